Context: an optimization exercise on an open-source flow, tuned for small area and a short achievable clock period. The choices shown serve that exercise and are no tape-out recipe.
Where RTL was checked, it was by simulation tests only, not by an equivalence proof against the original.
The runs stand in the order in which they began. Some may have run side by side, so a run need not build on the results above it, and the first need not be the original design.
Some runs may be left out. An edit can pass the tests and still lose a function that they never use.
No functional check of the RTL was part of run 2.

==> design/flow/design.v <==
`default_nettype none
package tkd_pkg;
    localparam int unsigned TKD_STACK_DEPTH = 64;
    localparam int unsigned KIND_W  = 4;
    localparam int unsigned DEPTH_W = 8;
    localparam int unsigned LEVEL_W = 9;
    localparam logic [DEPTH_W-1:0] DEPTH_MAX = 8'hFF;
    localparam logic [KIND_W-1:0] K_OTHER  = 4'd0;
    localparam logic [KIND_W-1:0] K_LBRACE = 4'd1;
    localparam logic [KIND_W-1:0] K_RBRACE = 4'd2;
    localparam logic [KIND_W-1:0] K_LPAREN = 4'd3;
    localparam logic [KIND_W-1:0] K_LBRK   = 4'd4;
    localparam logic [KIND_W-1:0] K_LBRK2  = 4'd5;
    localparam logic [KIND_W-1:0] K_RPAREN = 4'd6;
    localparam logic [KIND_W-1:0] K_RBRK   = 4'd7;
    localparam logic [KIND_W-1:0] K_RBRK2  = 4'd8;
    localparam logic [KIND_W-1:0] K_ELSE   = 4'd9;
    localparam logic [KIND_W-1:0] K_REPEAT = 4'd10;
    localparam logic [KIND_W-1:0] K_IF     = 4'd11;
    localparam logic [KIND_W-1:0] K_FOR    = 4'd12;
    localparam logic [KIND_W-1:0] K_WHILE  = 4'd13;
    typedef struct packed {
        logic take;    
        logic clear;   
        logic push;
        logic pop;
    } tkd_stk_cmd_t;
    typedef struct packed {
        logic empty;   
        logic full;    
        logic over;    
    } tkd_stk_stat_t;
endpackage
`default_nettype wire
`default_nettype none
module tkd_cell #(
    parameter int unsigned DATA_W = 8
) (
    input  wire logic              clk,
    input  wire logic              shift_dn,
    input  wire logic              shift_up,
    input  wire logic [DATA_W-1:0] prev_data,
    input  wire logic [DATA_W-1:0] next_data,
    output logic      [DATA_W-1:0] data
);
    logic [DATA_W-1:0] data_reg;
    logic [DATA_W-1:0] data_next;
    always_comb
    begin
        data_next = data_reg;
        if (shift_dn)
        begin
            data_next = prev_data;
        end
        else if (shift_up)
        begin
            data_next = next_data;
        end
    end
    always_ff @(posedge clk)
    begin
        data_reg <= data_next;
    end
    assign data = data_reg;
endmodule
`default_nettype wire
`default_nettype none
module tkd_stack
#(
    parameter int unsigned STACK_DEPTH = tkd_pkg::TKD_STACK_DEPTH,
    parameter int unsigned DATA_W      = 8
) (
    input  wire logic              clk,
    input  wire logic              rst_n,
    input  wire tkd_pkg::tkd_stk_cmd_t      cmd,
    input  wire logic [DATA_W-1:0] wdata,
    output tkd_pkg::tkd_stk_stat_t          stat,
    output logic      [DATA_W-1:0] top
);
    localparam int unsigned PTR_W = $clog2(2 * STACK_DEPTH);
    localparam logic [PTR_W-1:0] PtrDepth = PTR_W'(STACK_DEPTH);
    localparam logic [PTR_W-1:0] PtrCap   = PTR_W'(2 * STACK_DEPTH - 1);
    logic [PTR_W-1:0]  ptr_reg;
    logic [PTR_W-1:0]  ptr_next;
    logic [PTR_W-1:0]  ptr_eff;
    logic              shift_dn;
    logic              shift_up;
    logic [DATA_W-1:0] cell_q [STACK_DEPTH];
    assign ptr_eff    = cmd.clear ? '0 : ptr_reg;
    assign stat.empty = (ptr_eff == '0);
    assign stat.full  = (ptr_eff >= PtrDepth);
    assign stat.over  = (ptr_eff > PtrDepth);
    assign shift_dn = cmd.take && cmd.push && !stat.full;
    assign shift_up = cmd.take && cmd.pop && !stat.empty && !stat.over;
    always_comb
    begin
        ptr_next = ptr_reg;
        if (cmd.take)
        begin
            ptr_next = ptr_eff;
            if (cmd.push && (ptr_eff != PtrCap))
            begin
                ptr_next = ptr_eff + 1'b1;
            end
            else if (cmd.pop && !stat.empty)
            begin
                ptr_next = ptr_eff - 1'b1;
            end
        end
    end
    always_ff @(posedge clk or negedge rst_n)
    begin
        if (!rst_n)
        begin
            ptr_reg <= '0;
        end
        else
        begin
            ptr_reg <= ptr_next;
        end
    end
    for (genvar i = 0; i < STACK_DEPTH; i++)
    begin : g_cell
        logic [DATA_W-1:0] from_prev;
        logic [DATA_W-1:0] from_next;
        if (i == 0)
        begin : g_first
            assign from_prev = wdata;
        end
        else
        begin : g_mid
            assign from_prev = cell_q[i-1];
        end
        if (i == STACK_DEPTH - 1)
        begin : g_last
            assign from_next = cell_q[i];
        end
        else
        begin : g_inner
            assign from_next = cell_q[i+1];
        end
        tkd_cell #(
            .DATA_W (DATA_W)
        ) u_cell (
            .clk       (clk),
            .shift_dn  (shift_dn),
            .shift_up  (shift_up),
            .prev_data (from_prev),
            .next_data (from_next),
            .data      (cell_q[i])
        );
    end
    assign top = cell_q[0];
endmodule
`default_nettype wire
`default_nettype none
module token_nesting_depth_tracker
#(
    parameter int unsigned STACK_DEPTH = tkd_pkg::TKD_STACK_DEPTH
) (
    input  wire logic               clk,
    input  wire logic               rst_n,
    input  wire logic               in_valid,
    output logic                    in_stall,
    input  wire logic [tkd_pkg::KIND_W-1:0]  token_kind,
    input  wire logic               start_of_list,
    output logic                    out_valid,
    input  wire logic               out_stall,
    output logic      [tkd_pkg::DEPTH_W-1:0] curly_depth,
    output logic      [tkd_pkg::DEPTH_W-1:0] bracket_depth,
    output logic      [tkd_pkg::DEPTH_W-1:0] enclosing_base,
    output logic      [tkd_pkg::LEVEL_W-1:0] nest_level,
    output logic                    stack_overflow
);
    logic               accept;
    logic [tkd_pkg::DEPTH_W-1:0] brace_reg, brace_next, brace_eff;
    logic [tkd_pkg::DEPTH_W-1:0] bracket_reg, bracket_next, bracket_eff;
    logic [tkd_pkg::KIND_W-1:0]  prev_reg, prev_next, prev_eff;
    logic               lcc_reg, lcc_next, lcc_eff;
    logic [tkd_pkg::DEPTH_W-1:0] base;
    logic [tkd_pkg::DEPTH_W-1:0] over_base;
    logic [tkd_pkg::LEVEL_W-1:0] level;
    logic               ctrl_brace;
    logic               ctrl_paren;
    logic               ovf;
    logic [1:0]         brk_up;
    logic [1:0]         brk_dn;
    logic [tkd_pkg::DEPTH_W:0]   brk_sum;
    tkd_pkg::tkd_stk_cmd_t       base_cmd;
    tkd_pkg::tkd_stk_stat_t      base_stat;
    logic [tkd_pkg::DEPTH_W-1:0] base_top;
    logic [tkd_pkg::DEPTH_W-1:0] base_wdata;
    tkd_pkg::tkd_stk_cmd_t       paren_cmd;
    tkd_pkg::tkd_stk_stat_t      paren_stat;
    logic [0:0]         paren_top;
    logic               out_valid_reg;
    logic [tkd_pkg::DEPTH_W-1:0] brace_out_reg;
    logic [tkd_pkg::DEPTH_W-1:0] bracket_out_reg;
    logic [tkd_pkg::DEPTH_W-1:0] base_out_reg;
    logic [tkd_pkg::LEVEL_W-1:0] level_out_reg;
    logic               ovf_out_reg;
    assign in_stall = out_valid_reg && out_stall;
    assign accept   = in_valid && !in_stall;
    assign brace_eff   = start_of_list ? '0 : brace_reg;
    assign bracket_eff = start_of_list ? '0 : bracket_reg;
    assign prev_eff    = start_of_list ? tkd_pkg::K_OTHER : prev_reg;
    assign lcc_eff     = start_of_list ? 1'b0 : lcc_reg;
    assign base      = base_stat.empty ? '0 : base_top;
    assign over_base = (bracket_eff > base) ? (bracket_eff - base) : '0;
    assign level     = {1'b0, brace_eff} + {1'b0, over_base};
    assign ctrl_brace = (prev_eff == tkd_pkg::K_ELSE) || (prev_eff == tkd_pkg::K_REPEAT) ||
                        ((prev_eff == tkd_pkg::K_RPAREN) && lcc_eff);
    assign ctrl_paren = (prev_eff == tkd_pkg::K_IF) || (prev_eff == tkd_pkg::K_FOR) || (prev_eff == tkd_pkg::K_WHILE);
    assign base_wdata = ctrl_brace ? base : bracket_eff;
    assign base_cmd.take   = accept;
    assign base_cmd.clear  = start_of_list;
    assign base_cmd.push   = (token_kind == tkd_pkg::K_LBRACE);
    assign base_cmd.pop    = (token_kind == tkd_pkg::K_RBRACE);
    assign paren_cmd.take  = accept;
    assign paren_cmd.clear = start_of_list;
    assign paren_cmd.push  = (token_kind == tkd_pkg::K_LPAREN);
    assign paren_cmd.pop   = (token_kind == tkd_pkg::K_RPAREN);
    assign ovf = (base_cmd.push && base_stat.full) || (paren_cmd.push && paren_stat.full);
    tkd_stack #(
        .STACK_DEPTH (STACK_DEPTH),
        .DATA_W      (tkd_pkg::DEPTH_W)
    ) u_base_stack (
        .clk   (clk),
        .rst_n (rst_n),
        .cmd   (base_cmd),
        .wdata (base_wdata),
        .stat  (base_stat),
        .top   (base_top)
    );
    tkd_stack #(
        .STACK_DEPTH (STACK_DEPTH),
        .DATA_W      (1)
    ) u_paren_stack (
        .clk   (clk),
        .rst_n (rst_n),
        .cmd   (paren_cmd),
        .wdata (ctrl_paren),
        .stat  (paren_stat),
        .top   (paren_top)
    );
    always_comb
    begin
        brk_up = 2'd0;
        brk_dn = 2'd0;
        unique case (token_kind)
            tkd_pkg::K_LPAREN, tkd_pkg::K_LBRK: brk_up = 2'd1;
            tkd_pkg::K_LBRK2:          brk_up = 2'd2;
            tkd_pkg::K_RPAREN, tkd_pkg::K_RBRK: brk_dn = 2'd1;
            tkd_pkg::K_RBRK2:          brk_dn = 2'd2;
            default:          brk_up = 2'd0;
        endcase
    end
    assign brk_sum = {1'b0, bracket_eff} + (tkd_pkg::DEPTH_W + 1)'(brk_up);
    always_comb
    begin
        brace_next = brace_eff;
        if (token_kind == tkd_pkg::K_LBRACE)
        begin
            brace_next = (brace_eff == tkd_pkg::DEPTH_MAX) ? tkd_pkg::DEPTH_MAX : brace_eff + 1'b1;
        end
        else if (token_kind == tkd_pkg::K_RBRACE)
        begin
            brace_next = (brace_eff == '0) ? '0 : brace_eff - 1'b1;
        end
        if (brk_dn != 2'd0)
        begin
            bracket_next = (bracket_eff > tkd_pkg::DEPTH_W'(brk_dn)) ?
                           bracket_eff - tkd_pkg::DEPTH_W'(brk_dn) : '0;
        end
        else
        begin
            bracket_next = brk_sum[tkd_pkg::DEPTH_W] ? tkd_pkg::DEPTH_MAX : brk_sum[tkd_pkg::DEPTH_W-1:0];
        end
        lcc_next = lcc_eff;
        if (token_kind == tkd_pkg::K_RPAREN)
        begin
            lcc_next = !paren_stat.empty && !paren_stat.over && paren_top[0];
        end
        prev_next = (token_kind > tkd_pkg::K_WHILE) ? tkd_pkg::K_OTHER : token_kind;
    end
    always_ff @(posedge clk or negedge rst_n)
    begin
        if (!rst_n)
        begin
            brace_reg   <= '0;
            bracket_reg <= '0;
            prev_reg    <= tkd_pkg::K_OTHER;
            lcc_reg     <= 1'b0;
        end
        else if (accept)
        begin
            brace_reg   <= brace_next;
            bracket_reg <= bracket_next;
            prev_reg    <= prev_next;
            lcc_reg     <= lcc_next;
        end
    end
    always_ff @(posedge clk or negedge rst_n)
    begin
        if (!rst_n)
        begin
            out_valid_reg <= 1'b0;
        end
        else if (accept)
        begin
            out_valid_reg <= 1'b1;
        end
        else if (!out_stall)
        begin
            out_valid_reg <= 1'b0;
        end
    end
    always_ff @(posedge clk)
    begin
        if (accept)
        begin
            brace_out_reg   <= brace_eff;
            bracket_out_reg <= bracket_eff;
            base_out_reg    <= base;
            level_out_reg   <= level;
            ovf_out_reg     <= ovf;
        end
    end
    assign out_valid      = out_valid_reg;
    assign curly_depth    = brace_out_reg;
    assign bracket_depth  = bracket_out_reg;
    assign enclosing_base = base_out_reg;
    assign nest_level     = level_out_reg;
    assign stack_overflow = ovf_out_reg;
endmodule
`default_nettype wire
==> design/flow/run.sh <==
#!/bin/bash
# synth_recipe.tcl (not shown) runs the flow's synth.tcl, then flattens the netlist and writes it again
# the make line also repeats each setting of config.mk as NAME=value (left out here)
make -C /OpenROAD-flow-scripts/flow DESIGN_CONFIG=/design/flow/config.mk WORK_HOME=/design/flow/orfs CLKGATE_MAP_FILE= SYNTH_SCRIPT=/design/flow/synth_recipe.tcl finish
==> design/flow/config.mk <==
export PLATFORM = sky130hd
export DESIGN_NAME = token_nesting_depth_tracker
export DESIGN_NICKNAME = token_nesting_depth_tracker
export VERILOG_FILES = /design/flow/design.v
export SDC_FILE = /design/flow/constraint.sdc
export NUM_CORES = 4
export LEC_CHECK = 0
export CAP_MARGIN = 20
export CORE_MARGIN = 2
export CORE_UTILIZATION = 40
export SETUP_SLACK_MARGIN = 1.0
export SLEW_MARGIN = 20
==> design/flow/constraint.sdc <==
create_clock -name core_clock -period 4.4 [get_ports {clk}]
set_input_delay 0.8800 -clock core_clock [delete_from_list [all_inputs] [get_ports {clk}]]
set_output_delay 0.8800 -clock core_clock [all_outputs]
set_load 0.01 [all_outputs]
==> results.txt, run 1 <==
- CTS tree: done
- Period minus WS final: approximately 4000 ps
- Hold Fails Final Rpt: 0
- Post-synth EDFFs: just over 600
- CTS clk-pin slew, worst paths: about 60 ps
- Initial core utilization: 0.404
- IO Pins: between 40 and 50
- H-tree depth: 3
- Global-route wire length before repair: 94,500 um
- Nets: around 3.1k
- Crit path DAT: 4310 ps
- Worst-skew pair later-pin latency: 610 ps
- Required @ worst endpoint: 4750 ps
- I/O Buffers: 44
- Chip height: approximately 280 um
- Critical path endpoint category: register
- Synth area leaders: edfxtp_1 (62%), nand2_1 (22%), dfrtp_1 (3.1%), clkbuf_1 (1.2%), ha_1 (1.1%)
- CTS buffer count: 70
- Top FF cell, synth: edfxtp_1
- Overflow left after global routing: 0
- Largest stage delay, worst path: approximately 550 ps
- WL/cell: around 14 um
- Clock sinks: 646
- Mapped Area: slightly below 0.03 sq mm
- # setup viols final: 0
- DRC Markers: 0
- ANT cells: 0
- Clock root buffer: clkbuf_16
- CORE AREA: 0.0730 sq mm
- Synth Area per Inst: between 9 and 10 sq um
- Max-slew headroom: 0.336
- Largest buffer count on any clock path: 3
- CP Launch Type: register
- Area delta synth->final: 14.8%
- First-pass detailed-route iteration total: 5
- Worst Tran Pin Value: roughly 1000 ps
- Final slew viol count: 0
- Total track usage: 0.148
- Largest net degree at the start of global routing: approximately 140
- Vias in the first global route: a little under 20k
- Min-Delay Path Class: primary input to async pin
- Vias per cell: around 5
- Antenna-violating nets left: 0
- Max layer used: met4
- Worst Path Buf+Inv: 0
- Worst-path cell chain: or4_4 -> a211o_4 -> and2_4 -> ha_4 -> fa_2 -> nor2b_4 -> o31ai_4 -> a21oi_4 -> o21ai_2 -> a21oi_2 -> ha_2 -> fa_2 -> a21o_1 -> a21oi_2 -> nor2b_2 -> o31ai_2 -> a21boi_2
- Most frequent cells in the layout: nand2_1 (1,745), edfxtp_1 (610), buf_4 (79), clkbuf_16 (71), o21ai_0 (42)
- Synth area leader: edfxtp_1
- Initial antenna violation count: 0
- CP delay by family, top: compound AO/OA/AOI/OAI gates
- Cells after Synth: 2,997
- FF+latch count, synth: 646
- Die ar.: roughly 0.076 sq mm
- Row cnt: 99
- Layout cell share with drive strength beyond 1: 0.0831
- Metal-1 WL: between 20,000 and 30,000 um
- Tcrit/Tclk final: 0.900
- CP max stage cell: or4_4
- WHS: about 450 ps
- Unrepaired setup endpoints after global routing: true
- FFs w/ async S/R, synth: 0.0557
- Max Cap Violations: 0
- Commonest non-fill, non-tap cell in the layout: nand2_1
- Sequential fraction of the synthesis area: 0.651
- Synth warnings: 7
- Setup Skew: just over 20 ps
- Final GP Congestion: about 0.8
- DR iter-0 viols: ~1.8k
- Synth cell types: 80
- Crit path kind: register to register
- Outcome: complete, no violations
- Vias: about 20k
- Number of flip-flops in the largest register: 512
- Die X-Extent: about 280 um
- Crit path max fanout: 7
- Drt total wl: around 56,000 um
- Met3 routed WL: between 2000 and 2500 um
- Post-DP HPWL: 33,700 um
- Max Fclk: 0.252 GHz
- Area fraction of the dominant cell type after synthesis: 0.621
- Wire length on met2: around 26,000 um
==> cells by family (layout without fill, tap and decap cells) <==
group | after synthesis | in the layout | synth area share
adder cells (fa/ha/maj) | 31 | 31 | 0.0142
AO/OA/AOI/OAI | 181 | 181 | 0.0409
XOR/XNOR | 13 | 13 | 0.00386
multiplexers | 13 | 13 | 0.00475
flip-flops | 646 | 646 | 0.651
AND/OR/NAND/NOR | 1911 | 1911 | 0.256
buffers and inverters | 202 | 311 | 0.0289
==> path summary, 6_finish.rpt <==
kind | endpoint | slack, ps | cells after the start | from
max in group asynchronous | bracket_reg[4]$_DFFE_PN0P_ | 3320 | 1 | rst_n
worst min-delay path | brace_reg[2]$_DFFE_PN0P_ | 450 | 1 | rst_n
worst max register to register | level_out_reg[6]$_DFFE_PP_ | 440 | 17 | u_base_stack.ptr_reg[4]$_DFFE_PN0P_
worst max-delay path | level_out_reg[6]$_DFFE_PP_ | 440 | 17 | u_base_stack.ptr_reg[4]$_DFFE_PN0P_
min in group core_clock | u_base_stack.g_cell[63].u_cell.data_reg[0]$_DFFE_PP_ | 450 | 0 | u_base_stack.g_cell[62].u_cell.data_reg[0]$_DFFE_PP_
worst min register to register | u_base_stack.g_cell[63].u_cell.data_reg[0]$_DFFE_PP_ | 450 | 0 | u_base_stack.g_cell[62].u_cell.data_reg[0]$_DFFE_PP_
==> per-layer routing <==
metal  up-vias  GRT usage
met2       361      0.238
li1      10100          -
met4         0     0.0479
met1      9773      0.204
met5         -          0
met3        93     0.0270
==> synth_stat cells (all sizes together), types with 15 or more instances <==
library cell and instances:
nand2 1749, edfxtp 610, clkbuf 93, buf 70, o21ai 50, nor2 39
inv 38, a21oi 37, dfrtp 36, ha 27, nand3 19, nor3 18
nor2b 15
==> timing repair <==
action	CTS	global route
setup buffers	9	0
endpoints found under the setup margin	9	11
pin swaps	15	7
gates resized for setup	20	11
hold buffers	0	0
gates cloned	0	0
==> layout make-up <==
type                       count  area [sq um]
clock buffer                  92          1860
clock inverter                30           259
fill                        6649         39100
inverter                      39           166
multi-input combinational   2149          9660
sequential                   646         19200
tap                          959          1200
timing repair buffer         150          1510
==> metrics by stage <==
stage | setup slack [ps] | util | setup TNS, ps | instances | instance area, sq um
final | 439 | 0.464 | 0 | 4065 | 33900
after global routing | 289 | 0.464 | 0 | 4065 | 33900
after CTS | 400 | 0.464 | 0 | 4065 | 33800
after detailed placement | -339 | 0.432 | -1180 | 3934 | 31500
after global placement | -327 | 0.432 | -986 | 3934 | 31500
after floorplan | -6410 | - | -3230580 | 2997 | 29700
Power of run 1 is not shown: the default activity estimate is doubtful for this run.
==> inputs of run 2 (changes only) <==
==> design/flow/design.v (replaced) <==
`default_nettype none
package tkd_pkg;
    localparam int unsigned TKD_STACK_DEPTH = 64;
    localparam int unsigned KIND_W  = 4;
    localparam int unsigned DEPTH_W = 8;
    localparam int unsigned LEVEL_W = 9;
    localparam logic [DEPTH_W-1:0] DEPTH_MAX = 8'hFF;
    localparam logic [KIND_W-1:0] K_OTHER  = 4'd0;
    localparam logic [KIND_W-1:0] K_LBRACE = 4'd1;
    localparam logic [KIND_W-1:0] K_RBRACE = 4'd2;
    localparam logic [KIND_W-1:0] K_LPAREN = 4'd3;
    localparam logic [KIND_W-1:0] K_LBRK   = 4'd4;
    localparam logic [KIND_W-1:0] K_LBRK2  = 4'd5;
    localparam logic [KIND_W-1:0] K_RPAREN = 4'd6;
    localparam logic [KIND_W-1:0] K_RBRK   = 4'd7;
    localparam logic [KIND_W-1:0] K_RBRK2  = 4'd8;
    localparam logic [KIND_W-1:0] K_ELSE   = 4'd9;
    localparam logic [KIND_W-1:0] K_REPEAT = 4'd10;
    localparam logic [KIND_W-1:0] K_IF     = 4'd11;
    localparam logic [KIND_W-1:0] K_FOR    = 4'd12;
    localparam logic [KIND_W-1:0] K_WHILE  = 4'd13;
    typedef struct packed {
        logic take;    
        logic clear;   
        logic push;
        logic pop;
    } tkd_stk_cmd_t;
    typedef struct packed {
        logic empty;   
        logic full;    
        logic over;    
    } tkd_stk_stat_t;
endpackage
`default_nettype wire
`default_nettype none
module tkd_cell #(
    parameter int unsigned DATA_W = 8
) (
    input  wire logic              clk,
    input  wire logic              hold,
    input  wire logic              shift_dn,
    input  wire logic              shift_up,
    input  wire logic [DATA_W-1:0] prev_data,
    input  wire logic [DATA_W-1:0] next_data,
    output logic      [DATA_W-1:0] data
);
    logic [DATA_W-1:0] data_reg;
    always_ff @(posedge clk)
    begin
        data_reg <= ~(({DATA_W{hold}} & data_reg) |
                      ({DATA_W{shift_dn}} & prev_data) |
                      ({DATA_W{shift_up}} & next_data));
    end
    assign data = data_reg;
endmodule
`default_nettype wire
`default_nettype none
module tkd_stack
#(
    parameter int unsigned STACK_DEPTH = tkd_pkg::TKD_STACK_DEPTH,
    parameter int unsigned DATA_W      = 8
) (
    input  wire logic              clk,
    input  wire logic              hold,
    input  wire logic              shift_dn,
    input  wire logic              shift_up,
    input  wire logic [DATA_W-1:0] wdata_enc,   
    output logic      [DATA_W-1:0] first_enc,   
    output logic      [DATA_W-1:0] second_enc   
);
    logic [DATA_W-1:0] cell_q [STACK_DEPTH];
    for (genvar i = 0; i < STACK_DEPTH; i++)
    begin : g_cell
        logic [DATA_W-1:0] from_prev;
        logic [DATA_W-1:0] from_next;
        if (i == 0)
        begin : g_first
            assign from_prev = wdata_enc;
        end
        else
        begin : g_mid
            assign from_prev = cell_q[i-1];
        end
        if (i == STACK_DEPTH - 1)
        begin : g_last
            assign from_next = cell_q[i];
        end
        else
        begin : g_inner
            assign from_next = cell_q[i+1];
        end
        tkd_cell #(
            .DATA_W (DATA_W)
        ) u_cell (
            .clk       (clk),
            .hold      (hold),
            .shift_dn  (shift_dn),
            .shift_up  (shift_up),
            .prev_data (from_prev),
            .next_data (from_next),
            .data      (cell_q[i])
        );
    end
    assign first_enc  = cell_q[0];
    assign second_enc = cell_q[1];
endmodule
`default_nettype wire
`default_nettype none
module tkd_pre2 (
    input  wire logic [1:0] a,
    output logic      [3:0] y
);
    assign y[0] = (a == 2'd0);
    assign y[1] = (a == 2'd1);
    assign y[2] = (a == 2'd2);
    assign y[3] = (a == 2'd3);
endmodule
module tkd_decode (
    input  wire logic [3:0] hi,    
    input  wire logic [3:0] lo,    
    output logic lbrace,
    output logic rbrace,
    output logic lparen,
    output logic rparen,
    output logic up1,        
    output logic up2,        
    output logic dn1,        
    output logic dn2,        
    output logic else_rep,   
    output logic ctrl        
);
    assign lbrace   = hi[0] && lo[1];
    assign rbrace   = hi[0] && lo[2];
    assign lparen   = hi[0] && lo[3];
    assign rparen   = hi[1] && lo[2];
    assign up1      = (hi[0] && lo[3]) || (hi[1] && lo[0]);
    assign up2      = hi[1] && lo[1];
    assign dn1      = hi[1] && (lo[2] || lo[3]);
    assign dn2      = hi[2] && lo[0];
    assign else_rep = hi[2] && (lo[1] || lo[2]);
    assign ctrl     = (hi[2] && lo[3]) || (hi[3] && (lo[0] || lo[1]));
endmodule
module tkd_inc #(
    parameter int unsigned W = 8,
    parameter int          C = 1
) (
    input  wire logic [W-1:0] a,
    output logic      [W-1:0] y
);
    assign y = a + W'(C);
endmodule
module tkd_pick #(
    parameter int unsigned W = 8
) (
    input  wire logic [W-1:0] a,
    input  wire logic [W-1:0] a_p1,
    input  wire logic [W-1:0] a_p2,
    input  wire logic [W-1:0] a_m1,
    input  wire logic [W-1:0] a_m2,
    input  wire logic         sol,
    input  wire logic [1:0]   sol_val,   
    input  wire logic         p1,
    input  wire logic         p2,
    input  wire logic         m1,
    input  wire logic         m2,
    output logic      [W-1:0] y
);
    logic g_p1, g_p2, g_m1, g_m2, g_hold;
    assign g_p1   = !sol && p1;
    assign g_p2   = !sol && p2;
    assign g_m1   = !sol && m1;
    assign g_m2   = !sol && m2;
    assign g_hold = !sol && !(p1 || p2 || m1 || m2);
    assign y = ({W{g_p1}} & a_p1) | ({W{g_p2}} & a_p2) | ({W{g_m1}} & a_m1) |
               ({W{g_m2}} & a_m2) | ({W{g_hold}} & a) | ({W{sol}} & W'(sol_val));
endmodule
module tkd_level #(
    parameter int unsigned W = 8
) (
    input  wire logic [W-1:0] b,
    input  wire logic [W-1:0] k,
    input  wire logic [W-1:0] t,
    input  wire logic [W:0]   bk,
    output logic      [W:0]   level
);
    logic [W:0] bk_t;
    assign bk_t  = bk - {1'b0, t};
    assign level = (k > t) ? bk_t : {1'b0, b};
endmodule
module tkd_cnt_flags #(
    parameter int unsigned PTR_W = 7,
    parameter int unsigned DEPTH = 64
) (
    input  wire logic [PTR_W-1:0] cnt,
    output logic cpush,    
    output logic cpop,     
    output logic one,      
    output logic le2       
);
    assign cpush = (cnt < PTR_W'(DEPTH));
    assign cpop  = (cnt != '0) && (cnt <= PTR_W'(DEPTH));
    assign one   = (cnt == PTR_W'(1));
    assign le2   = (cnt <= PTR_W'(2));
endmodule
module tkd_out_sel #(
    parameter int unsigned W = 8
) (
    input  wire logic         load,
    input  wire logic         clear,   
    input  wire logic [W-1:0] d,
    input  wire logic [W-1:0] q,
    output logic      [W-1:0] y
);
    assign y = load ? (clear ? '0 : d) : q;
endmodule
`default_nettype wire
`default_nettype none
module token_nesting_depth_tracker
#(
    parameter int unsigned STACK_DEPTH = tkd_pkg::TKD_STACK_DEPTH
) (
    input  wire logic               clk,
    input  wire logic               rst_n,
    input  wire logic               in_valid,
    output logic                    in_stall,
    input  wire logic [tkd_pkg::KIND_W-1:0]  token_kind,
    input  wire logic               start_of_list,
    output logic                    out_valid,
    input  wire logic               out_stall,
    output logic      [tkd_pkg::DEPTH_W-1:0] curly_depth,
    output logic      [tkd_pkg::DEPTH_W-1:0] bracket_depth,
    output logic      [tkd_pkg::DEPTH_W-1:0] enclosing_base,
    output logic      [tkd_pkg::LEVEL_W-1:0] nest_level,
    output logic                    stack_overflow
);
    localparam int unsigned DW    = tkd_pkg::DEPTH_W;
    localparam int unsigned PTR_W = $clog2(2 * STACK_DEPTH);
    logic          accept;
    logic          sol;
    logic          out_valid_reg;
    logic          phase_reg;
    logic [DW-1:0]    brace_reg, bracket_reg;
    logic [DW:0]      bk_reg;        
    logic             cbrace_reg;    
    logic             cparen_reg;    
    logic [PTR_W-1:0] bptr_reg, pptr_reg;
    logic [DW-1:0]    btop_reg;      
    logic [DW-1:0]    bsec_reg;      
    logic             ptop_reg;      
    logic             b_cpush_reg;   
    logic             b_cpop_reg;    
    logic             b_le2_reg;     
    logic             p_cpush_reg;
    logic             p_cpop_reg;
    logic             p_one_reg;     
    tkd_cnt_flags #(.PTR_W(PTR_W), .DEPTH(STACK_DEPTH)) u_bflags (
        .cnt   (bptr_reg),
        .cpush (b_cpush_reg),
        .cpop  (b_cpop_reg),
        .one   (),
        .le2   (b_le2_reg)
    );
    tkd_cnt_flags #(.PTR_W(PTR_W), .DEPTH(STACK_DEPTH)) u_pflags (
        .cnt   (pptr_reg),
        .cpush (p_cpush_reg),
        .cpop  (p_cpop_reg),
        .one   (p_one_reg),
        .le2   ()
    );
    logic             b_hold_reg, b_dn_reg, b_up_reg;
    logic [DW-1:0]    b_pdata_reg;   
    logic             p_hold_reg, p_dn_reg, p_up_reg;
    logic             p_pdata_reg;
    logic k_lbrace, k_rbrace, k_lparen, k_rparen;
    logic k_up1, k_up2, k_dn1, k_dn2;
    logic k_else_rep, k_ctrl;
    logic [3:0] kind_hi, kind_lo;
    tkd_pre2 u_pre_hi (.a(token_kind[3:2]), .y(kind_hi));
    tkd_pre2 u_pre_lo (.a(token_kind[1:0]), .y(kind_lo));
    tkd_decode u_dec (
        .hi       (kind_hi),
        .lo       (kind_lo),
        .lbrace   (k_lbrace),
        .rbrace   (k_rbrace),
        .lparen   (k_lparen),
        .rparen   (k_rparen),
        .up1      (k_up1),
        .up2      (k_up2),
        .dn1      (k_dn1),
        .dn2      (k_dn2),
        .else_rep (k_else_rep),
        .ctrl     (k_ctrl)
    );
    assign in_stall = out_valid_reg && out_stall;
    assign accept   = in_valid && !in_stall;
    assign sol      = start_of_list;
    logic [DW-1:0] brow0_enc, brow1_enc;
    logic [0:0]    prow0_enc, prow1_enc;
    tkd_stack #(
        .STACK_DEPTH (STACK_DEPTH - 2),
        .DATA_W      (DW)
    ) u_base_stack (
        .clk        (clk),
        .hold       (b_hold_reg),
        .shift_dn   (b_dn_reg),
        .shift_up   (b_up_reg),
        .wdata_enc  (b_pdata_reg),
        .first_enc  (brow0_enc),
        .second_enc (brow1_enc)
    );
    tkd_stack #(
        .STACK_DEPTH (STACK_DEPTH - 1),
        .DATA_W      (1)
    ) u_paren_stack (
        .clk        (clk),
        .hold       (p_hold_reg),
        .shift_dn   (p_dn_reg),
        .shift_up   (p_up_reg),
        .wdata_enc  (p_pdata_reg),
        .first_enc  (prow0_enc),
        .second_enc (prow1_enc)
    );
    logic [DW-1:0] brow0;
    logic          prow0;
    assign brow0 = {DW{phase_reg}} ^ (b_dn_reg ? b_pdata_reg : (b_up_reg ? brow1_enc : brow0_enc));
    assign prow0 = phase_reg ^ (p_dn_reg ? p_pdata_reg : (p_up_reg ? prow1_enc[0] : prow0_enc[0]));
    logic b_push, b_pop, p_push, p_pop;
    assign b_push = k_lbrace && (sol || b_cpush_reg);
    assign b_pop  = k_rbrace && !sol && b_cpop_reg;
    assign p_push = k_lparen && (sol || p_cpush_reg);
    assign p_pop  = k_rparen && !sol && p_cpop_reg;
    logic br_max, br_zero;
    logic k_max, k_max1, k_zero, k_one;
    logic bp_max, bp_zero, pp_max, pp_zero;
    assign br_max  = (brace_reg == '1);
    assign br_zero = (brace_reg == '0);
    assign k_max   = (bracket_reg == '1);
    assign k_max1  = (bracket_reg == DW'(254));
    assign k_zero  = (bracket_reg == '0);
    assign k_one   = (bracket_reg == DW'(1));
    assign bp_max  = (bptr_reg == '1);
    assign bp_zero = (bptr_reg == '0);
    assign pp_max  = (pptr_reg == '1);
    assign pp_zero = (pptr_reg == '0);
    logic br_p1, br_m1;              
    logic k_p1, k_p2, k_m1, k_m2;    
    logic bp_p1, bp_m1, pp_p1, pp_m1;
    assign br_p1 = k_lbrace && !br_max;
    assign br_m1 = k_rbrace && !br_zero;
    assign k_p1  = (k_up1 || (k_up2 && k_max1)) && !k_max;
    assign k_p2  = k_up2 && !k_max && !k_max1;
    assign k_m1  = (k_dn1 || (k_dn2 && k_one)) && !k_zero;
    assign k_m2  = k_dn2 && !k_zero && !k_one;
    assign bp_p1 = k_lbrace && !bp_max;
    assign bp_m1 = k_rbrace && !bp_zero;
    assign pp_p1 = k_lparen && !pp_max;
    assign pp_m1 = k_rparen && !pp_zero;
    logic [1:0] k_sol;               
    assign k_sol = k_up2 ? 2'd2 : (k_up1 ? 2'd1 : 2'd0);
    logic [DW-1:0]    brace_p1, brace_m1;
    logic [DW-1:0]    bracket_p1, bracket_p2, bracket_m1, bracket_m2;
    logic [DW:0]      bk_p1, bk_p2, bk_m1, bk_m2;
    logic [PTR_W-1:0] bptr_p1, bptr_m1, pptr_p1, pptr_m1;
    tkd_inc #(.W(DW),    .C(1))  u_brace_p1   (.a(brace_reg),   .y(brace_p1));
    tkd_inc #(.W(DW),    .C(-1)) u_brace_m1   (.a(brace_reg),   .y(brace_m1));
    tkd_inc #(.W(DW),    .C(1))  u_bracket_p1 (.a(bracket_reg), .y(bracket_p1));
    tkd_inc #(.W(DW),    .C(2))  u_bracket_p2 (.a(bracket_reg), .y(bracket_p2));
    tkd_inc #(.W(DW),    .C(-1)) u_bracket_m1 (.a(bracket_reg), .y(bracket_m1));
    tkd_inc #(.W(DW),    .C(-2)) u_bracket_m2 (.a(bracket_reg), .y(bracket_m2));
    tkd_inc #(.W(DW+1),  .C(1))  u_bk_p1      (.a(bk_reg),      .y(bk_p1));
    tkd_inc #(.W(DW+1),  .C(2))  u_bk_p2      (.a(bk_reg),      .y(bk_p2));
    tkd_inc #(.W(DW+1),  .C(-1)) u_bk_m1      (.a(bk_reg),      .y(bk_m1));
    tkd_inc #(.W(DW+1),  .C(-2)) u_bk_m2      (.a(bk_reg),      .y(bk_m2));
    tkd_inc #(.W(PTR_W), .C(1))  u_bptr_p1    (.a(bptr_reg),    .y(bptr_p1));
    tkd_inc #(.W(PTR_W), .C(-1)) u_bptr_m1    (.a(bptr_reg),    .y(bptr_m1));
    tkd_inc #(.W(PTR_W), .C(1))  u_pptr_p1    (.a(pptr_reg),    .y(pptr_p1));
    tkd_inc #(.W(PTR_W), .C(-1)) u_pptr_m1    (.a(pptr_reg),    .y(pptr_m1));
    logic [DW-1:0]    brace_next, bracket_next;
    logic [DW:0]      bk_next;
    logic [PTR_W-1:0] bptr_next, pptr_next;
    tkd_pick #(.W(DW)) u_brace_pick (
        .a (brace_reg), .a_p1 (brace_p1), .a_p2 (brace_p1), .a_m1 (brace_m1), .a_m2 (brace_m1),
        .sol (sol), .sol_val ({1'b0, k_lbrace}),
        .p1 (br_p1), .p2 (1'b0), .m1 (br_m1), .m2 (1'b0),
        .y (brace_next)
    );
    tkd_pick #(.W(DW)) u_bracket_pick (
        .a (bracket_reg), .a_p1 (bracket_p1), .a_p2 (bracket_p2), .a_m1 (bracket_m1), .a_m2 (bracket_m2),
        .sol (sol), .sol_val (k_sol),
        .p1 (k_p1), .p2 (k_p2), .m1 (k_m1), .m2 (k_m2),
        .y (bracket_next)
    );
    tkd_pick #(.W(DW+1)) u_bk_pick (
        .a (bk_reg), .a_p1 (bk_p1), .a_p2 (bk_p2), .a_m1 (bk_m1), .a_m2 (bk_m2),
        .sol (sol), .sol_val (k_lbrace ? 2'd1 : k_sol),
        .p1 (k_p1 || br_p1), .p2 (k_p2), .m1 (k_m1 || br_m1), .m2 (k_m2),
        .y (bk_next)
    );
    tkd_pick #(.W(PTR_W)) u_bptr_pick (
        .a (bptr_reg), .a_p1 (bptr_p1), .a_p2 (bptr_p1), .a_m1 (bptr_m1), .a_m2 (bptr_m1),
        .sol (sol), .sol_val ({1'b0, k_lbrace}),
        .p1 (bp_p1), .p2 (1'b0), .m1 (bp_m1), .m2 (1'b0),
        .y (bptr_next)
    );
    tkd_pick #(.W(PTR_W)) u_pptr_pick (
        .a (pptr_reg), .a_p1 (pptr_p1), .a_p2 (pptr_p1), .a_m1 (pptr_m1), .a_m2 (pptr_m1),
        .sol (sol), .sol_val ({1'b0, k_lparen}),
        .p1 (pp_p1), .p2 (1'b0), .m1 (pp_m1), .m2 (1'b0),
        .y (pptr_next)
    );
    logic [DW-1:0] btop_next, bsec_next;
    logic          ptop_next;
    logic          cbrace_next;
    always_comb
    begin
        if (sol)
        begin
            btop_next   = '0;
            bsec_next   = '0;
            ptop_next   = 1'b0;
            cbrace_next = k_else_rep;
        end
        else
        begin
            btop_next   = b_push ? (cbrace_reg ? btop_reg : bracket_reg) :
                          (b_pop ? bsec_reg : btop_reg);
            bsec_next   = b_push ? btop_reg :
                          (b_pop ? (b_le2_reg ? '0 : brow0) : bsec_reg);
            ptop_next   = p_push ? cparen_reg :
                          (p_pop ? (!p_one_reg && prow0) : ptop_reg);
            cbrace_next = k_else_rep || (k_rparen && p_cpop_reg && ptop_reg);
        end
    end
    always_ff @(posedge clk or negedge rst_n)
    begin
        if (!rst_n)
        begin
            brace_reg   <= '0;
            bracket_reg <= '0;
            bk_reg      <= '0;
            bptr_reg    <= '0;
            pptr_reg    <= '0;
            cbrace_reg  <= 1'b0;
            cparen_reg  <= 1'b0;
            btop_reg    <= '0;
            bsec_reg    <= '0;
            ptop_reg    <= 1'b0;
        end
        else if (accept)
        begin
            brace_reg   <= brace_next;
            bracket_reg <= bracket_next;
            bk_reg      <= bk_next;
            bptr_reg    <= bptr_next;
            pptr_reg    <= pptr_next;
            cbrace_reg  <= cbrace_next;
            cparen_reg  <= k_ctrl;
            btop_reg    <= btop_next;
            bsec_reg    <= bsec_next;
            ptop_reg    <= ptop_next;
        end
    end
    always_ff @(posedge clk)
    begin
        b_dn_reg    <= accept && b_push;
        b_up_reg    <= accept && b_pop;
        b_hold_reg  <= !(accept && (b_push || b_pop));
        b_pdata_reg <= bsec_reg ^ {DW{!phase_reg}};
        p_dn_reg    <= accept && p_push;
        p_up_reg    <= accept && p_pop;
        p_hold_reg  <= !(accept && (p_push || p_pop));
        p_pdata_reg <= ptop_reg ^ !phase_reg;
    end
    always_ff @(posedge clk or negedge rst_n)
    begin
        if (!rst_n)
        begin
            phase_reg <= 1'b0;
        end
        else
        begin
            phase_reg <= !phase_reg;
        end
    end
    always_ff @(posedge clk or negedge rst_n)
    begin
        if (!rst_n)
        begin
            out_valid_reg <= 1'b0;
        end
        else if (accept)
        begin
            out_valid_reg <= 1'b1;
        end
        else if (!out_stall)
        begin
            out_valid_reg <= 1'b0;
        end
    end
    logic [DW:0] level_r;
    tkd_level #(.W(DW)) u_level (
        .b     (brace_reg),
        .k     (bracket_reg),
        .t     (btop_reg),
        .bk    (bk_reg),
        .level (level_r)
    );
    logic [DW-1:0]                 brace_out_reg;
    logic [DW-1:0]                 bracket_out_reg;
    logic [DW-1:0]                 base_out_reg;
    logic [tkd_pkg::LEVEL_W-1:0]   level_out_reg;
    logic                          ovf_out_reg;
    logic [DW-1:0]                 brace_out_d, bracket_out_d, base_out_d;
    logic [tkd_pkg::LEVEL_W-1:0]   level_out_d;
    logic                          ovf_out_d;
    logic                          ovf_r;
    assign ovf_r = (k_lbrace && !b_cpush_reg) || (k_lparen && !p_cpush_reg);
    tkd_out_sel #(.W(DW)) u_brace_out (
        .load (accept), .clear (sol), .d (brace_reg), .q (brace_out_reg), .y (brace_out_d)
    );
    tkd_out_sel #(.W(DW)) u_bracket_out (
        .load (accept), .clear (sol), .d (bracket_reg), .q (bracket_out_reg), .y (bracket_out_d)
    );
    tkd_out_sel #(.W(DW)) u_base_out (
        .load (accept), .clear (sol), .d (btop_reg), .q (base_out_reg), .y (base_out_d)
    );
    tkd_out_sel #(.W(tkd_pkg::LEVEL_W)) u_level_out (
        .load (accept), .clear (sol), .d (level_r), .q (level_out_reg), .y (level_out_d)
    );
    tkd_out_sel #(.W(1)) u_ovf_out (
        .load (accept), .clear (sol), .d (ovf_r), .q (ovf_out_reg), .y (ovf_out_d)
    );
    always_ff @(posedge clk)
    begin
        brace_out_reg   <= brace_out_d;
        bracket_out_reg <= bracket_out_d;
        base_out_reg    <= base_out_d;
        level_out_reg   <= level_out_d;
        ovf_out_reg     <= ovf_out_d;
    end
    assign out_valid      = out_valid_reg;
    assign curly_depth    = brace_out_reg;
    assign bracket_depth  = bracket_out_reg;
    assign enclosing_base = base_out_reg;
    assign nest_level     = level_out_reg;
    assign stack_overflow = ovf_out_reg;
endmodule
`default_nettype wire
--- a/design/flow/config.mk
+++ b/design/flow/config.mk
@@ -8,5 +8,9 @@
 export CAP_MARGIN = 20
 export CORE_MARGIN = 2
-export CORE_UTILIZATION = 40
-export SETUP_SLACK_MARGIN = 1.0
+export CORE_UTILIZATION = 45
+export CTS_CLUSTER_DIAMETER = 150
+export CTS_CLUSTER_SIZE = 25
+export PLACE_DENSITY = 0.5
+export SETUP_SLACK_MARGIN = 2.1
 export SLEW_MARGIN = 20
+export SYNTH_HIERARCHICAL = 1
==> results.txt, run 2 <==
- Tcrit/Tclk final: 0.537
- Slack of the worst reg-to-reg path: slightly above 2000 ps
- Layout Cell Area excl Fill: between 0.02 and 0.03 sq mm
- CORE AREA: a little under 0.06 sq mm
- CP delay by family, top: simple AND/OR/NAND/NOR gates
- Final TNS setup: 0 ps
- Required @ worst endpoint: about 5000 ps
- Met2 usage: 0.273
- DRC Markers: 0
- Min-Delay Path Class: primary input to async pin
- Commonest non-fill, non-tap cell in the layout: dfxtp_1
- Largest net degree at the start of global routing: ~260
- Setup Skew: 34.6 ps
- CP Launch Type: primary input
- CTS Hold Buffers Added: 0
- Vias in the first global route: 17.4k
- Row cnt: between 80 and 90
- Max Cap Violations: 0
- WHS: between 300 and 400 ps
- Vias per cell: around 6.6
- Most frequent cells in the layout: dfxtp_1 (601), a222oi_1 (559), nand2_1 (155), buf_4 (88), xnor2_1 (62)
- Cells after Synth: roughly 2.3k
- H-tree depth: 1
- Max Fclk: 0.423 GHz
- Outcome: complete, no violations
- I/O Buffers: between 40 and 50
- Antenna-violating nets left: 0
- DR iter-0 viols: roughly 3.9k
- Area delta synth->final: 7.84%
- Clock sinks: ~670
- Placed Area: 0.0270 sq mm
- # setup viols final: 0
- Worst Path Buf+Inv: 2
- Unrepaired setup endpoints after global routing: true
- Fill count: ~5.3k
- Worst-path cell chain: buf_2 -> and2b_2 -> o21a_1 -> a31oi_1 -> a31oi_1 -> buf_4 -> or2_4 -> or4_4 -> nor2_8 -> a221o_2 -> nand2_1 -> nand2_1
- Dpl cells: between 2k and 3k
- Nets: ~2.3k
- Number of flip-flops in the largest register: between 400 and 500
- Hold Fails Final Rpt: 0
- Crit path DAT: 2930 ps
- CTS clk-pin slew, worst paths: roughly 120 ps
- Critical path depth: 12
- Overflow left after global routing: 0
- Vias: between 15k and 20k
- Largest buffer count on any clock path: 3
- Die X-Extent: 248 um
- Reg2reg start: bracket_reg[4]$_DFFE_PN0P_
- Crit path max fanout: 5
- Critical path endpoint category: register
- Global-route wire length before repair: 90,400 um
- Most Crowded Layer GR: met2
- Met3 usage: 0.0181
- WL/cell: roughly 18 um
- Layout cell share with drive strength beyond 1: 0.170
- Synth Area per Inst: 11.7 sq um
- Worst-skew pair later-pin latency: between 600 and 700 ps
- Chip height: around 250 um
- Synth warnings: 13
- R2R Path End: bk_reg[1]$_DFFE_PN0P_
- Period minus WS final: approximately 2400 ps
- Drt total wl: 55,500 um
- Met1 GRT Util: 0.248
- Max-slew headroom: 0.266
- Post-DP HPWL: slightly above 30,000 um
- IO Pins: 45
- Clock root buffer: clkbuf_16
- Crit path kind: primary input to register
- Initial antenna violation count: 0
- ANT cells: 0
- First-pass detailed-route iteration total: 17
- Final GP Congestion: 0.817
- Critical Path Sink: bk_reg[1]$_DFFE_PN0P_
- Final slew viol count: 0
- Largest stage delay, worst path: 470 ps
- Crit path launch: token_kind[0]
- Total track usage: 0.171
- Die ar.: slightly above 0.06 sq mm
- Worst Tran Pin Value: between 1000 and 1500 ps
- Non-filler cells, final: 3,010
- Mapped Area: about 0.027 sq mm
- Initial core utilization: 0.454
- CTS tree: done
- CTS buffer count: 30
- CP max stage cell: or4_4
- Worst r2r path cells: 10
==> run 2: worst reg2reg max path, cell delays in order (launching register included) <==
cell	delay, ps
dfrtp_1	410
buf_12	140
nor4_4	310
a31oi_1	140
buf_4	170
or2_4	260
or4_4	470
nor2_8	160
a221o_2	160
nand2_1	50
nand2_1	50
==> run 2: what timing repair did <==
item,CTS,global route
setup buffers,41,33
setup endpoints to repair,100,56
cloned,1,1
pin swaps,15,21
gates resized for setup,123,48
==> run 2: how the worst min path moves through the flow <==
stage                                                       to  slack, ps  cells after the start
3_3_place_gp                           base_out_reg[6]$_DFF_P_        440                      2
4_1_cts                                pptr_reg[3]$_DFFE_PN0P_        320                      1
3_5_place_dp                           base_out_reg[6]$_DFF_P_        450                      2
6_report                               pptr_reg[3]$_DFFE_PN0P_        330                      1
2_1_floorplan  u_paren_stack.g_cell[0].u_cell.data_reg$_DFF_P_        420                      1
5_1_grt                                pptr_reg[3]$_DFFE_PN0P_        370                      1
==> run 2: stage by stage <==
step           utilization  setup slack [ps]
2_1_floorplan            -              1620
3_3_place_gp         0.459               805
3_5_place_dp         0.459               784
4_1_cts              0.481              2030
5_1_grt              0.489              1960
6_report             0.489              2040
==> run 2: final cells by class <==
type                    count  area [sq um]  share of cell area
inverters                  61           236             0.00822
flip-flops and latches    668         13800               0.478
repair buffers            148          1330              0.0461
well taps                 773           967              0.0336
clock inverters             2          38.8             0.00135
clock buffers              38           781              0.0271
multi-input cells        1320         11700               0.406
==> run 2: routing by layer <==
layer	up-vias	part of all wire	wire, um
met4	0	0.017	954
met5	-	0	0
li1	9441	-	-
met3	63	0.042	2320
met1	9791	0.49	27000
met2	503	0.45	25100
Power of run 2 is not shown: the default activity estimate is doubtful for this run.
==> inputs of run 3 (changes only) <==
--- a/design/flow/design.v
+++ b/design/flow/design.v
@@ -150,12 +150,11 @@
     assign y = a + W'(C);
 endmodule
-module tkd_pick #(
+module tkd_pick2 #(
     parameter int unsigned W = 8
 ) (
     input  wire logic [W-1:0] a,
-    input  wire logic [W-1:0] a_p1,
-    input  wire logic [W-1:0] a_p2,
-    input  wire logic [W-1:0] a_m1,
-    input  wire logic [W-1:0] a_m2,
+    input  wire logic [W-2:0] hi_p1,     
+    input  wire logic [W-2:0] hi_m1,     
+    input  wire logic         en,        
     input  wire logic         sol,
     input  wire logic [1:0]   sol_val,   
@@ -166,12 +165,28 @@
     output logic      [W-1:0] y
 );
-    logic g_p1, g_p2, g_m1, g_m2, g_hold;
-    assign g_p1   = !sol && p1;
-    assign g_p2   = !sol && p2;
-    assign g_m1   = !sol && m1;
-    assign g_m2   = !sol && m2;
-    assign g_hold = !sol && !(p1 || p2 || m1 || m2);
-    assign y = ({W{g_p1}} & a_p1) | ({W{g_p2}} & a_p2) | ({W{g_m1}} & a_m1) |
-               ({W{g_m2}} & a_m2) | ({W{g_hold}} & a) | ({W{sol}} & W'(sol_val));
+    logic up, dn;
+    logic g_up, g_dn, g_same, g_sol;
+    assign up     = p2 || (p1 && a[0]);
+    assign dn     = m2 || (m1 && !a[0]);
+    assign g_up   = en && !sol && up;
+    assign g_dn   = en && !sol && dn;
+    assign g_same = !en || (!sol && !up && !dn);
+    assign g_sol  = en && sol;
+    assign y[W-1:1] = ({(W-1){g_up}} & hi_p1) | ({(W-1){g_dn}} & hi_m1) |
+                      ({(W-1){g_same}} & a[W-1:1]) | ({(W-1){g_sol}} & (W-1)'(sol_val[1]));
+    assign y[0]     = !en ? a[0] : (sol ? sol_val[0] : (a[0] ^ (p1 || m1)));
+endmodule
+module tkd_sel3 #(
+    parameter int unsigned W = 8
+) (
+    input  wire logic         s0,
+    input  wire logic [W-1:0] a0,
+    input  wire logic         s1,
+    input  wire logic [W-1:0] a1,
+    input  wire logic         s2,
+    input  wire logic [W-1:0] a2,
+    output logic      [W-1:0] y
+);
+    assign y = ({W{s0}} & a0) | ({W{s1}} & a1) | ({W{s2}} & a2);
 endmodule
 module tkd_level #(
@@ -333,14 +348,4 @@
     logic k_max, k_max1, k_zero, k_one;
     logic bp_max, bp_zero, pp_max, pp_zero;
-    assign br_max  = (brace_reg == '1);
-    assign br_zero = (brace_reg == '0);
-    assign k_max   = (bracket_reg == '1);
-    assign k_max1  = (bracket_reg == DW'(254));
-    assign k_zero  = (bracket_reg == '0);
-    assign k_one   = (bracket_reg == DW'(1));
-    assign bp_max  = (bptr_reg == '1);
-    assign bp_zero = (bptr_reg == '0);
-    assign pp_max  = (pptr_reg == '1);
-    assign pp_zero = (pptr_reg == '0);
     logic br_p1, br_m1;              
     logic k_p1, k_p2, k_m1, k_m2;    
@@ -358,78 +363,74 @@
     logic [1:0] k_sol;               
     assign k_sol = k_up2 ? 2'd2 : (k_up1 ? 2'd1 : 2'd0);
-    logic [DW-1:0]    brace_p1, brace_m1;
-    logic [DW-1:0]    bracket_p1, bracket_p2, bracket_m1, bracket_m2;
-    logic [DW:0]      bk_p1, bk_p2, bk_m1, bk_m2;
-    logic [PTR_W-1:0] bptr_p1, bptr_m1, pptr_p1, pptr_m1;
-    tkd_inc #(.W(DW),    .C(1))  u_brace_p1   (.a(brace_reg),   .y(brace_p1));
-    tkd_inc #(.W(DW),    .C(-1)) u_brace_m1   (.a(brace_reg),   .y(brace_m1));
-    tkd_inc #(.W(DW),    .C(1))  u_bracket_p1 (.a(bracket_reg), .y(bracket_p1));
-    tkd_inc #(.W(DW),    .C(2))  u_bracket_p2 (.a(bracket_reg), .y(bracket_p2));
-    tkd_inc #(.W(DW),    .C(-1)) u_bracket_m1 (.a(bracket_reg), .y(bracket_m1));
-    tkd_inc #(.W(DW),    .C(-2)) u_bracket_m2 (.a(bracket_reg), .y(bracket_m2));
-    tkd_inc #(.W(DW+1),  .C(1))  u_bk_p1      (.a(bk_reg),      .y(bk_p1));
-    tkd_inc #(.W(DW+1),  .C(2))  u_bk_p2      (.a(bk_reg),      .y(bk_p2));
-    tkd_inc #(.W(DW+1),  .C(-1)) u_bk_m1      (.a(bk_reg),      .y(bk_m1));
-    tkd_inc #(.W(DW+1),  .C(-2)) u_bk_m2      (.a(bk_reg),      .y(bk_m2));
-    tkd_inc #(.W(PTR_W), .C(1))  u_bptr_p1    (.a(bptr_reg),    .y(bptr_p1));
-    tkd_inc #(.W(PTR_W), .C(-1)) u_bptr_m1    (.a(bptr_reg),    .y(bptr_m1));
-    tkd_inc #(.W(PTR_W), .C(1))  u_pptr_p1    (.a(pptr_reg),    .y(pptr_p1));
-    tkd_inc #(.W(PTR_W), .C(-1)) u_pptr_m1    (.a(pptr_reg),    .y(pptr_m1));
+    logic [DW-2:0]    brace_hp, brace_hm;
+    logic [DW-2:0]    bracket_hp, bracket_hm;
+    logic [DW-1:0]    bk_hp, bk_hm;
+    logic [PTR_W-2:0] bptr_hp, bptr_hm, pptr_hp, pptr_hm;
+    tkd_inc #(.W(DW-1),  .C(1))  u_brace_hp   (.a(brace_reg[DW-1:1]), .y(brace_hp));
+    tkd_inc #(.W(DW-1),  .C(-1)) u_brace_hm   (.a(brace_reg[DW-1:1]), .y(brace_hm));
+    tkd_inc #(.W(DW-1),  .C(1))  u_bracket_hp (.a(bracket_reg[DW-1:1]), .y(bracket_hp));
+    tkd_inc #(.W(DW-1),  .C(-1)) u_bracket_hm (.a(bracket_reg[DW-1:1]), .y(bracket_hm));
+    tkd_inc #(.W(DW),    .C(1))  u_bk_hp      (.a(bk_reg[DW:1]),        .y(bk_hp));
+    tkd_inc #(.W(DW),    .C(-1)) u_bk_hm      (.a(bk_reg[DW:1]),        .y(bk_hm));
+    tkd_inc #(.W(PTR_W-1), .C(1))  u_bptr_hp  (.a(bptr_reg[PTR_W-1:1]), .y(bptr_hp));
+    tkd_inc #(.W(PTR_W-1), .C(-1)) u_bptr_hm  (.a(bptr_reg[PTR_W-1:1]), .y(bptr_hm));
+    tkd_inc #(.W(PTR_W-1), .C(1))  u_pptr_hp  (.a(pptr_reg[PTR_W-1:1]), .y(pptr_hp));
+    tkd_inc #(.W(PTR_W-1), .C(-1)) u_pptr_hm  (.a(pptr_reg[PTR_W-1:1]), .y(pptr_hm));
     logic [DW-1:0]    brace_next, bracket_next;
     logic [DW:0]      bk_next;
     logic [PTR_W-1:0] bptr_next, pptr_next;
-    tkd_pick #(.W(DW)) u_brace_pick (
-        .a (brace_reg), .a_p1 (brace_p1), .a_p2 (brace_p1), .a_m1 (brace_m1), .a_m2 (brace_m1),
-        .sol (sol), .sol_val ({1'b0, k_lbrace}),
+    tkd_pick2 #(.W(DW)) u_brace_pick (
+        .a (brace_reg), .hi_p1 (brace_hp), .hi_m1 (brace_hm),
+        .en (accept), .sol (sol), .sol_val ({1'b0, k_lbrace}),
         .p1 (br_p1), .p2 (1'b0), .m1 (br_m1), .m2 (1'b0),
         .y (brace_next)
     );
-    tkd_pick #(.W(DW)) u_bracket_pick (
-        .a (bracket_reg), .a_p1 (bracket_p1), .a_p2 (bracket_p2), .a_m1 (bracket_m1), .a_m2 (bracket_m2),
-        .sol (sol), .sol_val (k_sol),
+    tkd_pick2 #(.W(DW)) u_bracket_pick (
+        .a (bracket_reg), .hi_p1 (bracket_hp), .hi_m1 (bracket_hm),
+        .en (accept), .sol (sol), .sol_val (k_sol),
         .p1 (k_p1), .p2 (k_p2), .m1 (k_m1), .m2 (k_m2),
         .y (bracket_next)
     );
-    tkd_pick #(.W(DW+1)) u_bk_pick (
-        .a (bk_reg), .a_p1 (bk_p1), .a_p2 (bk_p2), .a_m1 (bk_m1), .a_m2 (bk_m2),
-        .sol (sol), .sol_val (k_lbrace ? 2'd1 : k_sol),
+    tkd_pick2 #(.W(DW+1)) u_bk_pick (
+        .a (bk_reg), .hi_p1 (bk_hp), .hi_m1 (bk_hm),
+        .en (accept), .sol (sol), .sol_val (k_lbrace ? 2'd1 : k_sol),
         .p1 (k_p1 || br_p1), .p2 (k_p2), .m1 (k_m1 || br_m1), .m2 (k_m2),
         .y (bk_next)
     );
-    tkd_pick #(.W(PTR_W)) u_bptr_pick (
-        .a (bptr_reg), .a_p1 (bptr_p1), .a_p2 (bptr_p1), .a_m1 (bptr_m1), .a_m2 (bptr_m1),
-        .sol (sol), .sol_val ({1'b0, k_lbrace}),
+    tkd_pick2 #(.W(PTR_W)) u_bptr_pick (
+        .a (bptr_reg), .hi_p1 (bptr_hp), .hi_m1 (bptr_hm),
+        .en (accept), .sol (sol), .sol_val ({1'b0, k_lbrace}),
         .p1 (bp_p1), .p2 (1'b0), .m1 (bp_m1), .m2 (1'b0),
         .y (bptr_next)
     );
-    tkd_pick #(.W(PTR_W)) u_pptr_pick (
-        .a (pptr_reg), .a_p1 (pptr_p1), .a_p2 (pptr_p1), .a_m1 (pptr_m1), .a_m2 (pptr_m1),
-        .sol (sol), .sol_val ({1'b0, k_lparen}),
+    tkd_pick2 #(.W(PTR_W)) u_pptr_pick (
+        .a (pptr_reg), .hi_p1 (pptr_hp), .hi_m1 (pptr_hm),
+        .en (accept), .sol (sol), .sol_val ({1'b0, k_lparen}),
         .p1 (pp_p1), .p2 (1'b0), .m1 (pp_m1), .m2 (1'b0),
         .y (pptr_next)
     );
-    logic [DW-1:0] btop_next, bsec_next;
-    logic          ptop_next;
+    logic [DW-1:0] btop_d, bsec_d;
+    logic          ptop_d;
     logic          cbrace_next;
-    always_comb
-    begin
-        if (sol)
-        begin
-            btop_next   = '0;
-            bsec_next   = '0;
-            ptop_next   = 1'b0;
-            cbrace_next = k_else_rep;
-        end
-        else
-        begin
-            btop_next   = b_push ? (cbrace_reg ? btop_reg : bracket_reg) :
-                          (b_pop ? bsec_reg : btop_reg);
-            bsec_next   = b_push ? btop_reg :
-                          (b_pop ? (b_le2_reg ? '0 : brow0) : bsec_reg);
-            ptop_next   = p_push ? cparen_reg :
-                          (p_pop ? (!p_one_reg && prow0) : ptop_reg);
-            cbrace_next = k_else_rep || (k_rparen && p_cpop_reg && ptop_reg);
-        end
-    end
+    logic          bt_k, bt_t, bt_s, bs_t, bs_r, bs_s, pt_c, pt_r, pt_p;
+    assign bt_k = accept && !sol && b_push && !cbrace_reg;
+    assign bt_s = accept && !sol && b_pop;
+    assign bt_t = !accept || (!sol && !b_pop && !(b_push && !cbrace_reg));
+    assign bs_t = accept && !sol && b_push;
+    assign bs_r = accept && !sol && b_pop && !b_le2_reg;
+    assign bs_s = !accept || (!sol && !b_push && !b_pop);
+    assign pt_c = accept && !sol && p_push;
+    assign pt_r = accept && !sol && p_pop && !p_one_reg;
+    assign pt_p = !accept || (!sol && !p_push && !p_pop);
+    tkd_sel3 #(.W(DW)) u_btop_sel (
+        .s0 (bt_k), .a0 (bracket_reg), .s1 (bt_s), .a1 (bsec_reg), .s2 (bt_t), .a2 (btop_reg), .y (btop_d)
+    );
+    tkd_sel3 #(.W(DW)) u_bsec_sel (
+        .s0 (bs_t), .a0 (btop_reg), .s1 (bs_r), .a1 (brow0), .s2 (bs_s), .a2 (bsec_reg), .y (bsec_d)
+    );
+    tkd_sel3 #(.W(1)) u_ptop_sel (
+        .s0 (pt_c), .a0 (cparen_reg), .s1 (pt_r), .a1 (prow0), .s2 (pt_p), .a2 (ptop_reg), .y (ptop_d)
+    );
+    assign cbrace_next = k_else_rep || (!sol && k_rparen && p_cpop_reg && ptop_reg);
     always_ff @(posedge clk or negedge rst_n)
     begin
@@ -441,11 +442,9 @@
             bptr_reg    <= '0;
             pptr_reg    <= '0;
-            cbrace_reg  <= 1'b0;
-            cparen_reg  <= 1'b0;
             btop_reg    <= '0;
             bsec_reg    <= '0;
             ptop_reg    <= 1'b0;
         end
-        else if (accept)
+        else
         begin
             brace_reg   <= brace_next;
@@ -454,9 +453,40 @@
             bptr_reg    <= bptr_next;
             pptr_reg    <= pptr_next;
+            btop_reg    <= btop_d;
+            bsec_reg    <= bsec_d;
+            ptop_reg    <= ptop_d;
+        end
+    end
+    always_ff @(posedge clk or negedge rst_n)
+    begin
+        if (!rst_n)
+        begin
+            br_max      <= 1'b0;
+            br_zero     <= 1'b1;
+            k_max       <= 1'b0;
+            k_max1      <= 1'b0;
+            k_zero      <= 1'b1;
+            k_one       <= 1'b0;
+            bp_max      <= 1'b0;
+            bp_zero     <= 1'b1;
+            pp_max      <= 1'b0;
+            pp_zero     <= 1'b1;
+            cbrace_reg  <= 1'b0;
+            cparen_reg  <= 1'b0;
+        end
+        else if (accept)
+        begin
+            br_max      <= (brace_next == '1);
+            br_zero     <= (brace_next == '0);
+            k_max       <= (bracket_next == '1);
+            k_max1      <= (bracket_next == DW'(254));
+            k_zero      <= (bracket_next == '0);
+            k_one       <= (bracket_next == DW'(1));
+            bp_max      <= (bptr_next == '1);
+            bp_zero     <= (bptr_next == '0);
+            pp_max      <= (pptr_next == '1);
+            pp_zero     <= (pptr_next == '0);
             cbrace_reg  <= cbrace_next;
             cparen_reg  <= k_ctrl;
-            btop_reg    <= btop_next;
-            bsec_reg    <= bsec_next;
-            ptop_reg    <= ptop_next;
         end
     end
--- a/design/flow/config.mk
+++ b/design/flow/config.mk
@@ -10,5 +10,5 @@
 export CORE_UTILIZATION = 45
 export CTS_CLUSTER_DIAMETER = 150
-export CTS_CLUSTER_SIZE = 25
+export CTS_CLUSTER_SIZE = 20
 export PLACE_DENSITY = 0.5
 export SETUP_SLACK_MARGIN = 2.1
==> results.txt, run 3 <==
- Max-slew headroom: 0.367
- Dpl cells: 2,679
- Area delta synth->final: 9.53%
- Drt total wl: 51,600 um
- Vias: 18.6k
- Total track usage: 0.165
- Min-Delay Path Class: register to register
- Clock root buffer: clkbuf_16
- Chip height: approximately 240 um
- CTS clk-pin slew, worst paths: approximately 90 ps
- Setup Skew: around 18 ps
- Global-route wire length before repair: about 85,000 um
- Overflow left after global routing: 0
- DRC Markers: 0
- Vias in the first global route: between 15k and 20k
- Vias per cell: around 6.6
- Antenna-violating nets left: 0
- Required @ worst endpoint: 4910 ps
- WL/cell: 18.3 um
- Pre-CTS setup slack: between 600 and 700 ps
- Synth warnings: 13
- Final TNS setup: 0 ps
- CORE AREA: ~0.056 sq mm
- Placed Area: around 0.026 sq mm
- Non-filler cells, final: ~2.8k
- Nets: between 2k and 2.5k
- CTS Hold Buffers Added: 0
- Met1 GRT Util: 0.232
- Worst setup slack after layout: approximately 1800 ps
- Worst-path cell chain: buf_8 -> and2_4 -> and2_4 -> a21o_1 -> a21oi_2 -> nor2_2 -> a21o_4 -> and3_2 -> a221o_1 -> buf_4 -> nor4_2 -> nand2_1 -> buf_4 -> o21ai_1
- Period minus WS final: 2610 ps
- Final slew viol count: 0
- CTS tree: done
- Commonest non-fill, non-tap cell in the layout: dfxtp_1
- Row cnt: 87
- Initial antenna violation count: 0
- IO Pins: 45
- I/O Buffers: 44
- CP Launch Type: primary input
- Cells after Synth: 2,050
- # setup viols final: 0
- Most Crowded Layer GR: met2
- Worst-skew pair later-pin latency: ~570 ps
- Layout Cell Area excl Fill: about 0.028 sq mm
- First-pass detailed-route iteration total: 17
- Max Fclk: ~0.38 GHz
- Crit path DAT: around 3100 ps
- Unrepaired setup endpoints after global routing: true
- Synth Area per Inst: 12.5 sq um
- Post-DP HPWL: approximately 28,000 um
- CP delay by family, top: compound AO/OA/AOI/OAI gates
- Met2 usage: 0.264
- Clock sinks: a little under 700
- Layout cell share with drive strength beyond 1: 0.183
- CTS buffer count: 39
- Worst Tran Pin Value: between 900 and 1000 ps
- Outcome: complete, no violations
- Final GP Congestion: 0.783
- Most frequent cells in the layout: dfxtp_1 (602), a222oi_1 (576), buf_4 (85), inv_1 (61), nand2_1 (49)
- Max Cap Violations: 0
- H-tree depth: 2
- Die X-Extent: 242 um
- Number of flip-flops in the largest register: just under 500
- Largest net degree at the start of global routing: 210
- Largest stage delay, worst path: 270 ps
- Crit path kind: primary input to register
- Largest buffer count on any clock path: 3
- ANT cells: 0
- CP max stage cell: a221o_1
- Hold Fails Final Rpt: 0
- Critical path endpoint category: register
- Crit path max fanout: 8
- Die ar.: between 0.05 and 0.06 sq mm
- Tcrit/Tclk final: 0.594
- Worst Path Buf+Inv: 3
- Initial core utilization: 0.454
- Met3 usage: 0.0256
- Mapped Area: roughly 0.026 sq mm
- DR iter-0 viols: around 3.6k
-- run 3: per-layer routing --
metal	share of wire	up-vias
li1	-	8779
met1	0.47	9339
met2	0.46	452
met3	0.044	62
met4	0.020	0
met5	0	-
-- run 3: worst reg2reg max path, delay by kind of cell (launching register included) --
kind / cells / cell delay (ps)
and+or+nand+nor: 5 / 800
DFF: 1 / 490
AOI/OAI and AO/OA: 2 / 370
buffers and inverters: 2 / 290
adders and majority gates: 1 / 230
xor gates and xnor gates: 1 / 130
-- run 3: layout make-up --
| cell class | instances | area (sq um) |
|---|---|---|
| fill | 5064 | 28300 |
| sequential | 678 | 14000 |
| multi-input combinational | 1115 | 10400 |
| timing repair buffer | 147 | 1310 |
| clock buffer | 48 | 1020 |
| tap | 756 | 946 |
| inverter | 70 | 290 |
| timing repair inverter | 2 | 17.5 |
| clock inverter | 1 | 8.76 |
-- run 3: metrics by stage --
stage | hold WS, ps | util
2_1_floorplan | 417 | -
3_3_place_gp | 441 | 0.460
3_5_place_dp | 447 | 0.460
4_1_cts | 456 | 0.486
5_1_grt | 481 | 0.497
6_report | 450 | 0.497
-- run 3: what timing repair did --
| action | CTS | global route |
|---|---|---|
| endpoints found under the hold margin | 0 | 0 |
| gates resized for setup | 106 | 73 |
| gates cloned | 2 | 0 |
| setup endpoints to repair | 98 | 46 |
| setup buffers | 43 | 44 |
| pin swaps | 42 | 51 |
-- run 3: path summary, 6_finish.rpt --
kind	slack (ps)	depth (start not counted)	end	start
min in group asynchronous	500	2	bk_reg[8]$_DFF_PN0_	rst_n
setup / recovery	1790	14	k_one$_DFFE_PN0N_	token_kind[0]
setup reg to reg	2010	11	k_one$_DFFE_PN0N_	bracket_reg[2]$_DFF_PN0_
hold / removal	450	2	level_out_reg[7]$_DFF_P_	level_out_reg[7]$_DFF_P_
max in group asynchronous	3200	2	bptr_reg[4]$_DFF_PN0_	rst_n
hold reg to reg	450	2	level_out_reg[7]$_DFF_P_	level_out_reg[7]$_DFF_P_
Power of run 3 is not shown: the default activity estimate is doubtful for this run.
==> inputs of run 4 (changes only) <==
--- a/design/flow/design.v
+++ b/design/flow/design.v
@@ -433,4 +433,47 @@
     );
     assign cbrace_next = k_else_rep || (!sol && k_rparen && p_cpop_reg && ptop_reg);
+    logic br_254, br_1, k_253, k_252, k_2, k_3, bp_126, bp_1, pp_126, pp_1;
+    logic br_max_next, br_zero_next;
+    logic k_max_next, k_max1_next, k_zero_next, k_one_next;
+    logic bp_max_next, bp_zero_next, pp_max_next, pp_zero_next;
+    assign br_254 = (brace_reg == DW'(254));
+    assign br_1   = (brace_reg == DW'(1));
+    assign k_253  = (bracket_reg == DW'(253));
+    assign k_252  = (bracket_reg == DW'(252));
+    assign k_2    = (bracket_reg == DW'(2));
+    assign k_3    = (bracket_reg == DW'(3));
+    assign bp_126 = (bptr_reg == PTR_W'(126));
+    assign bp_1   = (bptr_reg == PTR_W'(1));
+    assign pp_126 = (pptr_reg == PTR_W'(126));
+    assign pp_1   = (pptr_reg == PTR_W'(1));
+    always_comb
+    begin
+        if (sol)
+        begin
+            br_max_next  = 1'b0;
+            br_zero_next = !k_lbrace;
+            k_max_next   = 1'b0;
+            k_max1_next  = 1'b0;
+            k_zero_next  = (k_sol == 2'd0);
+            k_one_next   = (k_sol == 2'd1);
+            bp_max_next  = 1'b0;
+            bp_zero_next = !k_lbrace;
+            pp_max_next  = 1'b0;
+            pp_zero_next = !k_lparen;
+        end
+        else
+        begin
+            br_max_next  = br_p1 ? br_254 : (br_m1 ? 1'b0 : br_max);
+            br_zero_next = br_p1 ? 1'b0 : (br_m1 ? br_1 : br_zero);
+            k_max_next   = k_p1 ? k_max1 : (k_p2 ? k_253 : ((k_m1 || k_m2) ? 1'b0 : k_max));
+            k_max1_next  = k_p1 ? k_253 : (k_p2 ? k_252 : (k_m1 ? k_max : (k_m2 ? 1'b0 : k_max1)));
+            k_zero_next  = (k_p1 || k_p2) ? 1'b0 : (k_m1 ? k_one : (k_m2 ? k_2 : k_zero));
+            k_one_next   = k_p1 ? k_zero : (k_p2 ? 1'b0 : (k_m1 ? k_2 : (k_m2 ? k_3 : k_one)));
+            bp_max_next  = bp_p1 ? bp_126 : (bp_m1 ? 1'b0 : bp_max);
+            bp_zero_next = bp_p1 ? 1'b0 : (bp_m1 ? bp_1 : bp_zero);
+            pp_max_next  = pp_p1 ? pp_126 : (pp_m1 ? 1'b0 : pp_max);
+            pp_zero_next = pp_p1 ? 1'b0 : (pp_m1 ? pp_1 : pp_zero);
+        end
+    end
     always_ff @(posedge clk or negedge rst_n)
     begin
@@ -477,14 +520,14 @@
         else if (accept)
         begin
-            br_max      <= (brace_next == '1);
-            br_zero     <= (brace_next == '0);
-            k_max       <= (bracket_next == '1);
-            k_max1      <= (bracket_next == DW'(254));
-            k_zero      <= (bracket_next == '0);
-            k_one       <= (bracket_next == DW'(1));
-            bp_max      <= (bptr_next == '1);
-            bp_zero     <= (bptr_next == '0);
-            pp_max      <= (pptr_next == '1);
-            pp_zero     <= (pptr_next == '0);
+            br_max      <= br_max_next;
+            br_zero     <= br_zero_next;
+            k_max       <= k_max_next;
+            k_max1      <= k_max1_next;
+            k_zero      <= k_zero_next;
+            k_one       <= k_one_next;
+            bp_max      <= bp_max_next;
+            bp_zero     <= bp_zero_next;
+            pp_max      <= pp_max_next;
+            pp_zero     <= pp_zero_next;
             cbrace_reg  <= cbrace_next;
             cparen_reg  <= k_ctrl;
==> results.txt, run 4 <==
- Die X-Extent: ~240 um
- Max Fclk: between 0.4 and 0.5 GHz
- Largest stage delay, worst path: 560 ps
- Final GP Congestion: about 0.8
- Hold Fails Final Rpt: 0
- Area delta synth->final: 7.53%
- DR iter-0 viols: 3,768
- Worst Tran Pin Value: 1050 ps
- Outcome: complete, no violations
- Chip height: between 200 and 250 um
- Layout cell share with drive strength beyond 1: 0.155
- IO Pins: 45
- Vias per cell: approximately 6.7
- Clock root buffer: clkbuf_16
- CORE AREA: around 0.056 sq mm
- Post-DP HPWL: between 20,000 and 30,000 um
- Synth Area per Inst: approximately 12 sq um
- Clock sinks: roughly 680
- Nets: ~2.1k
- Commonest non-fill, non-tap cell in the layout: dfxtp_1
- Final slew viol count: 0
- Worst-path cell chain: or4_4 -> nor3_4 -> xnor2_2 -> and3_2 -> nor2b_4 -> a222oi_1 -> inv_1
- CP Launch Type: register
- Max-slew headroom: 0.301
- Min-Delay Path Class: primary input to async pin
- Worst-skew pair later-pin latency: roughly 600 ps
- ANT cells: 0
- Die ar.: between 0.05 and 0.06 sq mm
- Largest buffer count on any clock path: 3
- Period minus WS final: roughly 2300 ps
- Vias: 18.6k
- Vias in the first global route: around 17k
- Crit path kind: register to register
- CTS buffer count: 39
- H-tree depth: 2
- Critical path endpoint category: register
- I/O Buffers: between 40 and 50
- WHS: a little over 400 ps
- Most frequent cells in the layout: dfxtp_1 (602), a222oi_1 (576), inv_1 (63), xnor2_1 (44), nand2_1 (43)
- Setup Skew: around 22 ps
- CP delay by family, top: simple AND/OR/NAND/NOR gates
- CTS tree: done
- CTS clk-pin slew, worst paths: 90 ps
- Mapped Area: ~0.026 sq mm
- First-pass detailed-route iteration total: 13
- Unrepaired setup endpoints after global routing: true
- Total track usage: 0.163
- Crit path DAT: 2740 ps
- Drt total wl: 52,500 um
- Max Cap Violations: 0
- Crit path max fanout: 10
- Initial antenna violation count: 0
- Number of flip-flops in the largest register: slightly below 500
- Largest net degree at the start of global routing: 276
- Required @ worst endpoint: between 4000 and 5000 ps
- Cells after Synth: roughly 2.1k
- Initial core utilization: 0.456
- Tcrit/Tclk final: 0.516
- Overflow left after global routing: 0
- CP max stage cell: or4_4
- DRC Markers: 0
- CTS Hold Buffers Added: 0
- Antenna-violating nets left: 0
- # setup viols final: 0
- Synth warnings: 13
- WL/cell: 18.8 um
- Worst Path Buf+Inv: 1
- Global-route wire length before repair: ~84,000 um
- Final TNS setup: 0 ps
- Row cnt: 87
## run 4: repair_timing
action                                  in CTS  in global routing
gates resized for setup                     85                 46
endpoints found under the setup margin      97                199
pin swaps                                    8                 22
cloned                                       2                  1
setup buffers                               10                 33
## run 4: final timing paths
kind                                        from                                         endpoint  slack (ps)  depth (start not counted)
setup / recovery           bptr_reg[3]$_DFF_PN0_                            bsec_reg[3]$_DFF_PN0_        2130                          7
max in group asynchronous                  rst_n                            bptr_reg[4]$_DFF_PN0_        3260                          1
min in group core_clock      p_pdata_reg$_DFF_P_  u_paren_stack.g_cell[0].u_cell.data_reg$_DFF_P_         450                          1
hold / removal                             rst_n                           brace_reg[3]$_DFF_PN0_         410                          1
hold reg to reg              p_pdata_reg$_DFF_P_  u_paren_stack.g_cell[0].u_cell.data_reg$_DFF_P_         450                          1
setup reg to reg           bptr_reg[3]$_DFF_PN0_                            bsec_reg[3]$_DFF_PN0_        2130                          7
## run 4: area by class of cell
class / count / area [sq um]
clock buffer: 47 / 1040
tap: 756 / 946
sequential: 678 / 14000
multi-input combinational: 1144 / 10500
timing repair buffer: 99 / 931
timing repair inverter: 2 / 17.5
clock inverter: 1 / 30.0
fill: 5041 / 28800
inverter: 71 / 282
## run 4: metrics by stage
| stage | worst slack (ps) | utilization | instances | cell area [sq um] |
|---|---|---|---|---|
| 2_1_floorplan | 1820 | - | 2090 | 25900 |
| 3_3_place_gp | 1070 | 0.462 | 2703 | 26100 |
| 3_5_place_dp | 988 | 0.462 | 2703 | 26100 |
| 4_1_cts | 2030 | 0.483 | 2763 | 27300 |
| 5_1_grt | 1990 | 0.491 | 2798 | 27700 |
| 6_report | 2130 | 0.491 | 2798 | 27700 |
## run 4: metal layers
layer  vias to the layer above  global-route usage  routed length (um)
li1                       8821                   -                   -
met1                      9361               0.231               25100
met2                       396               0.262               24300
met3                        57              0.0269                2260
met4                         0              0.0366                 875
met5                         -                   0                   0
## run 4: worst reg2reg max path: cells and delay by family, from the launching register on
kind	cells	cell delay [ps]
simple gates	4	1210
xor+xnor	1	100
compound gates	1	360
buf+inv	1	70
flops	1	430
Power of run 4 is not shown: the default activity estimate is doubtful for this run.
==> inputs of run 5 (changes only) <==
--- a/design/flow/config.mk
+++ b/design/flow/config.mk
@@ -12,5 +12,5 @@
 export CTS_CLUSTER_SIZE = 20
 export PLACE_DENSITY = 0.5
-export SETUP_SLACK_MARGIN = 2.1
+export SETUP_SLACK_MARGIN = 2.25
 export SLEW_MARGIN = 20
 export SYNTH_HIERARCHICAL = 1
==> results.txt, run 5 <==
- Required @ worst endpoint: just under 5000 ps
- Global-route wire length before repair: between 80,000 and 90,000 um
- Synth warnings: 13
- Commonest non-fill, non-tap cell in the layout: dfxtp_1
- Hold Fails Final Rpt: 0
- Final slew viol count: 0
- Die ar.: a little under 0.06 sq mm
- Antenna-violating nets left: 0
- CTS clk-pin slew, worst paths: 100 ps
- ANT cells: 0
- Clock sinks: ~680
- Layout cell share with drive strength beyond 1: 0.174
- Unrepaired setup endpoints after global routing: true
- Cells after Synth: around 2.1k
- WL/cell: around 19 um
- WHS: 427 ps
- Min-Delay Path Class: primary input to async pin
- Max Cap Violations: 0
- Crit path DAT: roughly 2700 ps
- Final GP Congestion: between 0.8 and 0.9
- Worst-skew pair later-pin latency: roughly 590 ps
- Setup Skew: between 20 and 25 ps
- Dpl cells: around 2.7k
- I/O Buffers: 44
- Worst Tran Pin Value: between 900 and 1000 ps
- DR iter-0 viols: about 3.6k
- Max-slew headroom: 0.358
- Initial core utilization: 0.456
- Initial antenna violation count: 0
- # setup viols final: 0
- First-pass detailed-route iteration total: 17
- Row cnt: between 80 and 90
- H-tree depth: 2
- Vias in the first global route: 17.1k
- Outcome: complete, no violations
- Critical path endpoint category: register
- Non-filler cells, final: between 2k and 3k
- DRC Markers: 0
- Largest buffer count on any clock path: 3
- Total track usage: 0.168
- Synth Area per Inst: roughly 12 sq um
- Met3 routed WL: 2590 um
- CP Launch Type: register
- Mapped Area: 0.0258 sq mm
- Max Fclk: 0.449 GHz
- Drt total wl: about 53,000 um
- Metal-1 WL: around 26,000 um
- Die X-Extent: around 240 um
- Final TNS setup: 0 ps
- Largest net degree at the start of global routing: 199
- Period minus WS final: approximately 2200 ps
- Area delta synth->final: 8.79%
- Vias: 18.8k
- Fill count: between 4k and 5k
- Number of flip-flops in the largest register: between 400 and 500
- Vias per cell: 6.66
- Clock root buffer: clkbuf_16
- CTS tree: done
- CTS buffer count: 39
- Most frequent cells in the layout: dfxtp_1 (602), a222oi_1 (576), inv_1 (62), buf_4 (61), xnor2_1 (45)
- Overflow left after global routing: 0
- CORE AREA: about 0.056 sq mm
- Tcrit/Tclk final: 0.506
- Post-DP HPWL: roughly 29,000 um
- Max layer used: met4
- Nets: 2,088
- Wire length on met2: 24,300 um
- Crit path max fanout: 8
- IO Pins: between 40 and 50
- Crit path kind: register to register
- Chip height: approximately 240 um
==> run 5: final cells by class <==
cell class / instances / area, sq um / area share
clock buffers: 50 / 1050 / 0.0374
clock inverters: 1 / 30.0 / 0.00107
inverters: 71 / 295 / 0.0105
multi-input cells: 1143 / 10700 / 0.380
flip-flops and latches: 678 / 14000 / 0.498
well taps: 756 / 946 / 0.0337
repair buffers: 118 / 1070 / 0.0381
repair inverters: 1 / 16.3 / 0.000580
==> run 5: worst paths after layout <==
check	startpoint	endpoint	slack, ps	cells after the start
setup / recovery	bptr_reg[5]$_DFF_PN0_	bsec_reg[5]$_DFF_PN0_	2180	9
hold / removal	rst_n	brace_reg[5]$_DFF_PN0_	430	1
setup reg to reg	bptr_reg[5]$_DFF_PN0_	bsec_reg[5]$_DFF_PN0_	2180	9
hold reg to reg	p_pdata_reg$_DFF_P_	u_paren_stack.g_cell[0].u_cell.data_reg$_DFF_P_	450	1
max in group asynchronous	rst_n	bracket_reg[3]$_DFF_PN0_	3260	1
min in group core_clock	p_pdata_reg$_DFF_P_	u_paren_stack.g_cell[0].u_cell.data_reg$_DFF_P_	450	1
==> run 5: what timing repair did <==
action / 4_1_cts / 5_1_grt
endpoints found under the setup margin: 147 / 233
resized for setup: 127 / 64
setup buffers: 32 / 28
hold buffers: 0 / 0
gates cloned: 1 / 0
pin swaps: 21 / 38
==> run 5: worst max-delay path, cell delays in order, from the launching register on <==
cell      delay, ps
dfrtp_2         410
or4_4           560
nor3_4          210
xnor2_2         160
a21oi_2         100
nor2_4          180
nor2_4           80
buf_4           130
a222oi_1        200
inv_1            80
==> run 5: metrics by stage <==
stage	util	cell area [sq um]	setup WS, ps
2_1_floorplan	-	26000	1820
3_3_place_gp	0.463	26200	1090
3_5_place_dp	0.463	26200	1060
4_1_cts	0.489	27600	2110
5_1_grt	0.497	28100	2050
6_report	0.497	28100	2180
==> run 5: layer usage <==
layer / up-vias / global-route usage
met5: - / 0
met4: 0 / 0.0433
met3: 65 / 0.0267
met2: 469 / 0.265
met1: 9371 / 0.238
li1: 8861 / -
Power of run 5 is not shown: the default activity estimate is doubtful for this run.
==> inputs of run 6 (changes only) <==
--- a/design/flow/design.v
+++ b/design/flow/design.v
@@ -203,19 +203,4 @@
     assign level = (k > t) ? bk_t : {1'b0, b};
 endmodule
-module tkd_cnt_flags #(
-    parameter int unsigned PTR_W = 7,
-    parameter int unsigned DEPTH = 64
-) (
-    input  wire logic [PTR_W-1:0] cnt,
-    output logic cpush,    
-    output logic cpop,     
-    output logic one,      
-    output logic le2       
-);
-    assign cpush = (cnt < PTR_W'(DEPTH));
-    assign cpop  = (cnt != '0) && (cnt <= PTR_W'(DEPTH));
-    assign one   = (cnt == PTR_W'(1));
-    assign le2   = (cnt <= PTR_W'(2));
-endmodule
 module tkd_out_sel #(
     parameter int unsigned W = 8
@@ -269,22 +254,8 @@
     logic             p_cpop_reg;
     logic             p_one_reg;     
-    tkd_cnt_flags #(.PTR_W(PTR_W), .DEPTH(STACK_DEPTH)) u_bflags (
-        .cnt   (bptr_reg),
-        .cpush (b_cpush_reg),
-        .cpop  (b_cpop_reg),
-        .one   (),
-        .le2   (b_le2_reg)
-    );
-    tkd_cnt_flags #(.PTR_W(PTR_W), .DEPTH(STACK_DEPTH)) u_pflags (
-        .cnt   (pptr_reg),
-        .cpush (p_cpush_reg),
-        .cpop  (p_cpop_reg),
-        .one   (p_one_reg),
-        .le2   ()
-    );
-    logic             b_hold_reg, b_dn_reg, b_up_reg;
-    logic [DW-1:0]    b_pdata_reg;   
-    logic             p_hold_reg, p_dn_reg, p_up_reg;
-    logic             p_pdata_reg;
+    assign b_cpush_reg = !bptr_reg[PTR_W-1];
+    assign p_cpush_reg = !pptr_reg[PTR_W-1];
+    logic             b_hold, b_dn, b_up;
+    logic             p_hold, p_dn, p_up;
     logic k_lbrace, k_rbrace, k_lparen, k_rparen;
     logic k_up1, k_up2, k_dn1, k_dn2;
@@ -317,8 +288,8 @@
     ) u_base_stack (
         .clk        (clk),
-        .hold       (b_hold_reg),
-        .shift_dn   (b_dn_reg),
-        .shift_up   (b_up_reg),
-        .wdata_enc  (b_pdata_reg),
+        .hold       (b_hold),
+        .shift_dn   (b_dn),
+        .shift_up   (b_up),
+        .wdata_enc  (bsec_reg ^ {DW{phase_reg}}),
         .first_enc  (brow0_enc),
         .second_enc (brow1_enc)
@@ -329,8 +300,8 @@
     ) u_paren_stack (
         .clk        (clk),
-        .hold       (p_hold_reg),
-        .shift_dn   (p_dn_reg),
-        .shift_up   (p_up_reg),
-        .wdata_enc  (p_pdata_reg),
+        .hold       (p_hold),
+        .shift_dn   (p_dn),
+        .shift_up   (p_up),
+        .wdata_enc  (ptop_reg ^ phase_reg),
         .first_enc  (prow0_enc),
         .second_enc (prow1_enc)
@@ -338,6 +309,6 @@
     logic [DW-1:0] brow0;
     logic          prow0;
-    assign brow0 = {DW{phase_reg}} ^ (b_dn_reg ? b_pdata_reg : (b_up_reg ? brow1_enc : brow0_enc));
-    assign prow0 = phase_reg ^ (p_dn_reg ? p_pdata_reg : (p_up_reg ? prow1_enc[0] : prow0_enc[0]));
+    assign brow0 = {DW{phase_reg}} ^ brow0_enc;
+    assign prow0 = phase_reg ^ prow0_enc[0];
     logic b_push, b_pop, p_push, p_pop;
     assign b_push = k_lbrace && (sol || b_cpush_reg);
@@ -437,4 +408,11 @@
     logic k_max_next, k_max1_next, k_zero_next, k_one_next;
     logic bp_max_next, bp_zero_next, pp_max_next, pp_zero_next;
+    logic b_cpop_next, b_le2_next, p_cpop_next, p_one_next;
+    logic bp_2_65, bp_le1, bp_le3, pp_2_65, pp_2;
+    assign bp_2_65 = (bptr_reg >= PTR_W'(2)) && (bptr_reg <= PTR_W'(STACK_DEPTH + 1));
+    assign bp_le1  = (bptr_reg <= PTR_W'(1));
+    assign bp_le3  = (bptr_reg <= PTR_W'(3));
+    assign pp_2_65 = (pptr_reg >= PTR_W'(2)) && (pptr_reg <= PTR_W'(STACK_DEPTH + 1));
+    assign pp_2    = (pptr_reg == PTR_W'(2));
     assign br_254 = (brace_reg == DW'(254));
     assign br_1   = (brace_reg == DW'(1));
@@ -461,4 +439,8 @@
             pp_max_next  = 1'b0;
             pp_zero_next = !k_lparen;
+            b_cpop_next  = k_lbrace;
+            b_le2_next   = 1'b1;
+            p_cpop_next  = k_lparen;
+            p_one_next   = k_lparen;
         end
         else
@@ -474,4 +456,8 @@
             pp_max_next  = pp_p1 ? pp_126 : (pp_m1 ? 1'b0 : pp_max);
             pp_zero_next = pp_p1 ? 1'b0 : (pp_m1 ? pp_1 : pp_zero);
+            b_cpop_next  = bp_p1 ? !bptr_reg[PTR_W-1] : (bp_m1 ? bp_2_65 : b_cpop_reg);
+            b_le2_next   = bp_p1 ? bp_le1 : (bp_m1 ? bp_le3 : b_le2_reg);
+            p_cpop_next  = pp_p1 ? !pptr_reg[PTR_W-1] : (pp_m1 ? pp_2_65 : p_cpop_reg);
+            p_one_next   = pp_p1 ? pp_zero : (pp_m1 ? pp_2 : p_one_reg);
         end
     end
@@ -486,5 +472,4 @@
             pptr_reg    <= '0;
             btop_reg    <= '0;
-            bsec_reg    <= '0;
             ptop_reg    <= 1'b0;
         end
@@ -497,8 +482,11 @@
             pptr_reg    <= pptr_next;
             btop_reg    <= btop_d;
-            bsec_reg    <= bsec_d;
             ptop_reg    <= ptop_d;
         end
     end
+    always_ff @(posedge clk)
+    begin
+        bsec_reg <= bsec_d;
+    end
     always_ff @(posedge clk or negedge rst_n)
     begin
@@ -515,4 +503,8 @@
             pp_max      <= 1'b0;
             pp_zero     <= 1'b1;
+            b_cpop_reg  <= 1'b0;
+            b_le2_reg   <= 1'b1;
+            p_cpop_reg  <= 1'b0;
+            p_one_reg   <= 1'b0;
             cbrace_reg  <= 1'b0;
             cparen_reg  <= 1'b0;
@@ -530,19 +522,18 @@
             pp_max      <= pp_max_next;
             pp_zero     <= pp_zero_next;
+            b_cpop_reg  <= b_cpop_next;
+            b_le2_reg   <= b_le2_next;
+            p_cpop_reg  <= p_cpop_next;
+            p_one_reg   <= p_one_next;
             cbrace_reg  <= cbrace_next;
             cparen_reg  <= k_ctrl;
         end
     end
-    always_ff @(posedge clk)
-    begin
-        b_dn_reg    <= accept && b_push;
-        b_up_reg    <= accept && b_pop;
-        b_hold_reg  <= !(accept && (b_push || b_pop));
-        b_pdata_reg <= bsec_reg ^ {DW{!phase_reg}};
-        p_dn_reg    <= accept && p_push;
-        p_up_reg    <= accept && p_pop;
-        p_hold_reg  <= !(accept && (p_push || p_pop));
-        p_pdata_reg <= ptop_reg ^ !phase_reg;
-    end
+    assign b_dn   = accept && b_push;
+    assign b_up   = accept && b_pop;
+    assign b_hold = !(b_dn || b_up);
+    assign p_dn   = accept && p_push;
+    assign p_up   = accept && p_pop;
+    assign p_hold = !(p_dn || p_up);
     always_ff @(posedge clk or negedge rst_n)
     begin
==> results.txt, run 6 <==
- Outcome: complete, no violations
- Synth top cells by count: dfxtp_1 (601), a222oi_1 (578), clkbuf_2 (128)
- Sequential fraction of the synthesis area: 0.539
- Synth warnings: 13
- Min-Delay Path Class: primary input to async pin
- WHS: ~430 ps
- Slack of the worst reg-to-reg path: about 2200 ps
- Worst Tran Pin Value: 991 ps
- Most frequent cells in the layout: dfxtp_1 (601), a222oi_1 (578), buf_4 (62), inv_1 (60), clkbuf_16 (57)
- Worst r2r path cells: 8
- Overflow left after global routing: 0
- Initial antenna violation count: 0
- Hold Fails Final Rpt: 0
- Crit path DAT: about 2700 ps
- Commonest non-fill, non-tap cell in the layout: dfxtp_1
- Max-slew headroom: 0.339
- Final GP Congestion: roughly 0.8
- I/O Buffers: 44
- Cells after Synth: roughly 2.1k
- Post-DP HPWL: 28,500 um
- Dominant cell by count in the synthesized netlist: dfxtp_1
- CTS buffer count: 39
- Post-synth EDFFs: 0
- Die X-Extent: 241 um
- CTS tree: done
- Fill count: between 4k and 5k
- Critical path endpoint category: register
- Non-filler cells, final: around 2.9k
- Largest net degree at the start of global routing: around 180
- Max Fclk: 0.448 GHz
- Area fraction of the dominant cell type after synthesis: 0.474
- DRC Markers: 0
- Row cnt: 87
- Unrepaired setup endpoints after global routing: true
- Required @ worst endpoint: between 4000 and 5000 ps
- Vias in the first global route: 16.8k
- Dpl cells: roughly 2.7k
- Nets: ~2.1k
- Final TNS setup: 0 ps
- Crit path max fanout: 4
- Initial core utilization: 0.453
- Top FF cell, synth: dfxtp_1
- FF+latch count, synth: 667
- Die ar.: ~0.058 sq mm
- Layout cell share with drive strength beyond 1: 0.186
- Crit path kind: primary input to register
- Synth Area per Inst: 12.3 sq um
- Drt total wl: ~60,000 um
- Mapped Area: approximately 0.025 sq mm
- ANT cells: 0
- Global-route wire length before repair: 89,800 um
- Tcrit/Tclk final: 0.507
- CP Launch Type: primary input
- First-pass detailed-route iteration total: 13
- Clock root buffer: clkbuf_16
- Clock sinks: between 600 and 700
- Number of flip-flops in the largest register: 496
- IO Pins: 45
- FFs w/ async S/R, synth: 0.0990
- R2R Path End: level_out_reg[1]$_DFF_P_
- Period minus WS final: between 2000 and 2500 ps
- Largest buffer count on any clock path: 3
- Synth cell types: slightly below 90
- Final slew viol count: 0
- Reg2reg start: btop_reg[5]$_DFF_PN0_
- Synth area leader: dfxtp_1
- CORE AREA: between 0.05 and 0.06 sq mm
- Chip height: about 240 um
- DR iter-0 viols: approximately 4.0k
- Vias per cell: 6.74
- Total track usage: 0.184
- Vias: 19.3k
- Setup Skew: about 22 ps
- Synth area leaders: dfxtp_1 (47%), a222oi_1 (23%), dfrtp_1 (6.0%), buf_6 (2.9%), clkbuf_2 (2.5%)
- H-tree depth: 2
- Worst-skew pair later-pin latency: between 500 and 600 ps
- Crit path launch: token_kind[0]
- # setup viols final: 0
- Area delta synth->final: 13.4%
- CTS clk-pin slew, worst paths: about 90 ps
- Antenna-violating nets left: 0
- Max Cap Violations: 0
- WL/cell: around 21 um
==> run 6: through the flow <==
stage | util | cell area [sq um] | setup WS [ps]
6_report | 0.513 | 28800 | 2170
5_1_grt | 0.513 | 28800 | 2130
4_1_cts | 0.499 | 28000 | 2130
3_5_place_dp | 0.461 | 25800 | 680
3_3_place_gp | 0.461 | 25800 | 702
2_1_floorplan | - | 25500 | 996
==> run 6: worst max-delay path: stages <==
cell and delay (ps):
buf_6 100, and2_4 150, and2_4 130, a21o_1 200, a21oi_4 160, nor2_4 70
or2_4 240, a21o_4 230, buf_6 130, and3_4 160, a221o_1 250
==> run 6: Yosys stat by module (local to each module, per instance), excerpt <==
module,cell area (sq um),copies in the design
token_nesting_depth_tracker,3580,1
tkd_decode,75.1,1
tkd_pre2,26.3,2
==> run 6: cell families after synthesis <==
| kind of cell | count (synthesis) | synth area share |
|---|---|---|
| buffers and inverters | 267 | 0.0651 |
| adders and majority gates | 27 | 0.0136 |
| DFF | 667 | 0.539 |
| muxes | 3 | 0.00177 |
| xor gates and xnor gates | 69 | 0.0238 |
| AOI/OAI and AO/OA | 766 | 0.292 |
| and+or+nand+nor | 258 | 0.0640 |
| other | 1 | 0.000148 |
==> run 6: worst max-delay path by stage <==
stage / endpoint / cells past startpoint
floorplan: u_base_stack.g_cell[10].u_cell.data_reg[5]$_DFF_P_ / 8
global placement: bk_reg[5]$_DFF_PN0_ / 10
detailed placement: bk_reg[2]$_DFF_PN0_ / 10
CTS: bk_reg[8]$_DFF_PN0_ / 11
global route: level_out_reg[1]$_DFF_P_ / 8
finish: bk_reg[5]$_DFF_PN0_ / 11
==> run 6: layer usage <==
metal	track usage	part of all wire	routed length (um)	vias to the layer above
met3	0.0240	0.054	3300	61
met2	0.296	0.46	27900	621
li1	-	-	-	8925
met4	0.0389	0.014	883	0
met1	0.263	0.48	29100	9670
met5	0	0	0	-
==> run 6: area by class of cell <==
type	instances	area [sq um]	area share
Sequential cell	667	13700	0.477
Multi-Input combinational cell	1137	10400	0.363
Timing Repair Buffer	175	2270	0.0788
Clock buffer	48	1030	0.0358
Tap cell	756	946	0.0329
Inverter	69	290	0.0101
Clock inverter	2	46.3	0.00161
Timing Repair inverter	4	35.0	0.00122
==> run 6: timing repair <==
| action | in CTS | in global routing |
|---|---|---|
| endpoints found under the hold margin | 0 | 0 |
| resized for setup | 162 | 67 |
| setup endpoints to repair | 680 | 598 |
| gates cloned | 15 | 18 |
| setup buffers | 58 | 13 |
| pin swaps | 47 | 39 |
| hold buffers | 0 | 0 |
Power of run 6 is not shown: the default activity estimate is doubtful for this run.
==> inputs of run 7 (changes only) <==
--- a/design/flow/config.mk
+++ b/design/flow/config.mk
@@ -8,8 +8,8 @@
 export CAP_MARGIN = 20
 export CORE_MARGIN = 2
-export CORE_UTILIZATION = 45
+export CORE_UTILIZATION = 50
 export CTS_CLUSTER_DIAMETER = 150
-export CTS_CLUSTER_SIZE = 20
-export PLACE_DENSITY = 0.5
+export CTS_CLUSTER_SIZE = 22
+export PLACE_DENSITY = 0.55
 export SETUP_SLACK_MARGIN = 2.25
 export SLEW_MARGIN = 20
==> results.txt, run 7 <==
- I/O Buffers: 44
- CP delay by family, top: compound AO/OA/AOI/OAI gates
- Unrepaired setup endpoints after global routing: true
- Layout cell share with drive strength beyond 1: 0.176
- Final TNS setup: 0 ps
- Post-DP HPWL: between 20,000 and 30,000 um
- IO Pins: 45
- H-tree depth: 2
- WL/cell: just over 20 um
- Initial antenna violation count: 0
- Max Cap Violations: 0
- Commonest non-fill, non-tap cell in the layout: dfxtp_1
- Overflow left after global routing: 0
- CP most frequent cell: and2_4
- Drt total wl: 56,600 um
- Post-synth EDFFs: 0
- Vias per cell: just under 7
- Row cnt: 82
- Synth top cells by count: dfxtp_1 (601), a222oi_1 (578), clkbuf_2 (128)
- Worst-skew pair later-pin latency: just under 600 ps
- Max-slew headroom: 0.373
- Die X-Extent: around 230 um
- CTS buffer count: 36
- Crit path max fanout: 6
- Synth area leader: dfxtp_1
- Multi-input logic area: 0.0104 sq mm
- Reg2reg start: btop_reg[0]$_DFF_PN0_
- Crit path DAT: roughly 2700 ps
- Synth cell types: a little under 90
- CTS clk-pin slew, worst paths: 100 ps
- Worst-path cell chain: buf_6 -> and2_4 -> and2_4 -> a21o_1 -> a21oi_4 -> nor2_4 -> or2_1 -> a21o_4 -> buf_12 -> and3_4 -> a221o_1
- Cells after Synth: 2,058
- Mapped Area: around 0.025 sq mm
- Slack of the worst reg-to-reg path: between 2000 and 2500 ps
- Number of flip-flops in the largest register: 496
- Largest net degree at the start of global routing: 157
- Synth area leaders: dfxtp_1 (47%), a222oi_1 (23%), dfrtp_1 (6.0%), buf_6 (2.9%), clkbuf_2 (2.5%)
- Outcome: complete, no violations
- Clock root buffer: clkbuf_16
- Min-Delay Path Class: primary input to async pin
- Chip height: about 230 um
- Crit path kind: primary input to register
- Synth Area per Inst: between 10 and 15 sq um
- Synth warnings: 13
- CTS Hold Buffers Added: 0
- CP Launch Type: primary input
- ANT cells: 0
- Top FF cell, synth: dfxtp_1
- Final GP Congestion: slightly above 0.8
- Most frequent cells in the layout: dfxtp_1 (601), a222oi_1 (578), buf_4 (66), inv_1 (60), clkbuf_16 (45)
- DRC Markers: 0
- Clock sinks: 667
- Tcrit/Tclk final: 0.503
- Critical path endpoint category: register
- Final slew viol count: 0
- FF+latch count, synth: 667
- Required @ worst endpoint: between 4000 and 5000 ps
- Total track usage: 0.202
- Fill count: around 4.3k
- Dominant cell by count in the synthesized netlist: dfxtp_1
- Sequential fraction of the synthesis area: 0.539
- CP max stage cell: a221o_1
- Nets: approximately 2.1k
- Area fraction of the dominant cell type after synthesis: 0.474
- First-pass detailed-route iteration total: 17
- Antenna-violating nets left: 0
- Largest buffer count on any clock path: 3
- Die ar.: about 0.053 sq mm
- R2R Path End: level_out_reg[1]$_DFF_P_
- Worst r2r path cells: 8
- Vias in the first global route: roughly 17k
- Largest stage delay, worst path: about 250 ps
- Global-route wire length before repair: 90,700 um
- Hold Fails Final Rpt: 0
- Max Fclk: 0.452 GHz
- Period minus WS final: approximately 2200 ps
- Vias: approximately 19k
- CTS tree: done
- FF+latch area: approximately 0.014 sq mm
- CORE AREA: ~0.05 sq mm
- # setup viols final: 0
- Area delta synth->final: 11.6%
- Worst Path Buf+Inv: 2
- FFs w/ async S/R, synth: 0.0990
- Initial core utilization: 0.506
- Worst Tran Pin Value: ~940 ps
- DR iter-0 viols: between 4k and 5k
- Setup Skew: 34.9 ps
-- run 7: cell count changes in the layout (fill, tap and decap cells not counted), moves of 4 or more --
cell	delta
dlygate4sd2_1	+8
clkdlybuf4s15_1	-9
nor2b_2	-5
buf_4	+4
buf_6	-10
clkbuf_16	-12
-- run 7: modules after synthesis (local to each module, per instance), excerpt --
| module | cells | cell area, sq um |
|---|---|---|
| tkd_decode | 12 | 75.1 |
| tkd_pre2 | 4 | 26.3 |
| token_nesting_depth_tracker | 285 | 3580 |
-- run 7: per-layer routing --
layer	GRT usage	wire length, um
met3	0.0291	3200
met5	0	0
met4	0.0473	850
met2	0.314	25700
met1	0.298	26900
-- run 7: area by class of cell --
cell class / instances / area share
clock buffer: 45 / 0.0345
multi-input combinational: 1136 / 0.368
tap: 672 / 0.0297
sequential: 667 / 0.484
clock inverter: 2 / 0.00115
timing repair inverter: 3 / 0.000839
timing repair buffer: 161 / 0.0713
inverter: 69 / 0.0101
-- run 7: metrics by stage --
stage	hold WS, ps	utilization	cells	setup slack (ps)	cell area [sq um]
floorplan	439	-	2070	996	25500
global placement	438	0.511	2613	803	25600
detailed placement	444	0.511	2613	703	25700
CTS	280	0.556	2733	2200	27900
global route	309	0.565	2755	2130	28300
finish	296	0.565	2755	2190	28300
-- run 7: what timing repair did --
action | 4_1_cts | 5_1_grt
setup endpoints to repair | 697 | 402
gates resized for setup | 173 | 38
pin swaps | 55 | 36
setup buffers | 54 | 15
cloned | 19 | 7
-- run 7: cell families after synthesis --
kind of cell / Yosys count / synth area share
AOI/OAI and AO/OA: 766 / 0.292
DFF: 667 / 0.539
buffers and inverters: 267 / 0.0651
and+or+nand+nor: 258 / 0.0640
xor gates and xnor gates: 69 / 0.0238
adders and majority gates: 27 / 0.0136
muxes: 3 / 0.00177
other: 1 / 0.000148
-- run 7: worst max-delay path by stage --
| stage | cells after the start | slack (ps) | startpoint | end |
|---|---|---|---|---|
| global route | 11 | 2130 | bk_reg[0]$_DFF_PN0_ | level_out_reg[6]$_DFF_P_ |
| CTS | 2 | 2200 | out_valid_reg$_DFFE_PN0P_ | in_stall |
| finish | 11 | 2190 | token_kind[0] | bk_reg[5]$_DFF_PN0_ |
| global placement | 6 | 800 | token_kind[0] | bracket_reg[1]$_DFF_PN0_ |
| detailed placement | 8 | 700 | token_kind[0] | u_base_stack.g_cell[34].u_cell.data_reg[0]$_DFF_P_ |
| floorplan | 8 | 1000 | in_valid | u_base_stack.g_cell[10].u_cell.data_reg[5]$_DFF_P_ |
Power of run 7 is not shown: the default activity estimate is doubtful for this run.
==> inputs of run 8 (changes only) <==
==> design/flow/design.v: back to that of run 4 <==
==> results.txt, run 8 <==
- Max Fclk: 0.441 GHz
- Largest stage delay, worst path: between 400 and 500 ps
- Die ar.: roughly 0.053 sq mm
- H-tree depth: 2
- Layout Cell Area excl Fill: 0.0280 sq mm
- Initial core utilization: 0.504
- IO Pins: 45
- ANT cells: 0
- Vias in the first global route: 16.7k
- Overflow left after global routing: 0
- # setup viols final: 0
- Total track usage: 0.184
- Number of flip-flops in the largest register: 496
- Synth Area per Inst: roughly 12 sq um
- Initial antenna violation count: 0
- CP most frequent cell: nor2_4
- Die X-Extent: between 200 and 250 um
- Crit path DAT: 2740 ps
- Synth warnings: 13
- Fill count: about 4.5k
- Clock root buffer: clkbuf_16
- Row cnt: 83
- Hold Fails Final Rpt: 0
- Crit path kind: register to register
- Final GP Congestion: between 0.8 and 0.9
- Slack of the worst reg-to-reg path: between 2000 and 2500 ps
- DR iter-0 viols: 3,674
- Worst r2r path cells: 8
- Worst-path cell chain: buf_6 -> ha_4 -> nand4_1 -> nor2_4 -> nor2b_4 -> nor2_4 -> mux2_4 -> a22o_4
- Final slew viol count: 0
- Reg2reg start: btop_reg[0]$_DFF_PN0_
- Min-Delay Path Class: primary input to async pin
- Worst Tran Pin Value: roughly 950 ps
- Crit path launch: btop_reg[0]$_DFF_PN0_
- Clock sinks: about 680
- Crit path max fanout: 7
- CTS buffer count: 36
- CTS Hold Buffers Added: 0
- Critical Path Sink: level_out_reg[1]$_DFF_P_
- Vias per cell: approximately 7
- Post-DP HPWL: about 28,000 um
- Global-route wire length before repair: between 80,000 and 90,000 um
- Commonest non-fill, non-tap cell in the layout: dfxtp_1
- CTS tree: done
- CORE AREA: 0.0512 sq mm
- Cells after Synth: between 2k and 2.5k
- Largest net degree at the start of global routing: 183
- I/O Buffers: 44
- Max Cap Violations: 0
- Vias: around 19k
- Antenna-violating nets left: 0
- Most frequent cells in the layout: dfxtp_1 (601), a222oi_1 (576), buf_4 (70), inv_1 (63), xnor2_1 (45)
- Multi-input logic area: ~0.011 sq mm
- Chip height: roughly 230 um
- CTS clk-pin slew, worst paths: 100 ps
- Required @ worst endpoint: roughly 5000 ps
- Unrepaired setup endpoints after global routing: true
- DRC Markers: 0
- Placed Area: 0.0261 sq mm
- CP Launch Type: register
- Mapped Area: around 0.026 sq mm
- First-pass detailed-route iteration total: 14
- Largest buffer count on any clock path: 3
- R2R Path End: level_out_reg[1]$_DFF_P_
- Drt total wl: ~52,000 um
- Nets: around 2.1k
- Outcome: complete, no violations
- Area delta synth->final: 8.46%
- Setup Skew: around 16 ps
- Max-slew headroom: 0.369
- Tcrit/Tclk final: 0.515
- Final TNS setup: 0 ps
- Layout cell share with drive strength beyond 1: 0.179
- Critical path endpoint category: register
- FF+latch area: ~0.014 sq mm
- WL/cell: about 19 um
- Worst-skew pair later-pin latency: 580 ps
- Period minus WS final: 2270 ps
- CP max stage cell: dfrtp_2
## run 8: cell count changes in the layout (fill, tap and decap cells not counted), sizes merged, moves of 9 or more
cell | previous run | this run
mux2i | 0 | 9
clkbuf | 53 | 44
o21ai | 22 | 33
xnor2 | 27 | 47
xor2 | 42 | 24
buf | 116 | 88
## run 8: worst min-delay path by stage
stage	endpoint	slack, ps	depth (start not counted)
floorplan	u_base_stack.g_cell[0].u_cell.data_reg[6]$_DFF_P_	420	1
global placement	u_paren_stack.g_cell[0].u_cell.data_reg$_DFF_P_	430	1
detailed placement	u_paren_stack.g_cell[0].u_cell.data_reg$_DFF_P_	440	1
CTS	u_base_stack.g_cell[0].u_cell.data_reg[6]$_DFF_P_	440	1
global route	level_out_reg[7]$_DFF_P_	470	2
finish	brace_reg[2]$_DFF_PN0_	440	1
## run 8: cell type report
cell class	instances	area share
Tap cell	680	0.0304
Clock inverter	2	0.00179
Timing Repair inverter	1	0.000582
Multi-Input combinational cell	1143	0.383
Clock buffer	42	0.0338
Sequential cell	678	0.500
Inverter	71	0.0106
Timing Repair Buffer	125	0.0395
## run 8: layer usage
layer  share of wire  track usage  vias up  routed length (um)
met5               0            0        -                   0
met2            0.47        0.287      488               24400
met3           0.047       0.0292       63                2460
met4           0.018       0.0482        0                 949
met1            0.47        0.264     9480               24500
li1                -            -     8861                   -
## run 8: repair_timing
item / 4_1_cts / 5_1_grt
resized for setup: 118 / 66
endpoints found under the setup margin: 189 / 182
setup buffers: 30 / 36
gates cloned: 1 / 0
pin swaps: 27 / 46
## run 8: stage by stage
stage          setup slack, ps  hold WS, ps  std cells  utilization
6_report                  2130          435       2742        0.546
5_1_grt                   2050          471       2742        0.546
4_1_cts                   2110          441       2706        0.535
3_5_place_dp              1060          437       2631        0.509
3_3_place_gp              1100          429       2631        0.509
2_1_floorplan             1820          417       2090            -
## run 8: worst max-delay path: cells and delay by family (launching register included)
kind	cells	cell delay [ps]
muxes	1	340
buffers and inverters	1	160
AOI/OAI and AO/OA	1	210
and+or+nand+nor	4	730
DFF	1	480
adders and majority gates	1	250
Power of run 8 is not shown: the default activity estimate is doubtful for this run.

==> static timing again, ports no longer ideal <==
In the flow no input, the clock included, has a driving cell. The finished layouts below were timed again as built, in two steps.
Step 1 assumes that a clkbuf_16 drives the clock port and a buf_2 every other input.
Step 2, shift: input delay + t, output delay - t, t = (earliest + latest rising clock arrival at the registers) / 2. This alone moves slack from input paths to output paths.
Three values: ideal, step 1, step 2; two values: the first two.
run | t (ns) | slack for setup (ns) | hold slack, ns | worst setup path after step 2 | cell pins on the clock port's net
run 1 | 0.659 | 0.439 / 0.439 / -0.021 | 0.446 / 0.412 / 0.454 | input to register | 1
run 2 | 0.676 | 2.038 / 2.060 / 1.390 | 0.334 / 0.300 / 0.454 | input to register | 1
run 3 | 0.627 | 1.788 / 1.791 / 1.164 | 0.450 / 0.450 / 0.450 | input to register | 1
run 4 | 0.638 | 2.131 / 2.131 / 1.562 | 0.413 / 0.380 / 0.452 | input to register | 1
run 5 | 0.638 | 2.175 / 2.175 / 1.655 | 0.427 / 0.400 / 0.453 | input to register | 1
run 6 | 0.641 | 2.170 / 2.187 / 1.546 | 0.429 / 0.392 / 0.452 | input to register | 1
run 7 | 0.629 | 2.186 / 2.191 / 1.566 | 0.296 / 0.258 / 0.450 | input to register | 1
run 8 | 0.629 | 2.133 / 2.133 / 1.587 | 0.435 / 0.400 / 0.449 | input to register | 1
With both steps, setup timing fails in run 1, where it was met with ideal ports. The setup slack of run 2, which loses most, moves by +0.022 ns with the drivers and by -0.648 ns with both steps.
